From an optimization exercise on the open Yosys and OpenROAD flow, aimed at small area, a short achievable clock period and few clock cycles per item; shortcuts taken in it are not production practice.
Where RTL was checked, it was by simulation tests only, not by an equivalence proof against the original.
Order is by start time. A run may have started before the one above it ended, and the first run may already hold edits.
Some runs may be left out. An edit can pass the tests and still lose a function that they never use.
The RTL of runs 1 to 3 was laid out without a check of its function.

[config.mk]
export PLATFORM = sky130hd
export DESIGN_NAME = linear_fade_gain_unit
export DESIGN_NICKNAME = linear_fade_gain_unit
export VERILOG_FILES = /design/flow/design.v
export SDC_FILE = /design/flow/constraint.sdc
export NUM_CORES = 4
export LEC_CHECK = 0
export CAP_MARGIN = 20
export CORE_MARGIN = 2
export CORE_UTILIZATION = 40
export SLEW_MARGIN = 20
[constraint.sdc]
create_clock -name core_clock -period 8.0 [get_ports {clk_i}]
set_input_delay 1.6000 -clock core_clock [delete_from_list [all_inputs] [get_ports {clk_i}]]
set_output_delay 1.6000 -clock core_clock [all_outputs]
set_load 0.01 [all_outputs]
[design.v]
`timescale 1ns / 1ps
module lfg_front (
  input  logic        clk_i,
  input  logic        rst_ni,
  input  logic        start_i,
  input  logic [39:0] frame_i,
  input  logic [23:0] sample_i,
  input  logic [39:0] fade_start_i,
  input  logic [39:0] fade_end_i,
  output logic        busy_o,
  output logic        job_valid_o,
  output logic [1:0]  job_cls_o,
  output logic [39:0] job_rem_o,
  output logic [39:0] job_span_o,
  output logic [23:0] job_smp_o,
  input  logic        job_ready_i
);
  localparam logic [1:0] CLS_ZERO = 2'd0;   
  localparam logic [1:0] CLS_ONE  = 2'd1;   
  localparam logic [1:0] CLS_DIV  = 2'd2;   
  logic        job_valid_q;
  logic [1:0]  cls_q, cls_d;
  logic [39:0] rem_q, span_q;
  logic [23:0] smp_q;
  logic        accept;
  assign busy_o = job_valid_q & ~job_ready_i;
  assign accept = start_i & ~busy_o;
  always_comb begin
    if (fade_end_i <= fade_start_i) begin
      cls_d = (frame_i >= fade_start_i) ? CLS_ONE : CLS_ZERO;
    end else if (frame_i <= fade_start_i) begin
      cls_d = CLS_ZERO;
    end else if (frame_i >= fade_end_i) begin
      cls_d = CLS_ONE;
    end else begin
      cls_d = CLS_DIV;
    end
  end
  always_ff @(posedge clk_i or negedge rst_ni) begin
    if (!rst_ni) begin
      job_valid_q <= 1'b0;
    end else if (accept) begin
      job_valid_q <= 1'b1;
    end else if (job_ready_i) begin
      job_valid_q <= 1'b0;
    end
  end
  always_ff @(posedge clk_i) begin
    if (accept) begin
      cls_q  <= cls_d;
      rem_q  <= frame_i - fade_start_i;
      span_q <= fade_end_i - fade_start_i;
      smp_q  <= sample_i;
    end
  end
  assign job_valid_o = job_valid_q;
  assign job_cls_o   = cls_q;
  assign job_rem_o   = rem_q;
  assign job_span_o  = span_q;
  assign job_smp_o   = smp_q;
endmodule
`timescale 1ns / 1ps
module lfg_queue (
  input  logic         clk_i,
  input  logic         rst_ni,
  input  logic         push_valid_i,
  input  logic [105:0] push_job_i,
  output logic         push_ready_o,
  output logic         pop_valid_o,
  output logic [105:0] pop_job_o
);
  localparam int DEPTH = 2;
  logic [105:0] mem0_q, mem1_q;
  logic         wr_ptr_q, rd_ptr_q;
  logic [1:0]   count_q, count_d;
  logic         push, pop;
  assign push_ready_o = (count_q != 2'(DEPTH));
  assign pop_valid_o  = (count_q != 2'd0);
  assign push         = push_valid_i & push_ready_o;
  assign pop          = pop_valid_o;
  assign pop_job_o    = rd_ptr_q ? mem1_q : mem0_q;
  always_comb begin
    count_d = count_q;
    if (push && !pop) begin
      count_d = count_q + 2'd1;
    end else if (pop && !push) begin
      count_d = count_q - 2'd1;
    end
  end
  always_ff @(posedge clk_i or negedge rst_ni) begin
    if (!rst_ni) begin
      wr_ptr_q <= 1'b0;
      rd_ptr_q <= 1'b0;
      count_q  <= 2'd0;
    end else begin
      count_q <= count_d;
      if (push) begin
        wr_ptr_q <= ~wr_ptr_q;
      end
      if (pop) begin
        rd_ptr_q <= ~rd_ptr_q;
      end
    end
  end
  always_ff @(posedge clk_i) begin
    if (push && !wr_ptr_q) begin
      mem0_q <= push_job_i;
    end
    if (push && wr_ptr_q) begin
      mem1_q <= push_job_i;
    end
  end
endmodule
`timescale 1ns / 1ps
module lfg_back (
  input  logic        clk_i,
  input  logic        rst_ni,
  input  logic        job_valid_i,
  input  logic [1:0]  job_cls_i,
  input  logic [39:0] job_rem_i,
  input  logic [39:0] job_span_i,
  input  logic [23:0] job_smp_i,
  input  logic [15:0] gain_start_i,
  input  logic [15:0] gain_end_i,
  output logic        done_o,
  output logic [23:0] sample_o,
  output logic        clipped_o
);
  localparam int FRAME_BITS  = 40;
  localparam int SAMPLE_BITS = 24;
  localparam int GAIN_BITS   = 16;
  localparam int Q_BITS      = 16;           
  localparam int T_BITS      = Q_BITS + 1;   
  localparam int PROD_BITS   = GAIN_BITS + T_BITS;
  localparam int SUM_BITS    = PROD_BITS + 1;
  localparam int P_BITS      = SAMPLE_BITS + GAIN_BITS + 1;
  localparam int PR_BITS     = P_BITS + 1;
  localparam int Y_BITS      = PR_BITS - 12;
  localparam logic [1:0] CLS_ZERO = 2'd0;
  localparam logic [1:0] CLS_ONE  = 2'd1;
  localparam logic [1:0] CLS_DIV  = 2'd2;
  localparam logic [T_BITS-1:0]  T_ONE   = {1'b1, {Q_BITS{1'b0}}};
  localparam logic [SUM_BITS-1:0] G_HALF = SUM_BITS'(1) << (Q_BITS - 1);
  localparam logic signed [PR_BITS-1:0] P_HALF = PR_BITS'(2048);
  localparam logic signed [Y_BITS-1:0] Y_MAX =
    {{(Y_BITS - SAMPLE_BITS + 1){1'b0}}, {(SAMPLE_BITS - 1){1'b1}}};
  localparam logic signed [Y_BITS-1:0] Y_MIN =
    {{(Y_BITS - SAMPLE_BITS + 1){1'b1}}, {(SAMPLE_BITS - 1){1'b0}}};
  logic                          div_vld_q  [Q_BITS];
  logic [1:0]                    div_cls_q  [Q_BITS];
  logic [FRAME_BITS-1:0]         div_rem_q  [Q_BITS];
  logic [FRAME_BITS-1:0]         div_span_q [Q_BITS];
  logic [Q_BITS-1:0]             div_quo_q  [Q_BITS];
  logic signed [SAMPLE_BITS-1:0] div_smp_q  [Q_BITS];
  for (genvar k = 0; k < Q_BITS; k++) begin : g_div
    logic                          in_vld;
    logic [1:0]                    in_cls;
    logic [FRAME_BITS-1:0]         in_rem, in_span;
    logic [Q_BITS-1:0]             in_quo;
    logic signed [SAMPLE_BITS-1:0] in_smp;
    logic [FRAME_BITS:0]           shifted, diff;
    logic                          take;
    if (k == 0) begin : g_first
      assign in_vld  = job_valid_i;
      assign in_cls  = job_cls_i;
      assign in_rem  = job_rem_i;
      assign in_span = job_span_i;
      assign in_quo  = '0;
      assign in_smp  = job_smp_i;
    end else begin : g_next
      assign in_vld  = div_vld_q[k-1];
      assign in_cls  = div_cls_q[k-1];
      assign in_rem  = div_rem_q[k-1];
      assign in_span = div_span_q[k-1];
      assign in_quo  = div_quo_q[k-1];
      assign in_smp  = div_smp_q[k-1];
    end
    assign shifted = {in_rem, 1'b0};
    assign diff    = shifted - {1'b0, in_span};
    assign take    = (shifted >= {1'b0, in_span});
    always_ff @(posedge clk_i or negedge rst_ni) begin
      if (!rst_ni) begin
        div_vld_q[k] <= 1'b0;
      end else begin
        div_vld_q[k] <= in_vld;
      end
    end
    always_ff @(posedge clk_i) begin
      div_cls_q[k]  <= in_cls;
      div_span_q[k] <= in_span;
      div_rem_q[k]  <= take ? diff[FRAME_BITS-1:0] : shifted[FRAME_BITS-1:0];
      div_quo_q[k]  <= {in_quo[Q_BITS-2:0], take};
      div_smp_q[k]  <= in_smp;
    end
  end
  logic [T_BITS-1:0] t_pos;
  always_comb begin
    case (div_cls_q[Q_BITS-1])
      CLS_ZERO: t_pos = '0;
      CLS_ONE:  t_pos = T_ONE;
      CLS_DIV:  t_pos = {1'b0, div_quo_q[Q_BITS-1]};
      default:  t_pos = '0;
    endcase
  end
  logic                          mix_vld_q, gain_vld_q, prod_vld_q, done_q;
  logic [PROD_BITS-1:0]          prod_s_q, prod_e_q;
  logic signed [SAMPLE_BITS-1:0] mix_smp_q, gain_smp_q;
  logic [SUM_BITS-1:0]           gain_sum;
  logic [GAIN_BITS-1:0]          gain_q;
  logic signed [P_BITS-1:0]      prod_q, prod_d;
  logic signed [PR_BITS-1:0]     prod_rnd;
  logic signed [Y_BITS-1:0]      y_val;
  logic [SAMPLE_BITS-1:0]        sample_q, sample_d;
  logic                          clipped_q, clipped_d;
  assign gain_sum = SUM_BITS'(prod_s_q) + SUM_BITS'(prod_e_q) + G_HALF;
  assign prod_d   = gain_smp_q * $signed({1'b0, gain_q});
  assign prod_rnd = $signed({prod_q[P_BITS-1], prod_q}) + P_HALF;
  assign y_val    = Y_BITS'(prod_rnd >>> 12);
  always_comb begin
    if (y_val > Y_MAX) begin
      sample_d  = Y_MAX[SAMPLE_BITS-1:0];
      clipped_d = 1'b1;
    end else if (y_val < Y_MIN) begin
      sample_d  = Y_MIN[SAMPLE_BITS-1:0];
      clipped_d = 1'b1;
    end else begin
      sample_d  = y_val[SAMPLE_BITS-1:0];
      clipped_d = 1'b0;
    end
  end
  always_ff @(posedge clk_i or negedge rst_ni) begin
    if (!rst_ni) begin
      mix_vld_q  <= 1'b0;
      gain_vld_q <= 1'b0;
      prod_vld_q <= 1'b0;
      done_q     <= 1'b0;
    end else begin
      mix_vld_q  <= div_vld_q[Q_BITS-1];
      gain_vld_q <= mix_vld_q;
      prod_vld_q <= gain_vld_q;
      done_q     <= prod_vld_q;
    end
  end
  always_ff @(posedge clk_i) begin
    prod_s_q   <= PROD_BITS'(gain_start_i) * PROD_BITS'(T_ONE - t_pos);
    prod_e_q   <= PROD_BITS'(gain_end_i) * PROD_BITS'(t_pos);
    mix_smp_q  <= div_smp_q[Q_BITS-1];
    gain_q     <= gain_sum[Q_BITS+GAIN_BITS-1:Q_BITS];
    gain_smp_q <= mix_smp_q;
    prod_q     <= prod_d;
    sample_q   <= sample_d;
    clipped_q  <= clipped_d;
  end
  assign done_o    = done_q;
  assign sample_o  = sample_q;
  assign clipped_o = clipped_q;
endmodule
`timescale 1ns / 1ps
module linear_fade_gain_unit (
  input  logic        clk_i,
  input  logic        rst_ni,
  input  logic        start_i,
  input  logic [63:0] item_i,
  output logic        busy_o,
  output logic        done_o,
  output logic [24:0] result_o,
  input  logic        cfg_valid_i,
  output logic        cfg_ready_o,
  input  logic [7:0]  cfg_index_i,
  input  logic [39:0] cfg_data_i
);
  localparam logic [7:0] REG_GAIN_START = 8'd0;
  localparam logic [7:0] REG_GAIN_END   = 8'd1;
  localparam logic [7:0] REG_FADE_START = 8'd2;
  localparam logic [7:0] REG_FADE_END   = 8'd3;
  logic [15:0]  gain_start_q, gain_end_q;
  logic [39:0]  fade_start_q, fade_end_q;
  logic         job_valid, job_ready, q_valid;
  logic [1:0]   job_cls;
  logic [39:0]  job_rem, job_span;
  logic [23:0]  job_smp;
  logic [105:0] q_job;
  logic [23:0]  sample_out;
  logic         clipped;
  assign cfg_ready_o = 1'b1;
  always_ff @(posedge clk_i or negedge rst_ni) begin
    if (!rst_ni) begin
      gain_start_q <= '0;
      gain_end_q   <= '0;
      fade_start_q <= '0;
      fade_end_q   <= '0;
    end else if (cfg_valid_i && cfg_ready_o) begin
      case (cfg_index_i)
        REG_GAIN_START: gain_start_q <= cfg_data_i[15:0];
        REG_GAIN_END:   gain_end_q   <= cfg_data_i[15:0];
        REG_FADE_START: fade_start_q <= cfg_data_i;
        REG_FADE_END:   fade_end_q   <= cfg_data_i;
        default: ;   
      endcase
    end
  end
  lfg_front u_front (
    .clk_i        (clk_i),
    .rst_ni       (rst_ni),
    .start_i      (start_i),
    .frame_i      (item_i[63:24]),
    .sample_i     (item_i[23:0]),
    .fade_start_i (fade_start_q),
    .fade_end_i   (fade_end_q),
    .busy_o       (busy_o),
    .job_valid_o  (job_valid),
    .job_cls_o    (job_cls),
    .job_rem_o    (job_rem),
    .job_span_o   (job_span),
    .job_smp_o    (job_smp),
    .job_ready_i  (job_ready)
  );
  lfg_queue u_queue (
    .clk_i        (clk_i),
    .rst_ni       (rst_ni),
    .push_valid_i (job_valid),
    .push_job_i   ({job_cls, job_rem, job_span, job_smp}),
    .push_ready_o (job_ready),
    .pop_valid_o  (q_valid),
    .pop_job_o    (q_job)
  );
  lfg_back u_back (
    .clk_i        (clk_i),
    .rst_ni       (rst_ni),
    .job_valid_i  (q_valid),
    .job_cls_i    (q_job[105:104]),
    .job_rem_i    (q_job[103:64]),
    .job_span_i   (q_job[63:24]),
    .job_smp_i    (q_job[23:0]),
    .gain_start_i (gain_start_q),
    .gain_end_i   (gain_end_q),
    .done_o       (done_o),
    .sample_o     (sample_out),
    .clipped_o    (clipped)
  );
  assign result_o = {sample_out, clipped};
endmodule
[run.sh]
#!/bin/bash
# synth_recipe.tcl (not shown) runs the flow's synth.tcl, then flattens the netlist and writes it again
# the make line also repeats each setting of config.mk as NAME=value (left out here)
make -C /OpenROAD-flow-scripts/flow DESIGN_CONFIG=/design/flow/config.mk WORK_HOME=/design/flow/orfs CLKGATE_MAP_FILE= SYNTH_SCRIPT=/design/flow/synth_recipe.tcl finish
==> impl_metrics.csv, run 1 <==
group,metric,value,unit
timing,slew_violations,0,
detailed_routing,route.detailed.drc,0,
synth,synth_top_flop_cell,"sky130_fd_sc_hd__dfxtp_1",
worst_setup_path,max_stage_delay_cell_worst_path,"sky130_fd_sc_hd__fa_1",
floorplanning,ioPinCount,144,
synth,ys_top_cells_by_area,"sky130_fd_sc_hd__dfxtp_1 29%, sky130_fd_sc_hd__fa_1 13%, sky130_fd_sc_hd__ha_1 10%",
global_route,groute.usage.overall,18.6,%
global_route,wire_length_of_the_first_global_routing_pass,501,mm
synth,yosysTopAreaCellShare,29.2,%
outcome,status,"timing/DRC/antenna clean",
place,gp_congestion,0.902,
detailed_routing,met3_wirelength,13.6,mm
global_route,largest_net_degree_at_the_start_of_global_routing,114,
detailed_routing,detail-route-antenna-nets,0,
synth,synth_enable_flop_cells,318,
synth,seq_area_frac_synth,39.0,%
timing,min_period,7580,ps
final_layout,layout.area.seq,0.0517,mm^2
detailed_routing,route.vias.total,90500,
timing,worst_slew_pin_slew,1070,ps
detailed_routing,wire_per_inst,17.3,um
clock_network,cts_max_path_buffers,4,
detailed_routing,drt-vias-per-instance,4.98,
detailed_routing,dr.pass1.iters,6,
synth,ys_async_rst_share,5.73,%
global_route,antenna_found_initial,13,
synth,ys_top_cells_by_count,"1935 x sky130_fd_sc_hd__dfxtp_1, 1887 x sky130_fd_sc_hd__inv_1, 1220 x sky130_fd_sc_hd__nand2_1",
detailed_routing,route.top_layer_used,"met5",
worst_setup_path,crit_path_max_incr_delay,560,ps
synth,synth_area,0.133,mm^2
final_layout,syn2layout_area_growth,12.0,%
global_route,globalRoute.totalOverflow,0,
worst_setup_path,cp_common_cell,"sky130_fd_sc_hd__fa_1",
worst_setup_path,worst-path-max-fanout,57,
detailed_routing,wirelength_met1,144,mm
final_layout,multi_input_logic_area,0.0728,mm^2
final_layout,fill_cells,31300,
synth,synth_register_bits,2390,
timing,fin_skew,82.2,ps
timing,rsz0062_at_grt,"no",
worst_setup_path,timing.critical_path.arrival,8270,ps
worst_setup_path,worstSetupEndpointType,"flop",
clock_network,clock_sinks,2390,
final_layout,drive_above_1_share,7.13,%
clock_network,clk_pin_slew,60,ps
synth,syn-mean-instance-area,9.96,um^2
hold_path,worst_min_delay_path_category,"reg2reg",
global_route,first_global_vias,90900,
clock_network,tritoncts,"built",
clock_network,htreeDepth,5,
timing,finalCritPeriodShare,94.7,%
synth,mapped_cells,13300,
worst_setup_path,timing_worst_setup_path_type,"reg2reg",
timing,setup_total_negative_slack,0,ps
final_layout,fin_nets,15700,
timing,slew-limit-headroom,26.8,%
place,detailed_place_hpwl,248,mm
floorplanning,num_rows,211,
floorplanning,placeable_core_region,0.330,mm^2
clock_network,cts.root.buffer_cell,"sky130_fd_sc_hd__clkbuf_16",
clock_network,cts.hold.buffers_added,0,
clock_network,clk_latency,890,ps
timing,max_clock_freq,0.132,GHz
detailed_routing,wirelength,315,mm
synth,synthMostInstantiatedCell,"sky130_fd_sc_hd__dfxtp_1",
job,cap_viol_max_count,0,
synth,ys.warnings.count,10,
floorplanning,fp.dieW,580,um
floorplanning,floorplan.die_area,0.336,mm^2
timing,final-setup-viol-count,0,
worst_setup_path,crit_required,8700,ps
timing,finalHoldViolCount,0,
floorplanning,die_h,580,um
place,io_buffers,142,
clock_network,cts_buffers,271,
detailed_routing,detailroute.wirelength.met2,147,mm
detailed_routing,drt_iter0_markers,5533,
worst_setup_path,timing.critical_path.from_type,"flop",
synth,ys_types,109,
floorplanning,initial_core_util,40.2,%
synth,synthDominantAreaCellType,"sky130_fd_sc_hd__dfxtp_1",
-- area by class of cell --
type,count,share of cell area [%]
multi-input combinational,8734,49.0
tap,4366,3.68
antenna,6,0.0101
clock inverter,106,0.782
clock buffer,373,5.17
sequential,2390,34.8
timing repair buffer,298,1.79
inverter,1889,4.77
-- per-layer routing --
layer,vias to the layer above,GRT usage (%)
met1,43300,24.5
met2,1876,31.5
met5,-,0
met4,6,6.29
met3,529,2.14
li1,44800,-
-- flip-flops by register name (all words and copies together) (netlist names), 30 cells and up --
| signal | flops |
|---|---|
| u_back.div_cls_q | 32 |
| u_back.prod_e_q | 32 |
| u_back.prod_q | 30 |
| u_back.div_rem_q | 600 |
| u_queue.mem1_q | 106 |
| u_back.div_smp_q | 384 |
| u_back.prod_s_q | 32 |
| u_front.span_q | 40 |
| u_back.div_quo_q | 136 |
| u_front.rem_q | 40 |
| fade_end_q | 40 |
| u_queue.mem0_q | 106 |
| u_back.div_span_q | 600 |
| fade_start_q | 40 |
-- worst max-delay path, delay by kind of cell, from the launching register on --
family / cells / cell delay (ps)
buffers and inverters: 7 / 870
and+or+nand+nor: 8 / 1440
xor gates and xnor gates: 2 / 280
adders and majority gates: 7 / 3480
AOI/OAI and AO/OA: 6 / 1030
DFF: 1 / 310
-- cells in the final DEF (no fill, tap or decap), drive strengths merged, types with 48 or more instances in the layout --
| cell | n |
|---|---|
| nand4 | 90 |
| xor2 | 261 |
| inv | 1906 |
| ha | 1087 |
| o21ai | 672 |
| a31oi | 81 |
| o31ai | 68 |
| and3 | 182 |
| dfrtp | 137 |
| nand2b | 106 |
| xnor2 | 437 |
| nor3 | 128 |
| clkinv | 63 |
| nor2b | 109 |
| o21bai | 87 |
| mux2 | 327 |
| o21a | 130 |
| nand2 | 1220 |
| dfxtp | 1935 |
| a21oi | 701 |
| nor2 | 545 |
| or3 | 48 |
| fa | 870 |
| a211oi | 73 |
| nand3 | 162 |
| clkbuf | 375 |
| a21o | 414 |
| buf | 155 |
| and2 | 331 |
| mux2i | 61 |
| edfxtp | 318 |
| clkdlybuf4s50 | 141 |
-- kinds of logic after synthesis --
family	after synthesis	share of synthesized area [%]
other cells	2	0.00566
xor+xnor	698	4.61
flops	2390	39.0
simple gates	3079	11.1
compound gates	2568	12.3
buf+inv	2233	6.42
fa+ha+maj	1961	23.4
mux	388	3.24
-- repair_timing --
item                       in CTS  in global routing
setup buffers                   0                  1
gates resized for setup         0                 11
setup endpoints to repair       0                  7
-- worst paths after layout --
path	startpoint	endpoint	slack (ps)	cells past startpoint
setup reg to reg	u_back.div_cls_q[15][1]	u_back.prod_s_q[25]	420	30
max in group asynchronous	rst_ni	gain_start_q[6]	5820	2
setup / recovery	u_back.div_cls_q[15][1]	u_back.prod_s_q[25]	420	30
min in group asynchronous	rst_ni	fade_start_q[23]	770	1
hold / removal	u_back.mix_smp_q[16]	u_back.gain_smp_q[16]	310	0
hold reg to reg	u_back.mix_smp_q[16]	u_back.gain_smp_q[16]	310	0
-- stage by stage --
step | utilization (%) | hold slack (ps) | cell area, um^2 | std cells | worst slack (ps)
floorplan | - | 310 | 133000 | 13400 | 129
global placement | 42.3 | 310 | 140000 | 17700 | 256
detailed placement | 42.3 | 312 | 140000 | 17700 | 141
CTS | 44.9 | 304 | 148000 | 18200 | 66.7
global route | 45.0 | 310 | 149000 | 18200 | 25.1
finish | 45.0 | 306 | 149000 | 18200 | 423
Power of run 1 is not shown: default switching activity piles up to over one toggle a cycle in this logic, so the estimate is an artifact.
==> run 2: changes to the inputs <==
==> design.v (replaced) <==
`timescale 1ns / 1ps
module lfg_front (
  input  logic               clk_i,
  input  logic               rst_ni,
  input  logic               start_i,
  input  logic [39:0]        frame_i,
  input  logic [23:0]        sample_i,
  output logic               busy_o,
  input  logic               cfg_wr_i,
  input  logic [15:0]        gain_start_i,
  input  logic [39:0]        fade_start_i,
  input  logic [39:0]        fade_end_i,
  input  logic [39:0]        span_i,
  input  logic               empty_i,
  input  logic signed [16:0] dgain_i,
  input  logic               qr_done_i,
  input  logic               qr_fin_i,
  input  logic [16:0]        step_r_i,
  input  logic [41:0]        step_rms_i,
  output logic               job_valid_o,
  output logic               job_zero_o,
  output logic               job_one_o,
  output logic               job_slow_o,
  output logic               job_c_o,
  output logic [23:0]        job_smp_o,
  output logic [31:0]        job_acc_o,
  output logic               job_qb_o
);
  logic        in_vld_q;
  logic [39:0] in_frame_q;
  logic [23:0] in_smp_q;
  logic        div_act_q;
  logic [4:0]  div_cnt_q;
  logic [39:0] div_rem_q;
  logic        div_qb_q;
  logic [31:0] div_acc_q;
  logic        st_vld_q;
  logic [39:0] st_next_q;
  logic [39:0] st_rem_q;
  logic        job_vld_q, job_zero_q, job_one_q, job_slow_q, job_c_q;
  logic [23:0] job_smp_q;
  always_ff @(posedge clk_i or negedge rst_ni) begin
    if (!rst_ni) begin
      in_vld_q <= 1'b0;
    end else if (!div_act_q) begin
      in_vld_q <= start_i;
    end
  end
  always_ff @(posedge clk_i) begin
    if (!div_act_q) begin
      in_frame_q <= frame_i;
      in_smp_q   <= sample_i;
    end
  end
  logic lt_fs, gt_fs, ge_fe, cls_zero, cls_one, cls_div;
  assign lt_fs    = in_frame_q < fade_start_i;
  assign gt_fs    = in_frame_q > fade_start_i;
  assign ge_fe    = in_frame_q >= fade_end_i;
  assign cls_zero = empty_i ? lt_fs : ~gt_fs;
  assign cls_one  = empty_i ? ~lt_fs : ge_fe;
  assign cls_div  = ~cls_zero & ~cls_one;
  logic [41:0] sum_a, sum_b;
  logic        step_c;
  logic [39:0] step_rem;
  assign sum_a    = {2'd0, st_rem_q} + {25'd0, step_r_i};
  assign sum_b    = {2'd0, st_rem_q} + step_rms_i;
  assign step_c   = ~sum_b[41];
  assign step_rem = step_c ? sum_b[39:0] : sum_a[39:0];
  logic eval, fast, go_fast, go_slow;
  assign eval    = in_vld_q & ~div_act_q;
  assign fast    = ~cls_div | (st_vld_q & qr_done_i & (in_frame_q == st_next_q));
  assign go_fast = eval & fast;
  assign go_slow = eval & ~fast;
  logic [40:0] rem2;
  logic [41:0] diff;
  logic        take, div_end;
  logic [39:0] rem_d;
  assign rem2    = {div_rem_q, 1'b0};
  assign diff    = {1'b0, rem2} - {2'd0, span_i};
  assign take    = ~diff[41];
  assign rem_d   = take ? diff[39:0] : rem2[39:0];
  assign div_end = div_act_q & (div_cnt_q[4] | (div_cnt_q[3:0] == 4'd15))
                   & (qr_done_i | qr_fin_i);
  always_ff @(posedge clk_i or negedge rst_ni) begin
    if (!rst_ni) begin
      div_act_q <= 1'b0;
      st_vld_q  <= 1'b0;
      job_vld_q <= 1'b0;
    end else begin
      if (go_slow) begin
        div_act_q <= 1'b1;
      end else if (div_end) begin
        div_act_q <= 1'b0;
      end
      if (cfg_wr_i) begin
        st_vld_q <= 1'b0;
      end else if (go_fast || div_end) begin
        st_vld_q <= 1'b1;
      end else if (go_slow) begin
        st_vld_q <= 1'b0;
      end
      job_vld_q <= go_fast | div_end;
    end
  end
  always_ff @(posedge clk_i) begin
    if (go_slow) begin
      div_rem_q <= in_frame_q - fade_start_i;
      div_acc_q <= 32'(gain_start_i);
      div_cnt_q <= '0;
    end else if (div_act_q && !div_cnt_q[4]) begin
      div_rem_q <= rem_d;
      div_qb_q  <= take;
      if (div_cnt_q != 5'd0) begin
        div_acc_q <= {div_acc_q[30:0], div_cnt_q == 5'd1}
                     + (div_qb_q ? 32'($signed(dgain_i)) : 32'd0);
      end
      div_cnt_q <= div_cnt_q + 5'd1;
    end
    if (eval) begin
      st_next_q  <= in_frame_q + 40'd1;
      job_smp_q  <= in_smp_q;
      job_zero_q <= cls_zero;
      job_one_q  <= cls_one;
      job_c_q    <= step_c;
      job_slow_q <= 1'b0;
    end else if (div_end) begin
      job_slow_q <= 1'b1;
    end
    if (go_fast) begin
      st_rem_q <= cls_zero ? 40'd0 : step_rem;
    end else if (div_end) begin
      st_rem_q <= div_cnt_q[4] ? div_rem_q : rem_d;
    end
  end
  assign busy_o      = div_act_q;
  assign job_valid_o = job_vld_q;
  assign job_zero_o  = job_zero_q;
  assign job_one_o   = job_one_q;
  assign job_slow_o  = job_slow_q;
  assign job_c_o     = job_c_q;
  assign job_smp_o   = job_smp_q;
  assign job_acc_o   = div_acc_q;
  assign job_qb_o    = div_qb_q;
endmodule
`timescale 1ns / 1ps
module lfg_queue (
  input  logic               clk_i,
  input  logic               rst_ni,
  input  logic               restart_i,
  input  logic [39:0]        span_i,
  input  logic signed [16:0] dgain_i,
  output logic               done_o,
  output logic               fin_o,
  output logic [16:0]        r_o,
  output logic [41:0]        rms_o,
  output logic [31:0]        dq_o,
  output logic [31:0]        dq1_o
);
  logic [1:0]  phase_q;
  logic [3:0]  cnt_q;
  logic        done_q;
  logic [16:0] rem_q;
  logic        qb_q;
  logic [31:0] acc_q;
  logic [17:0] rem2;
  logic [18:0] diff;
  logic        take, big;
  logic [31:0] dg32, acc_sh, dq_d;
  logic [16:0] r_d;
  assign rem2   = {rem_q, 1'b0};
  assign diff   = {1'b0, rem2} - {2'b0, span_i[16:0]};
  assign take   = ~diff[18];
  assign big    = |span_i[39:17];
  assign dg32   = 32'($signed(dgain_i));
  assign acc_sh = {acc_q[30:0], 1'b0};
  assign dq_d   = big ? 32'd0 : acc_sh + (qb_q ? dg32 : 32'd0);
  assign r_d    = big ? 17'h10000 : rem_q;
  always_ff @(posedge clk_i or negedge rst_ni) begin
    if (!rst_ni) begin
      phase_q <= 2'd0;
      done_q  <= 1'b0;
    end else if (restart_i) begin
      phase_q <= 2'd1;
      done_q  <= 1'b0;
    end else begin
      case (phase_q)
        2'd1: phase_q <= 2'd2;
        2'd2: if (cnt_q == 4'd15) phase_q <= 2'd3;
        2'd3: begin
          phase_q <= 2'd0;
          done_q  <= 1'b1;
        end
        default: ;
      endcase
    end
  end
  always_ff @(posedge clk_i) begin
    if (restart_i) begin
      rem_q <= 17'd1;
      acc_q <= '0;
      qb_q  <= 1'b0;
      cnt_q <= '0;
    end else if (phase_q == 2'd2) begin
      rem_q <= take ? diff[16:0] : rem2[16:0];
      qb_q  <= take;
      acc_q <= acc_sh + (qb_q ? dg32 : 32'd0);
      cnt_q <= cnt_q + 4'd1;
    end
    if (phase_q == 2'd3) begin
      r_o   <= r_d;
      rms_o <= {25'd0, r_d} - {2'd0, span_i};
      dq_o  <= dq_d;
      dq1_o <= big ? dg32 : acc_sh + (qb_q ? {dg32[30:0], 1'b0} : dg32);
    end
  end
  assign done_o = done_q;
  assign fin_o  = (phase_q == 2'd3) & ~restart_i;
endmodule
`timescale 1ns / 1ps
module lfg_back (
  input  logic               clk_i,
  input  logic               rst_ni,
  input  logic               job_valid_i,
  input  logic               job_zero_i,
  input  logic               job_one_i,
  input  logic               job_slow_i,
  input  logic               job_c_i,
  input  logic [23:0]        job_smp_i,
  input  logic [31:0]        job_acc_i,
  input  logic               job_qb_i,
  input  logic [15:0]        gain_start_i,
  input  logic [15:0]        gain_end_i,
  input  logic signed [16:0] dgain_i,
  input  logic [31:0]        step_dq_i,
  input  logic [31:0]        step_dq1_i,
  output logic               done_o,
  output logic [23:0]        sample_o,
  output logic               clipped_o
);
  logic [31:0] a_q, op_a, op_b;
  logic        g_vld_q;
  logic [23:0] g_smp_q;
  always_comb begin
    if (job_slow_i) begin
      op_a = {job_acc_i[30:0], 1'b0};
      op_b = job_qb_i ? 32'($signed(dgain_i)) : 32'd0;
    end else if (job_zero_i) begin
      op_a = {gain_start_i, 16'h8000};
      op_b = '0;
    end else if (job_one_i) begin
      op_a = {gain_end_i, 16'h8000};
      op_b = '0;
    end else begin
      op_a = a_q;
      op_b = job_c_i ? step_dq1_i : step_dq_i;
    end
  end
  always_ff @(posedge clk_i) begin
    if (job_valid_i) begin
      a_q <= op_a + op_b;
    end
    g_smp_q <= job_smp_i;
  end
  logic [15:0]        g;
  logic signed [31:0] plo_q, phi_q;
  logic               m_vld_q, done_q;
  assign g = a_q[31:16];
  always_ff @(posedge clk_i) begin
    plo_q <= $signed(g_smp_q) * $signed({1'b0, g[7:0]});
    phi_q <= $signed(g_smp_q) * $signed({1'b0, g[15:8]});
  end
  logic signed [39:0] prod;
  logic signed [27:0] y;
  logic [23:0]        sample_d;
  logic               clipped_d;
  logic [23:0]        sample_q;
  logic               clipped_q;
  assign prod = 40'(plo_q) + (40'(phi_q) <<< 8) + 40'sd2048;
  assign y    = prod[39:12];
  always_comb begin
    if (y[27:23] == 5'b00000 || y[27:23] == 5'b11111) begin
      sample_d  = y[23:0];
      clipped_d = 1'b0;
    end else begin
      sample_d  = y[27] ? 24'h800000 : 24'h7FFFFF;
      clipped_d = 1'b1;
    end
  end
  always_ff @(posedge clk_i or negedge rst_ni) begin
    if (!rst_ni) begin
      g_vld_q <= 1'b0;
      m_vld_q <= 1'b0;
      done_q  <= 1'b0;
    end else begin
      g_vld_q <= job_valid_i;
      m_vld_q <= g_vld_q;
      done_q  <= m_vld_q;
    end
  end
  always_ff @(posedge clk_i) begin
    sample_q  <= sample_d;
    clipped_q <= clipped_d;
  end
  assign done_o    = done_q;
  assign sample_o  = sample_q;
  assign clipped_o = clipped_q;
endmodule
`timescale 1ns / 1ps
module linear_fade_gain_unit (
  input  logic        clk_i,
  input  logic        rst_ni,
  input  logic        start_i,
  input  logic [63:0] item_i,
  output logic        busy_o,
  output logic        done_o,
  output logic [24:0] result_o,
  input  logic        cfg_valid_i,
  output logic        cfg_ready_o,
  input  logic [7:0]  cfg_index_i,
  input  logic [39:0] cfg_data_i
);
  logic [15:0] gain_start_q, gain_end_q;
  logic [39:0] fade_start_q, fade_end_q;
  logic        cfg_wr;
  assign cfg_ready_o = 1'b1;
  assign cfg_wr      = cfg_valid_i & (cfg_index_i[7:2] == 6'd0);
  always_ff @(posedge clk_i or negedge rst_ni) begin
    if (!rst_ni) begin
      gain_start_q <= '0;
      gain_end_q   <= '0;
      fade_start_q <= '0;
      fade_end_q   <= '0;
    end else if (cfg_valid_i) begin
      case (cfg_index_i)
        8'd0: gain_start_q <= cfg_data_i[15:0];
        8'd1: gain_end_q   <= cfg_data_i[15:0];
        8'd2: fade_start_q <= cfg_data_i;
        8'd3: fade_end_q   <= cfg_data_i;
        default: ;
      endcase
    end
  end
  logic [39:0]        span_q;
  logic               empty_q;
  logic signed [16:0] dgain_q;
  always_ff @(posedge clk_i) begin
    span_q  <= fade_end_q - fade_start_q;
    empty_q <= (fade_end_q <= fade_start_q);
    dgain_q <= $signed({1'b0, gain_end_q}) - $signed({1'b0, gain_start_q});
  end
  logic        qr_done, qr_fin;
  logic [16:0] step_r;
  logic [41:0] step_rms;
  logic [31:0] step_dq, step_dq1;
  lfg_queue u_step (
    .clk_i    (clk_i),
    .rst_ni   (rst_ni),
    .restart_i(cfg_wr),
    .span_i   (span_q),
    .dgain_i  (dgain_q),
    .done_o   (qr_done),
    .fin_o    (qr_fin),
    .r_o      (step_r),
    .rms_o    (step_rms),
    .dq_o     (step_dq),
    .dq1_o    (step_dq1)
  );
  logic        j_valid, j_zero, j_one, j_slow, j_c, j_qb;
  logic [23:0] j_smp;
  logic [31:0] j_acc;
  lfg_front u_front (
    .clk_i        (clk_i),
    .rst_ni       (rst_ni),
    .start_i      (start_i),
    .frame_i      (item_i[63:24]),
    .sample_i     (item_i[23:0]),
    .busy_o       (busy_o),
    .cfg_wr_i     (cfg_wr),
    .gain_start_i (gain_start_q),
    .fade_start_i (fade_start_q),
    .fade_end_i   (fade_end_q),
    .span_i       (span_q),
    .empty_i      (empty_q),
    .dgain_i      (dgain_q),
    .qr_done_i    (qr_done),
    .qr_fin_i     (qr_fin),
    .step_r_i     (step_r),
    .step_rms_i   (step_rms),
    .job_valid_o  (j_valid),
    .job_zero_o   (j_zero),
    .job_one_o    (j_one),
    .job_slow_o   (j_slow),
    .job_c_o      (j_c),
    .job_smp_o    (j_smp),
    .job_acc_o    (j_acc),
    .job_qb_o     (j_qb)
  );
  logic [23:0] sample_out;
  logic        clipped;
  lfg_back u_back (
    .clk_i        (clk_i),
    .rst_ni       (rst_ni),
    .job_valid_i  (j_valid),
    .job_zero_i   (j_zero),
    .job_one_i    (j_one),
    .job_slow_i   (j_slow),
    .job_c_i      (j_c),
    .job_smp_i    (j_smp),
    .job_acc_i    (j_acc),
    .job_qb_i     (j_qb),
    .gain_start_i (gain_start_q),
    .gain_end_i   (gain_end_q),
    .dgain_i      (dgain_q),
    .step_dq_i    (step_dq),
    .step_dq1_i   (step_dq1),
    .done_o       (done_o),
    .sample_o     (sample_out),
    .clipped_o    (clipped)
  );
  assign result_o = {sample_out, clipped};
endmodule
==> run 2 against run 1 <==
Compared with the run above: clock skew fell by 39 ps; critical path depth shrank 9; via count down 49%; area after synthesis is 54% lower; largest cell class unchanged; sequential cell count is 1649 lower; fmax up 20%; critical endpoint is now u_back.phi_q[30]; setup slack improved by 1200 ps; sequential share of layout area down 6.0 points; hold slack improved by 35 ps; highest routed layer is now met4.
==> impl_metrics.csv, run 2 <==
group,metric,value,unit
outcome,status,"timing/DRC/antenna clean",
timing,rsz0062_at_grt,"no",
place,gp_congestion,0.906,
timing,min_period,6330,ps
clock_network,cts_max_path_buffers,3,
floorplanning,ioPinCount,144,
synth,syn-mean-instance-area,9.42,um^2
synth,ys_top_cells_by_count,"677 x sky130_fd_sc_hd__inv_1, 578 x sky130_fd_sc_hd__nand2_1, 573 x sky130_fd_sc_hd__ha_1",
timing,fin_skew,43.6,ps
detailed_routing,dr.pass1.iters,5,
worst_setup_path,critical_path.n_buffers_inverters,3,
detailed_routing,drt_iter0_markers,3015,
worst_setup_path,worst-path-max-fanout,25,
final_layout,syn2layout_area_growth,10.7,%
timing,slew-limit-headroom,13.8,%
place,io_buffers,142,
clock_network,cts.root.buffer_cell,"sky130_fd_sc_hd__clkbuf_16",
clock_network,postCtsSetupBuffers,0,
floorplanning,floorplan.die_area,0.154,mm^2
clock_network,clock_sinks,741,
final_layout,finalCoreUtilization,44.7,%
timing,final_hold_slack,341,ps
detailed_routing,route.vias.total,46300,
synth,synth_register_bits,741,
synth,yosysTopAreaCellShare,19.0,%
worst_setup_path,crit_required,8580,ps
global_route,globalRoute.totalOverflow,0,
final_layout,largest-register,"u_step.rms_o",
floorplanning,initial_core_util,40.3,%
worst_setup_path,timing.critical_path.depth,21,
final_layout,drive_above_1_share,5.43,%
worst_setup_path,reg2reg_depth,21,
floorplanning,fp.dieW,393,um
clock_network,cts.hold.buffers_added,0,
synth,mapped_cells,6425,
place,numPlacedInstances,8423,
clock_network,tritoncts,"built",
worst_setup_path,max_stage_delay_cell_worst_path,"sky130_fd_sc_hd__edfxtp_1",
synth,synth_top_flop_cell,"sky130_fd_sc_hd__edfxtp_1",
timing,worst_slew_pin_slew,1260,ps
clock_network,htreeDepth,3,
worst_setup_path,timing_worst_setup_path_type,"reg2reg",
global_route,wire_length_of_the_first_global_routing_pass,260,mm
timing,finalCritPeriodShare,79.1,%
floorplanning,placeable_core_region,0.150,mm^2
global_route,largest_net_degree_at_the_start_of_global_routing,99,
timing,max_clock_freq,0.158,GHz
worst_setup_path,critical_path.top_delay_family,"compound AO/OA/AOI/OAI gates",
synth,synth_enable_flop_cells,382,
detailed_routing,detail-route-antenna-nets,0,
timing,finalHoldViolCount,0,
final_layout,largest_register_ffs,41,
detailed_routing,route.detailed.drc,0,
floorplanning,num_rows,142,
worst_setup_path,timing.critical_path.from_type,"flop",
timing,slew_violations,0,
clock_network,clk_latency,730,ps
synth,synthMostInstantiatedCell,"sky130_fd_sc_hd__inv_1",
global_route,antenna_found_initial,11,
detailed_routing,drt-vias-per-instance,5.39,
final_layout,fin_nets,7493,
synth,synthDominantAreaCellType,"sky130_fd_sc_hd__edfxtp_1",
synth,synth_area,0.0605,mm^2
hold_path,hold_depth,0,
synth,seq_area_frac_synth,31.8,%
global_route,groute.usage.overall,21.6,%
detailed_routing,wirelength,167,mm
job,cap_viol_max_count,0,
synth,ys_async_rst_share,16.5,%
final_layout,fill_cells,14500,
worst_setup_path,timing.critical_path.arrival,6910,ps
global_route,first_global_vias,45900,
timing,setup_total_negative_slack,0,ps
clock_network,cts_resized,0,
final_layout,commonest_non_fill_non_tap_cell_in_the_layout,"sky130_fd_sc_hd__inv_1",
synth,ys.warnings.count,4,
timing,final-setup-viol-count,0,
final_layout,most-common-layout-cells,"675 x sky130_fd_sc_hd__inv_1, 576 x sky130_fd_sc_hd__nand2_1, 573 x sky130_fd_sc_hd__ha_1, 400 x sky130_fd_sc_hd__a21oi_1, 382 x sky130_fd_sc_hd__edfxtp_1",
place,detailed_place_hpwl,129,mm
synth,ys_top_cells_by_area,"sky130_fd_sc_hd__edfxtp_1 19%, sky130_fd_sc_hd__ha_1 12%, sky130_fd_sc_hd__fa_1 10%",
worst_setup_path,crit_path_max_incr_delay,910,ps
worst_setup_path,cp_cell_instances,"nand2_1 -> fa_1 -> inv_1 -> ha_1 -> ha_1 -> inv_1 -> fa_1 -> inv_1 -> ha_1 -> fa_1 -> a21o_1 -> a21oi_1 -> o21ai_0 -> o311ai_0 -> a31oi_1 -> o21ai_0 -> o21ai_0 -> o31a_1 -> a21oi_1 -> o21bai_1 -> xor2_1",
detailed_routing,wire_per_inst,19.4,um
final_layout,stdcell_count,8594,
clock_network,clk_pin_slew,60,ps
synth,ys_types,99,
clock_network,cts_buffers,88,
floorplanning,die_h,393,um
hold_path,worst_min_delay_path_category,"reg2reg",
worst_setup_path,worstSetupEndpointType,"flop",
==> run 2: final cells by class <==
cell class              count  area [um^2]  share of cell area [%]
well taps                2016         2520                    3.77
clock buffers             110         2370                    3.53
diodes                      5         12.5                  0.0187
flip-flops and latches    741        19300                    28.8
repair buffers            185         1760                    2.62
multi-input cells        4800        37900                    56.6
clock inverters            56          599                   0.895
inverters                 681         2560                    3.82
==> run 2: cell families after synthesis <==
group,share of synthesized area [%]
AO/OA/AOI/OAI,15.2
XOR/XNOR,7.08
adder cells (fa/ha/maj),22.0
buffers and inverters,5.61
flip-flops,31.8
multiplexers,4.11
other,0.00620
AND/OR/NAND/NOR,14.2
==> run 2: final timing paths <==
path	slack [ps]	endpoint	start
setup reg to reg	1670	u_back.phi_q[30]	u_back.a_q[24]
hold / removal	340	u_back.g_smp_q[10]	u_front.job_smp_q[10]
min in group asynchronous	810	u_step.phase_q[0]	rst_ni
max in group asynchronous	6160	u_back.m_vld_q	rst_ni
setup / recovery	1670	u_back.phi_q[30]	u_back.a_q[24]
hold reg to reg	340	u_back.g_smp_q[10]	u_front.job_smp_q[10]
==> run 2: metrics by stage <==
step / instance area [um^2] / setup WS (ps)
6_report: 67000 / 1670
5_1_grt: 67000 / 1210
4_1_cts: 67000 / 1670
3_5_place_dp: 64000 / 1680
3_3_place_gp: 64000 / 1770
2_1_floorplan: 60500 / 2370
==> run 2: routing by layer <==
layer,vias up,track usage [%],wire (um)
li1,22400,-,-
met1,22500,28.4,74300
met2,1104,35.4,77200
met3,255,3.91,9560
met4,0,7.68,6020
met5,-,0,0
Power of run 2 is left out for the same reason.
==> run 3: changes to the inputs <==
==> design.v (replaced) <==
`timescale 1ns / 1ps
module lfg_front (
  input  logic               clk_i,
  input  logic               rst_ni,
  input  logic               start_i,
  input  logic [39:0]        frame_i,
  input  logic [23:0]        sample_i,
  output logic               busy_o,
  input  logic               cfg_wr_i,
  input  logic [15:0]        gain_start_i,
  input  logic [15:0]        gain_end_i,
  input  logic [39:0]        fade_start_i,
  input  logic [39:0]        fade_end_i,
  input  logic [39:0]        span_i,
  input  logic               empty_i,
  input  logic               span1_i,
  input  logic signed [16:0] dgain_i,
  input  logic               qr_done_i,
  input  logic [16:0]        step_r_i,
  input  logic [41:0]        step_rms_i,
  input  logic [31:0]        step_dq_i,
  input  logic [31:0]        step_dq1_i,
  output logic               job_valid_o,
  output logic [15:0]        job_gain_o,
  output logic [23:0]        job_smp_o,
  output logic [25:0]        job_smp3_o
);
  logic        in_vld_q;
  logic [39:0] in_frame_q;
  logic [23:0] in_smp_q;
  logic        st_vld_q, st_rok_q, st_c_q, st_zero_q, st_one_q, st_efs_q;
  logic [39:0] st_nf_q, st_r_q;
  logic        busy_q, sl_qb_q, sl_lt_q, sl_gefe_q;
  logic [4:0]  sl_cnt_q;
  logic        m_vld_q;
  logic [31:0] a_q;
  logic [23:0] s_q;
  logic [25:0] s3_q;
  always_ff @(posedge clk_i or negedge rst_ni) begin
    if (!rst_ni) begin
      in_vld_q <= 1'b0;
    end else if (!busy_q) begin
      in_vld_q <= start_i;
    end
  end
  always_ff @(posedge clk_i) begin
    if (!busy_q) begin
      in_frame_q <= frame_i;
      in_smp_q   <= sample_i;
    end
  end
  logic nf_eq_fs, nf_eq_fe, nf_eq_0, pc_zero, pc_one, pc_div;
  assign nf_eq_fs = (st_nf_q == fade_start_i);
  assign nf_eq_fe = (st_nf_q == fade_end_i);
  assign nf_eq_0  = (st_nf_q == 40'd0);
  always_comb begin
    pc_zero = 1'b0;
    pc_one  = 1'b0;
    if (empty_i) begin
      if (st_zero_q) begin
        pc_one  = nf_eq_fs;
        pc_zero = ~nf_eq_fs;
      end else begin
        pc_zero = nf_eq_0 & ~nf_eq_fs;
        pc_one  = ~pc_zero;
      end
    end else if (st_zero_q) begin
      pc_zero = ~st_efs_q;
      pc_one  = st_efs_q & span1_i;
    end else if (st_one_q) begin
      pc_zero = nf_eq_0;
      pc_one  = ~nf_eq_0;
    end else begin
      pc_one  = nf_eq_fe;
    end
  end
  assign pc_div = ~pc_zero & ~pc_one;
  logic eval, hit, go_fast, go_slow;
  assign eval    = in_vld_q & ~busy_q;
  assign hit     = st_vld_q & (in_frame_q == st_nf_q) & (~pc_div | st_rok_q);
  assign go_fast = eval & hit;
  assign go_slow = eval & ~hit;
  logic [41:0] sum_a, sum_b;
  logic        step_c;
  logic [39:0] step_rem;
  assign sum_a    = {2'd0, st_r_q} + {25'd0, step_r_i};
  assign sum_b    = {2'd0, st_r_q} + step_rms_i;
  assign step_c   = ~sum_b[41];
  assign step_rem = step_c ? sum_b[39:0] : sum_a[39:0];
  logic [40:0] off;
  logic        ge_fe;
  assign off   = {1'b0, in_frame_q} - {1'b0, fade_start_i};
  assign ge_fe = (in_frame_q >= fade_end_i);
  logic        sl_first, sl_dz, sl_zero, sl_one, sl_div, sl_fin0, sl_fin;
  assign sl_first = busy_q & (sl_cnt_q == 5'd0);
  assign sl_dz    = (st_r_q == 40'd0);
  assign sl_zero  = empty_i ? sl_lt_q : (sl_lt_q | sl_dz);
  assign sl_one   = empty_i ? ~sl_lt_q : sl_gefe_q;
  assign sl_div   = ~sl_zero & ~sl_one;
  assign sl_fin0  = sl_first & ~sl_div;
  assign sl_fin   = busy_q & sl_cnt_q[4] & qr_done_i;
  logic [40:0] rem2;
  logic [41:0] diff;
  logic        take;
  logic [39:0] rem_d;
  assign rem2  = {st_r_q, 1'b0};
  assign diff  = {1'b0, rem2} - {2'd0, span_i};
  assign take  = ~diff[41];
  assign rem_d = take ? diff[39:0] : rem2[39:0];
  logic [31:0] a_step, a_acc, dg32;
  assign dg32   = 32'($signed(dgain_i));
  assign a_step = a_q + (st_c_q ? step_dq1_i : step_dq_i);
  assign a_acc  = {a_q[30:0], sl_cnt_q == 5'd1} + (sl_qb_q ? dg32 : 32'd0);
  always_ff @(posedge clk_i or negedge rst_ni) begin
    if (!rst_ni) begin
      busy_q   <= 1'b0;
      st_vld_q <= 1'b0;
      st_rok_q <= 1'b0;
      m_vld_q  <= 1'b0;
    end else begin
      if (go_slow) begin
        busy_q <= 1'b1;
      end else if (sl_fin0 || sl_fin) begin
        busy_q <= 1'b0;
      end
      if (cfg_wr_i || go_slow) begin
        st_vld_q <= 1'b0;
      end else if (sl_fin0 || sl_fin) begin
        st_vld_q <= 1'b1;
      end
      if (go_fast) begin
        if (pc_zero) st_rok_q <= qr_done_i;
        else if (pc_div) st_rok_q <= 1'b1;
      end else if (sl_fin0) begin
        st_rok_q <= qr_done_i & sl_zero;
      end else if (sl_fin) begin
        st_rok_q <= 1'b1;
      end
      m_vld_q <= go_fast | sl_fin0 | sl_fin;
    end
  end
  always_ff @(posedge clk_i) begin
    if (eval) begin
      st_nf_q <= in_frame_q + 40'd1;
      s_q     <= in_smp_q;
      s3_q    <= 26'($signed(in_smp_q)) + {in_smp_q[23], in_smp_q, 1'b0};
    end
    if (go_slow) begin
      sl_lt_q   <= off[40];
      sl_gefe_q <= ge_fe;
      sl_cnt_q  <= '0;
    end else if (busy_q && (!sl_cnt_q[4] || sl_cnt_q == 5'd16)) begin
      sl_cnt_q <= sl_cnt_q + 5'd1;
    end
    if (busy_q && !sl_cnt_q[4]) begin
      sl_qb_q <= take;
    end
    if (go_fast) begin
      if (pc_zero) st_r_q <= {23'd0, step_r_i};
      else         st_r_q <= step_rem;
    end else if (go_slow) begin
      st_r_q <= off[39:0];
    end else if (sl_fin0) begin
      st_r_q <= {23'd0, step_r_i};
    end else if (busy_q && !sl_cnt_q[4]) begin
      st_r_q <= rem_d;
    end else if (sl_fin) begin
      st_r_q <= step_rem;
    end
    if (go_fast) begin
      st_c_q    <= pc_div & step_c;
      st_zero_q <= pc_zero;
      st_one_q  <= pc_one;
      st_efs_q  <= nf_eq_fs;
    end else if (sl_fin0) begin
      st_c_q    <= 1'b0;
      st_zero_q <= sl_zero;
      st_one_q  <= sl_one;
      st_efs_q  <= sl_dz;
    end else if (sl_fin) begin
      st_c_q    <= step_c;
      st_zero_q <= 1'b0;
      st_one_q  <= 1'b0;
      st_efs_q  <= 1'b0;
    end
    if (go_fast) begin
      if (pc_zero)     a_q <= {gain_start_i, 16'h8000};
      else if (pc_one) a_q <= {gain_end_i, 16'h8000};
      else             a_q <= a_step;
    end else if (go_slow) begin
      a_q <= {16'd0, gain_start_i};
    end else if (sl_fin0) begin
      a_q <= {sl_zero ? gain_start_i : gain_end_i, 16'h8000};
    end else if (busy_q && sl_cnt_q != 5'd0 && sl_cnt_q <= 5'd16) begin
      a_q <= a_acc;
    end
  end
  assign busy_o      = busy_q;
  assign job_valid_o = m_vld_q;
  assign job_gain_o  = a_q[31:16];
  assign job_smp_o   = s_q;
  assign job_smp3_o  = s3_q;
endmodule
`timescale 1ns / 1ps
module lfg_queue (
  input  logic               clk_i,
  input  logic               rst_ni,
  input  logic               restart_i,
  input  logic [39:0]        span_i,
  input  logic signed [16:0] dgain_i,
  output logic               done_o,
  output logic [16:0]        r_o,
  output logic [41:0]        rms_o,
  output logic [31:0]        dq_o,
  output logic [31:0]        dq1_o
);
  logic [1:0]  phase_q;
  logic [3:0]  cnt_q;
  logic        done_q;
  logic [16:0] rem_q;
  logic        qb_q;
  logic [31:0] acc_q;
  logic [17:0] rem2;
  logic [18:0] diff;
  logic        take, big;
  logic [31:0] dg32, acc_sh, acc_d;
  logic [16:0] r_fin;
  assign rem2   = {rem_q, 1'b0};
  assign diff   = {1'b0, rem2} - {2'b0, span_i[16:0]};
  assign take   = ~diff[18];
  assign big    = |span_i[39:17];
  assign dg32   = 32'($signed(dgain_i));
  assign acc_sh = {acc_q[30:0], 1'b0};
  assign acc_d  = acc_sh + (qb_q ? dg32 : 32'd0);
  assign r_fin  = big ? 17'h10000 : rem_q;
  always_ff @(posedge clk_i or negedge rst_ni) begin
    if (!rst_ni) begin
      phase_q <= 2'd0;
      done_q  <= 1'b0;
    end else if (restart_i) begin
      phase_q <= 2'd1;
      done_q  <= 1'b0;
    end else begin
      case (phase_q)
        2'd1: phase_q <= 2'd2;
        2'd2: if (cnt_q == 4'd15) phase_q <= 2'd3;
        2'd3: begin
          phase_q <= 2'd0;
          done_q  <= 1'b1;
        end
        default: ;
      endcase
    end
  end
  always_ff @(posedge clk_i) begin
    if (restart_i) begin
      rem_q <= 17'd1;
      acc_q <= '0;
      qb_q  <= 1'b0;
      cnt_q <= '0;
    end else if (phase_q == 2'd2) begin
      rem_q <= take ? diff[16:0] : rem2[16:0];
      qb_q  <= take;
      acc_q <= acc_d;
      cnt_q <= cnt_q + 4'd1;
    end else if (phase_q == 2'd3) begin
      rem_q <= r_fin;
      rms_o <= {25'd0, r_fin} - {2'd0, span_i};
      acc_q <= big ? 32'd0 : acc_d;
      dq1_o <= big ? dg32 : acc_sh + (qb_q ? {dg32[30:0], 1'b0} : dg32);
    end
  end
  assign done_o = done_q;
  assign r_o    = rem_q;
  assign dq_o   = acc_q;
endmodule
`timescale 1ns / 1ps
module lfg_back (
  input  logic        clk_i,
  input  logic        rst_ni,
  input  logic        job_valid_i,
  input  logic [15:0] job_gain_i,
  input  logic [23:0] job_smp_i,
  input  logic [25:0] job_smp3_i,
  output logic        done_o,
  output logic [23:0] sample_o,
  output logic        clipped_o
);
  function automatic logic [27:0] booth_pp(input logic [3:0] b,
                                           input logic [26:0] s1,
                                           input logic [26:0] s2,
                                           input logic [26:0] s3,
                                           input logic [26:0] s4);
    logic [26:0] mag;
    logic        neg;
    neg = b[3] & ~(b[2] & b[1] & b[0]);
    case (b)
      4'b0001, 4'b0010, 4'b1101, 4'b1110: mag = s1;
      4'b0011, 4'b0100, 4'b1011, 4'b1100: mag = s2;
      4'b0101, 4'b0110, 4'b1001, 4'b1010: mag = s3;
      4'b0111, 4'b1000:                   mag = s4;
      default:                            mag = '0;
    endcase
    booth_pp = {neg, neg ? ~mag : mag};
  endfunction
  function automatic logic [79:0] csa(input logic [39:0] a,
                                      input logic [39:0] b,
                                      input logic [39:0] c);
    logic [39:0] sum, cry;
    sum = a ^ b ^ c;
    cry = (a & b) | (a & c) | (b & c);
    csa = {cry[38:0], 1'b0, sum};
  endfunction
  logic [26:0] s1, s2, s3, s4;
  logic [18:0] gb;
  logic [27:0] pp [6];
  logic [39:0] row [6];
  assign s1 = 27'($signed(job_smp_i));
  assign s2 = {s1[25:0], 1'b0};
  assign s3 = 27'($signed(job_smp3_i));
  assign s4 = {s1[24:0], 2'b00};
  assign gb = {2'b00, job_gain_i, 1'b0};
  for (genvar j = 0; j < 6; j++) begin : g_pp
    assign pp[j] = booth_pp(gb[3*j+3 -: 4], s1, s2, s3, s4);
  end
  assign row[0] = {10'b1011011011, ~pp[0][26], {3{pp[0][26]}}, pp[0][25:0]};
  assign row[1] = {10'd0, ~pp[1][26], pp[1][25:0], 2'b0, pp[0][27]};
  assign row[2] = {7'd0,  ~pp[2][26], pp[2][25:0], 2'b0, pp[1][27], 3'b0};
  assign row[3] = {4'd0,  ~pp[3][26], pp[3][25:0], 2'b0, pp[2][27], 6'b0};
  assign row[4] = {1'b0,  ~pp[4][26], pp[4][25:0], 1'b1, 1'b0, pp[3][27], 9'b0};
  assign row[5] = {pp[5][24:0], 2'b0, pp[4][27], 12'b0};
  logic [79:0] l1a, l1b, l2, l3;
  assign l1a = csa(row[0], row[1], row[2]);
  assign l1b = csa(row[3], row[4], row[5]);
  assign l2  = csa(l1a[39:0], l1a[79:40], l1b[39:0]);
  assign l3  = csa(l2[39:0], l2[79:40], l1b[79:40]);
  logic [39:0] sum_q, cry_q;
  logic        m_vld_q, done_q;
  always_ff @(posedge clk_i) begin
    sum_q <= l3[39:0];
    cry_q <= l3[79:40];
  end
  logic [39:0] prod;
  logic [27:0] y;
  logic [23:0] sample_d, sample_q;
  logic        clipped_d, clipped_q;
  assign prod = sum_q + cry_q;
  assign y    = prod[39:12];
  always_comb begin
    if (y[27:23] == 5'b00000 || y[27:23] == 5'b11111) begin
      sample_d  = y[23:0];
      clipped_d = 1'b0;
    end else begin
      sample_d  = y[27] ? 24'h800000 : 24'h7FFFFF;
      clipped_d = 1'b1;
    end
  end
  always_ff @(posedge clk_i or negedge rst_ni) begin
    if (!rst_ni) begin
      m_vld_q <= 1'b0;
      done_q  <= 1'b0;
    end else begin
      m_vld_q <= job_valid_i;
      done_q  <= m_vld_q;
    end
  end
  always_ff @(posedge clk_i) begin
    sample_q  <= sample_d;
    clipped_q <= clipped_d;
  end
  assign done_o    = done_q;
  assign sample_o  = sample_q;
  assign clipped_o = clipped_q;
endmodule
`timescale 1ns / 1ps
module linear_fade_gain_unit (
  input  logic        clk_i,
  input  logic        rst_ni,
  input  logic        start_i,
  input  logic [63:0] item_i,
  output logic        busy_o,
  output logic        done_o,
  output logic [24:0] result_o,
  input  logic        cfg_valid_i,
  output logic        cfg_ready_o,
  input  logic [7:0]  cfg_index_i,
  input  logic [39:0] cfg_data_i
);
  logic [15:0] gain_start_q, gain_end_q;
  logic [39:0] fade_start_q, fade_end_q;
  logic        cfg_wr;
  assign cfg_ready_o = 1'b1;
  assign cfg_wr      = cfg_valid_i & (cfg_index_i[7:2] == 6'd0);
  always_ff @(posedge clk_i or negedge rst_ni) begin
    if (!rst_ni) begin
      gain_start_q <= '0;
      gain_end_q   <= '0;
      fade_start_q <= '0;
      fade_end_q   <= '0;
    end else if (cfg_valid_i) begin
      case (cfg_index_i)
        8'd0: gain_start_q <= cfg_data_i[15:0];
        8'd1: gain_end_q   <= cfg_data_i[15:0];
        8'd2: fade_start_q <= cfg_data_i;
        8'd3: fade_end_q   <= cfg_data_i;
        default: ;
      endcase
    end
  end
  logic [40:0]        span_d;
  logic [39:0]        span_q;
  logic               empty_q, span1_q;
  logic signed [16:0] dgain_q;
  assign span_d = {1'b0, fade_end_q} - {1'b0, fade_start_q};
  always_ff @(posedge clk_i) begin
    span_q  <= span_d[39:0];
    empty_q <= span_d[40] | (span_d[39:0] == 40'd0);
    span1_q <= (span_d == 41'd1);
    dgain_q <= $signed({1'b0, gain_end_q}) - $signed({1'b0, gain_start_q});
  end
  logic        qr_done;
  logic [16:0] step_r;
  logic [41:0] step_rms;
  logic [31:0] step_dq, step_dq1;
  lfg_queue u_step (
    .clk_i    (clk_i),
    .rst_ni   (rst_ni),
    .restart_i(cfg_wr),
    .span_i   (span_q),
    .dgain_i  (dgain_q),
    .done_o   (qr_done),
    .r_o      (step_r),
    .rms_o    (step_rms),
    .dq_o     (step_dq),
    .dq1_o    (step_dq1)
  );
  logic        m_vld;
  logic [15:0] m_gain;
  logic [23:0] m_smp;
  logic [25:0] m_smp3;
  lfg_front u_front (
    .clk_i        (clk_i),
    .rst_ni       (rst_ni),
    .start_i      (start_i),
    .frame_i      (item_i[63:24]),
    .sample_i     (item_i[23:0]),
    .busy_o       (busy_o),
    .cfg_wr_i     (cfg_wr),
    .gain_start_i (gain_start_q),
    .gain_end_i   (gain_end_q),
    .fade_start_i (fade_start_q),
    .fade_end_i   (fade_end_q),
    .span_i       (span_q),
    .empty_i      (empty_q),
    .span1_i      (span1_q),
    .dgain_i      (dgain_q),
    .qr_done_i    (qr_done),
    .step_r_i     (step_r),
    .step_rms_i   (step_rms),
    .step_dq_i    (step_dq),
    .step_dq1_i   (step_dq1),
    .job_valid_o  (m_vld),
    .job_gain_o   (m_gain),
    .job_smp_o    (m_smp),
    .job_smp3_o   (m_smp3)
  );
  logic [23:0] sample_out;
  logic        clipped;
  lfg_back u_back (
    .clk_i       (clk_i),
    .rst_ni      (rst_ni),
    .job_valid_i (m_vld),
    .job_gain_i  (m_gain),
    .job_smp_i   (m_smp),
    .job_smp3_i  (m_smp3),
    .done_o      (done_o),
    .sample_o    (sample_out),
    .clipped_o   (clipped)
  );
  assign result_o = {sample_out, clipped};
endmodule
--- a/config.mk
+++ b/config.mk
@@ -8,4 +8,5 @@
 export CAP_MARGIN = 20
 export CORE_MARGIN = 2
 export CORE_UTILIZATION = 40
+export SETUP_SLACK_MARGIN = 3
 export SLEW_MARGIN = 20
==> run 3 against run 2 <==
Compared with the run above: cell count decreased by 6.8%; register-to-register slack improved by 1200 ps; critical path depth increased by 2; sequential share of layout area decreased by 1.8 points; sequential cell count decreased by 100; area after synthesis decreased by 9.7%; clock skew decreased by 12 ps; design area decreased by 8.6%; critical endpoint is now u_step.rms_o[37].
==> impl_metrics.csv, run 3 <==
group,metric,value,unit
outcome,status,"timing/DRC/antenna clean",
timing,rsz0062_at_grt,"yes",
final_layout,syn2layout_area_growth,12.1,%
worst_setup_path,crit_path_max_incr_delay,540,ps
detailed_routing,detail-route-antenna-nets,0,
worst_setup_path,worst-path-max-fanout,8,
synth,synth-simple-area-share,14.0,%
final_layout,largest-register,"u_step.rms_o",
detailed_routing,drt_iter0_markers,4701,
worst_setup_path,timing.critical_path.arrival,5580,ps
global_route,wire_length_of_the_first_global_routing_pass,274,mm
timing,finalHoldViolCount,0,
timing,layout_setup_ws,2840,ps
detailed_routing,route.vias.total,47300,
timing,fin_skew,31.8,ps
synth,synthDominantAreaCellType,"sky130_fd_sc_hd__edfxtp_1",
synth,synth_register_bits,641,
place,gp_congestion,0.979,
worst_setup_path,crit_required,8420,ps
timing,worst_slew_pin_slew,1210,ps
floorplanning,ioPinCount,144,
synth,ys_async_rst_share,19.0,%
synth,ys_top_cells_by_count,"495 x sky130_fd_sc_hd__nand2_1, 472 x sky130_fd_sc_hd__ha_1, 424 x sky130_fd_sc_hd__a21oi_1",
place,io_buffers,142,
worst_setup_path,cp_common_cell,"sky130_fd_sc_hd__nor4_4",
worst_setup_path,max_stage_delay_cell_worst_path,"sky130_fd_sc_hd__or4_4",
floorplanning,num_rows,135,
synth,yosys.area_share.adder,14.7,%
detailed_routing,wire_per_inst,22.7,um
synth,ys_top_cells_by_area,"sky130_fd_sc_hd__edfxtp_1 17%, sky130_fd_sc_hd__ha_1 11%, sky130_fd_sc_hd__dfxtp_1 7.9%",
worst_setup_path,timing_worst_setup_path_type,"reg2reg",
synth,synth_area,0.0547,mm^2
timing,slew-limit-headroom,18.3,%
detailed_routing,wirelength,182,mm
place,dp_slack,1820,ps
detailed_routing,drt-vias-per-instance,5.91,
floorplanning,fp.dieW,374,um
global_route,first_global_vias,45400,
synth,synth-compound-area-share,22.1,%
global_route,groute.usage.overall,25.2,%
final_layout,largest_register_ffs,41,
place,dpl_cell_area,0.0579,mm^2
clock_network,clock_sinks,641,
synth,syn-mean-instance-area,8.98,um^2
synth,synth_top_flop_cell,"sky130_fd_sc_hd__edfxtp_1",
synth,synth_enable_flop_cells,304,
floorplanning,floorplan.die_area,0.140,mm^2
global_route,largest_net_degree_at_the_start_of_global_routing,74,
global_route,globalRoute.totalOverflow,0,
floorplanning,initial_core_util,40.3,%
detailed_routing,route.detailed.drc,0,
clock_network,cts.root.buffer_cell,"sky130_fd_sc_hd__clkbuf_16",
global_route,antenna_found_initial,4,
worst_setup_path,critical_path.n_buffers_inverters,3,
timing,final-setup-viol-count,0,
worst_setup_path,worstSetupEndpointType,"flop",
final_layout,stdcell_area,0.0612,mm^2
floorplanning,die_h,374,um
detailed_routing,dr.pass1.iters,9,
timing,max_clock_freq,0.194,GHz
synth,main_combinational_cell_family_by_area_after_synthesis,"compound AO/OA/AOI/OAI gates",
timing,setup_total_negative_slack,0,ps
worst_setup_path,cp_cell_instances,"or4_4 -> or3_4 -> nor3_4 -> nand3_2 -> nand3b_4 -> nor4_4 -> and3_4 -> buf_4 -> buf_6 -> nand2_2 -> inv_2 -> ha_4 -> nor2b_4 -> o21ai_2 -> a21boi_2 -> o211ai_1 -> a21oi_2 -> nor4_4 -> o32ai_2 -> o41a_1 -> nand2_4 -> nor3_1 -> xnor2_1",
final_layout,commonest_non_fill_non_tap_cell_in_the_layout,"sky130_fd_sc_hd__nand2_1",
final_layout,drive_above_1_share,8.25,%
final_layout,insertedDiodeCount,0,
clock_network,clk_latency,690,ps
synth,synthMostInstantiatedCell,"sky130_fd_sc_hd__nand2_1",
job,cap_viol_max_count,0,
synth,yosysTopAreaCellShare,16.7,%
clock_network,cts.hold.buffers_added,0,
clock_network,htreeDepth,3,
synth,synth.mux.area_fraction,4.13,%
hold_path,worst_min_delay_path_category,"reg2reg",
synth,mapped_cells,6083,
floorplanning,placeable_core_region,0.135,mm^2
clock_network,tritoncts,"built",
timing,finalCritPeriodShare,64.5,%
synth,seq_area_frac_synth,30.2,%
timing,slew_violations,0,
clock_network,clk_pin_slew,60,ps
final_layout,fin_nets,6857,
synth,synth_xor_area_share,10.2,%
global_route,global_route.peak_usage_layer,"met2",
timing,final_hold_slack,347,ps
clock_network,cts_buffers,80,
worst_setup_path,critical_path.top_delay_family,"simple AND/OR/NAND/NOR gates",
place,detailed_place_hpwl,141,mm
global_route,met2_usage,41.1,%
synth,ys_types,114,
timing,min_period,5160,ps
clock_network,cts_max_path_buffers,3,
worst_setup_path,timing.critical_path.from_type,"flop",
global_route,met3_usage,3.98,%
final_layout,fill_cells,13200,
synth,ys.warnings.count,6,
global_route,grt.met1_usage,32.5,%
final_layout,most-common-layout-cells,"491 x sky130_fd_sc_hd__nand2_1, 470 x sky130_fd_sc_hd__ha_1, 418 x sky130_fd_sc_hd__a21oi_1, 385 x sky130_fd_sc_hd__inv_1, 379 x sky130_fd_sc_hd__xnor2_1",
-- run 3: worst reg2reg max path: stages, from the launching register on --
cell and delay (ps):
sky130_fd_sc_hd__dfxtp_2 320, sky130_fd_sc_hd__or4_4 540, sky130_fd_sc_hd__or3_4 370, sky130_fd_sc_hd__nor3_4 150, sky130_fd_sc_hd__nand3_2 120, sky130_fd_sc_hd__nand3b_4 190
sky130_fd_sc_hd__nor4_4 250, sky130_fd_sc_hd__and3_4 320, sky130_fd_sc_hd__buf_4 130, sky130_fd_sc_hd__buf_6 80, sky130_fd_sc_hd__nand2_2 70, sky130_fd_sc_hd__inv_2 90
sky130_fd_sc_hd__ha_4 190, sky130_fd_sc_hd__nor2b_4 120, sky130_fd_sc_hd__o21ai_2 150, sky130_fd_sc_hd__a21boi_2 90, sky130_fd_sc_hd__o211ai_1 260, sky130_fd_sc_hd__a21oi_2 130
sky130_fd_sc_hd__nor4_4 350, sky130_fd_sc_hd__o32ai_2 150, sky130_fd_sc_hd__o41a_1 400, sky130_fd_sc_hd__nand2_4 200, sky130_fd_sc_hd__nor3_1 90, sky130_fd_sc_hd__xnor2_1 140
-- run 3: worst paths after layout --
path                                 start          endpoint  slack (ps)  cells past startpoint
setup / recovery                span_q[24]  u_step.rms_o[37]        2840                     23
hold / removal             u_front.m_vld_q    u_back.m_vld_q         350                      0
setup reg to reg                span_q[24]  u_step.rms_o[37]        2840                     23
hold reg to reg            u_front.m_vld_q    u_back.m_vld_q         350                      0
max in group asynchronous           rst_ni     gain_end_q[3]        5750                      2
min in group asynchronous           rst_ni    fade_end_q[38]         930                      1
-- run 3: what timing repair did --
action                     CTS  global route
gates resized for setup     21            34
setup buffers               41            11
pin swaps                   16            10
setup endpoints to repair   36            41
-- run 3: through the flow --
| stage | utilization, % | instances |
|---|---|---|
| detailed placement | 42.7 | 7808 |
| global route | 45.2 | 8009 |
| global placement | 42.7 | 7808 |
| finish | 45.2 | 8009 |
| CTS | 45.0 | 7997 |
| floorplan | - | 6083 |
-- run 3: metal layers --
| metal | vias up | wire length [um] |
|---|---|---|
| met2 | 1680 | 83300 |
| li1 | 22500 | - |
| met4 | 0 | 9600 |
| met1 | 22800 | 77100 |
| met3 | 372 | 11800 |
| met5 | - | 0 |
-- run 3: cell type report --
class / instances / area, um^2 / area share, %
multi-input cells: 4785 / 36000 / 58.8
well taps: 1781 / 2230 / 3.64
clock buffers: 119 / 2430 / 3.96
inverters: 392 / 1470 / 2.41
flip-flops and latches: 641 / 16500 / 26.9
clock inverters: 29 / 263 / 0.429
repair buffers: 262 / 2380 / 3.89
-- run 3: cells by family after synthesis --
family,Yosys count
DFF,641
muxes,209
xor gates and xnor gates,637
adders and majority gates,579
other,1
and+or+nand+nor,1571
buffers and inverters,657
AOI/OAI and AO/OA,1788
Power of run 3 is not shown: the default activity estimate is doubtful for this run.
==> run 4: changes to the inputs <==
--- a/design.v
+++ b/design.v
@@ -222,7 +222,7 @@
   logic [31:0] acc_q;
   logic [17:0] rem2;
   logic [18:0] diff;
-  logic        take, big;
+  logic        take, big, big_q;
   logic [31:0] dg32, acc_sh, acc_d;
   logic [16:0] r_fin;
   assign rem2   = {rem_q, 1'b0};
@@ -232,7 +232,7 @@
   assign dg32   = 32'($signed(dgain_i));
   assign acc_sh = {acc_q[30:0], 1'b0};
   assign acc_d  = acc_sh + (qb_q ? dg32 : 32'd0);
-  assign r_fin  = big ? 17'h10000 : rem_q;
+  assign r_fin  = big_q ? 17'h10000 : rem_q;
   always_ff @(posedge clk_i or negedge rst_ni) begin
     if (!rst_ni) begin
       phase_q <= 2'd0;
@@ -263,11 +263,12 @@
       qb_q  <= take;
       acc_q <= acc_d;
       cnt_q <= cnt_q + 4'd1;
+      big_q <= big;
     end else if (phase_q == 2'd3) begin
       rem_q <= r_fin;
       rms_o <= {25'd0, r_fin} - {2'd0, span_i};
-      acc_q <= big ? 32'd0 : acc_d;
-      dq1_o <= big ? dg32 : acc_sh + (qb_q ? {dg32[30:0], 1'b0} : dg32);
+      acc_q <= big_q ? 32'd0 : acc_d;
+      dq1_o <= big_q ? dg32 : acc_sh + (qb_q ? {dg32[30:0], 1'b0} : dg32);
     end
   end
   assign done_o = done_q;
@@ -407,15 +408,18 @@
       endcase
     end
   end
-  logic [40:0]        span_d;
   logic [39:0]        span_q;
   logic               empty_q, span1_q;
   logic signed [16:0] dgain_q;
-  assign span_d = {1'b0, fade_end_q} - {1'b0, fade_start_q};
+  logic [39:0]        s1_a, s1_b, s1_k, s1_cin;
+  assign s1_a   = fade_start_q;
+  assign s1_b   = ~fade_end_q;
+  assign s1_k   = {{39{1'b1}}, 1'b0};
+  assign s1_cin = {(s1_a[38:0] & s1_b[38:0]) | ((s1_a[38:0] | s1_b[38:0]) & ~s1_k[38:0]), 1'b0};
   always_ff @(posedge clk_i) begin
-    span_q  <= span_d[39:0];
-    empty_q <= span_d[40] | (span_d[39:0] == 40'd0);
-    span1_q <= (span_d == 41'd1);
+    span_q  <= fade_end_q - fade_start_q;
+    empty_q <= (fade_end_q <= fade_start_q);
+    span1_q <= ((s1_a ^ s1_b ^ s1_k) == s1_cin);
     dgain_q <= $signed({1'b0, gain_end_q}) - $signed({1'b0, gain_start_q});
   end
   logic        qr_done;
--- a/config.mk
+++ b/config.mk
@@ -8,5 +8,6 @@
 export CAP_MARGIN = 20
 export CORE_MARGIN = 2
 export CORE_UTILIZATION = 40
-export SETUP_SLACK_MARGIN = 3
+export SETUP_SLACK_MARGIN = 4.0
 export SLEW_MARGIN = 20
+export TNS_END_PERCENT = 10
==> run 4 against run 3 <==
Compared with the run above: still clean on timing, DRC and antenna; count of clock-buffer cells in the layout decreased by 10; sequential cell count increased by 1; register-to-register slack improved by 1100 ps; hold slack got worse by 5.7 ps; critical path type unchanged.
==> impl_metrics.csv, run 4 <==
group,metric,value,unit
clock_network,tritoncts,"built",
final_layout,syn2layout_area_growth,14.0,%
floorplanning,die_h,375,um
global_route,globalRoute.totalOverflow,0,
detailed_routing,route.detailed.drc,0,
outcome,status,"timing/DRC/antenna clean",
timing,finalHoldViolCount,0,
timing,rsz0062_at_grt,"yes",
synth,synthMostInstantiatedCell,"sky130_fd_sc_hd__ha_1",
final_layout,largest_register_ffs,41,
synth,synth_area,0.0549,mm^2
timing,finalCritPeriodShare,50.9,%
final_layout,fin_nets,6933,
floorplanning,floorplan.die_area,0.140,mm^2
detailed_routing,drt_iter0_markers,4646,
synth,ys_async_rst_share,19.0,%
detailed_routing,route.vias.total,47600,
worst_setup_path,worstSetupEndpointType,"flop",
detailed_routing,wire_per_inst,22.9,um
detailed_routing,dr.pass1.iters,9,
global_route,first_global_vias,44800,
detailed_routing,wirelength,185,mm
synth,ys.warnings.count,6,
timing,fin_skew,38.4,ps
synth,synthDominantAreaCellType,"sky130_fd_sc_hd__edfxtp_1",
floorplanning,fp.dieW,375,um
floorplanning,placeable_core_region,0.136,mm^2
synth,synth_register_bits,642,
synth,ys_top_cells_by_count,"509 x sky130_fd_sc_hd__ha_1, 469 x sky130_fd_sc_hd__nand2_1, 432 x sky130_fd_sc_hd__a21oi_1",
place,io_buffers,142,
floorplanning,num_rows,135,
place,gp_congestion,0.967,
timing,slew-limit-headroom,32.1,%
clock_network,cts_buffers,79,
synth,synth_top_flop_cell,"sky130_fd_sc_hd__edfxtp_1",
clock_network,htreeDepth,3,
clock_network,cts.hold.buffers_added,0,
final_layout,most-common-layout-cells,"484 x sky130_fd_sc_hd__ha_1, 464 x sky130_fd_sc_hd__nand2_1, 421 x sky130_fd_sc_hd__a21oi_1, 421 x sky130_fd_sc_hd__xnor2_1, 387 x sky130_fd_sc_hd__inv_1",
place,detailed_place_hpwl,143,mm
synth,seq_area_frac_synth,30.1,%
clock_network,clock_sinks,642,
synth,ys_top_cells_by_area,"sky130_fd_sc_hd__edfxtp_1 17%, sky130_fd_sc_hd__ha_1 12%, sky130_fd_sc_hd__dfxtp_1 7.8%",
synth,ys_types,97,
floorplanning,initial_core_util,40.4,%
timing,worst_slew_pin_slew,1020,ps
synth,syn-mean-instance-area,9.02,um^2
global_route,largest_net_degree_at_the_start_of_global_routing,70,
worst_setup_path,timing.critical_path.from_type,"flop",
timing,min_period,4070,ps
worst_setup_path,timing_worst_setup_path_type,"reg2reg",
clock_network,clk_pin_slew,60,ps
global_route,antenna_found_initial,7,
global_route,groute.usage.overall,25.1,%
timing,slew_violations,0,
job,cap_viol_max_count,0,
final_layout,drive_above_1_share,9.94,%
worst_setup_path,worst-path-max-fanout,19,
hold_path,worst_min_delay_path_category,"reg2reg",
clock_network,cts_max_path_buffers,3,
final_layout,largest-register,"u_step.rms_o",
global_route,wire_length_of_the_first_global_routing_pass,274,mm
final_layout,fill_cells,13100,
synth,synth_enable_flop_cells,305,
worst_setup_path,crit_required,8540,ps
final_layout,commonest_non_fill_non_tap_cell_in_the_layout,"sky130_fd_sc_hd__ha_1",
floorplanning,ioPinCount,144,
synth,yosysTopAreaCellShare,16.7,%
worst_setup_path,timing.critical_path.arrival,4610,ps
detailed_routing,drt-vias-per-instance,5.92,
synth,mapped_cells,6086,
timing,max_clock_freq,0.246,GHz
timing,setup_total_negative_slack,0,ps
timing,final-setup-viol-count,0,
clock_network,cts.root.buffer_cell,"sky130_fd_sc_hd__clkbuf_16",
clock_network,clk_latency,710,ps
detailed_routing,detail-route-antenna-nets,0,
[run 4: cell types whose count changed after synthesis, sizes merged, moves of 22 or more]
cell / delta
xnor2: +44
a22o: +37
ha: +37
a222oi: -27
nand2: -26
clkbuf: +22
[run 4: cells by family (layout without fill, tap and decap cells)]
| kind of cell | after synthesis | in the layout | share of synthesized area (%) |
|---|---|---|---|
| other | 1 | 5 | 0.00683 |
| AND/OR/NAND/NOR | 1531 | 1531 | 13.5 |
| multiplexers | 205 | 205 | 4.09 |
| adder cells (fa/ha/maj) | 616 | 616 | 15.5 |
| buffers and inverters | 663 | 841 | 4.67 |
| AO/OA/AOI/OAI | 1743 | 1746 | 21.2 |
| XOR/XNOR | 685 | 685 | 10.9 |
| flip-flops | 642 | 642 | 30.1 |
[run 4: metal layers]
layer	global-route usage, %	vias to the layer above	share of wire, %
met5	0	-	0.027
met4	11.5	2	5.3
met3	3.46	411	6.5
met2	40.4	1799	45
met1	33.6	23000	43
li1	-	22500	-
[run 4: area by class of cell]
cell class              instances  area (um^2)  share of cell area (%)
diodes                          4         10.0                  0.0160
clock buffers                 109         2300                    3.68
clock inverters                38          432                   0.689
inverters                     396         1510                    2.41
multi-input cells            4784        36800                    58.8
flip-flops and latches        642        16500                    26.4
well taps                    1781         2230                    3.56
repair buffers                297         2770                    4.43
repair inverters                1         7.51                  0.0120
[run 4: timing repair]
item | in CTS | in global routing
hold endpoints to repair | 0 | 0
setup endpoints to repair | 115 | 227
pin swaps | 4 | 34
cloned | 1 | 5
setup buffers | 10 | 77
gates resized for setup | 22 | 188
[run 4: worst max-delay path: stages, from the launching register on]
cell	delay [ps]
sky130_fd_sc_hd__edfxtp_1	510
sky130_fd_sc_hd__nor4_1	760
sky130_fd_sc_hd__a41oi_1	490
sky130_fd_sc_hd__a21oi_1	310
sky130_fd_sc_hd__a2bb2oi_2	250
sky130_fd_sc_hd__buf_4	330
sky130_fd_sc_hd__nand2_1	270
sky130_fd_sc_hd__nor3_1	690
sky130_fd_sc_hd__a222oi_1	200
sky130_fd_sc_hd__inv_1	100
[run 4: path summary, 6_finish.rpt]
check | startpoint | to | slack (ps) | cells past startpoint
setup / recovery | u_front.st_nf_q[21] | u_front.a_q[1] | 3930 | 9
hold / removal | u_back.m_vld_q | u_back.done_q | 340 | 0
setup reg to reg | u_front.st_nf_q[21] | u_front.a_q[1] | 3930 | 9
min in group asynchronous | rst_ni | fade_start_q[37] | 1030 | 1
max in group asynchronous | rst_ni | u_step.phase_q[1] | 5480 | 2
hold reg to reg | u_back.m_vld_q | u_back.done_q | 340 | 0
[run 4: through the flow]
step                      utilization (%)  instances  hold WS, ps  instance area [um^2]  setup WS, ps
final                                46.1       8052          341                 62600          3930
after global routing                 46.1       8052          331                 62600          3870
after CTS                            44.9       7966          330                 61000          3660
after detailed placement             42.8       7808          335                 58100          3090
after global placement               42.8       7808          334                 58100          3130
after floorplan                         -       6086          331                 54900          3770
Testbench counts for the RTL of run 4, summed over its fixed seeds: cycles 9,452, items 8,192.
Power of run 4 is not shown: the default activity estimate is doubtful for this run.
==> run 5: changes to the inputs <==
--- a/config.mk
+++ b/config.mk
@@ -5,9 +5,10 @@
 export SDC_FILE = /design/flow/constraint.sdc
 export NUM_CORES = 4
 export LEC_CHECK = 0
+export ABC_CLOCK_PERIOD_IN_PS = 2500
 export CAP_MARGIN = 20
 export CORE_MARGIN = 2
 export CORE_UTILIZATION = 40
-export SETUP_SLACK_MARGIN = 4.0
+export SETUP_SLACK_MARGIN = 4.5
 export SLEW_MARGIN = 20
 export TNS_END_PERCENT = 10
==> run 5 against run 4 <==
Compared with the run above: via count increased by 0.77%; setup slack better by 53 ps; clock skew decreased by 2.6 ps; global-route usage up 0.56 points; largest cell class unchanged.
==> impl_metrics.csv, run 5 <==
group,metric,value,unit
worst_setup_path,critical_path.top_delay_family,"compound AO/OA/AOI/OAI gates",
global_route,groute.usage.overall,25.7,%
worst_setup_path,timing.critical_path.from_type,"flop",
synth,synth_enable_flop_cells,305,
detailed_routing,wirelength_met1,79.2,mm
timing,max_clock_freq,0.249,GHz
worst_setup_path,worstSetupEndpointType,"flop",
final_layout,largest-register,"u_step.rms_o",
worst_setup_path,critPathLaunch,"u_front.st_r_q[9]",
detailed_routing,dr.pass1.iters,9,
timing,setup_total_negative_slack,0,ps
detailed_routing,route.vias.total,48000,
timing,finalHoldViolCount,0,
detailed_routing,route.top_layer_used,"met4",
synth,ys_types,97,
worst_setup_path,timing.critical_path.arrival,4440,ps
worst_setup_path,max_stage_delay_cell_worst_path,"sky130_fd_sc_hd__or4b_4",
synth,synth_area,0.0549,mm^2
clock_network,htreeDepth,3,
floorplanning,num_rows,135,
floorplanning,placeable_core_region,0.136,mm^2
clock_network,cts_max_path_buffers,3,
synth,syn-mean-instance-area,9.02,um^2
clock_network,cts.hold.buffers_added,0,
timing,slew_violations,0,
clock_network,cts.root.buffer_cell,"sky130_fd_sc_hd__clkbuf_16",
detailed_routing,route.detailed.drc,0,
global_route,wire_length_of_the_first_global_routing_pass,280,mm
global_route,globalRoute.totalOverflow,0,
clock_network,tritoncts,"built",
clock_network,clk_latency,690,ps
global_route,largest_net_degree_at_the_start_of_global_routing,79,
timing,final-setup-viol-count,0,
hold_path,worst_min_delay_path_category,"reg2reg",
synth,ys.warnings.count,6,
final_layout,commonest_non_fill_non_tap_cell_in_the_layout,"sky130_fd_sc_hd__ha_1",
detailed_routing,drt_iter0_markers,4836,
synth,synth_register_bits,642,
synth,synthDominantAreaCellType,"sky130_fd_sc_hd__edfxtp_1",
synth,ys_top_cells_by_area,"sky130_fd_sc_hd__edfxtp_1 17%, sky130_fd_sc_hd__ha_1 12%, sky130_fd_sc_hd__dfxtp_1 7.8%",
worst_setup_path,worst-path-max-fanout,4,
timing,worst_slew_pin_slew,1070,ps
synth,seq_area_frac_synth,30.1,%
synth,mapped_cells,6086,
floorplanning,floorplan.die_area,0.140,mm^2
worst_setup_path,timing_worst_setup_path_type,"reg2reg",
final_layout,fin_nets,6997,
worst_setup_path,reg2reg_depth,13,
detailed_routing,met3_wirelength,13.4,mm
worst_setup_path,rr_endpoint,"u_front.st_r_q[30]",
floorplanning,ioPinCount,144,
detailed_routing,wire_per_inst,23.1,um
place,io_buffers,142,
worst_setup_path,crit_required,8420,ps
final_layout,largest_register_ffs,41,
worst_setup_path,crit_end,"u_front.st_r_q[30]",
final_layout,drive_above_1_share,12.1,%
clock_network,cts_buffers,79,
detailed_routing,drt-vias-per-instance,5.92,
timing,fin_skew,35.8,ps
place,detailed_place_hpwl,141,mm
global_route,first_global_vias,45800,
floorplanning,fp.dieW,375,um
final_layout,most-common-layout-cells,"472 x sky130_fd_sc_hd__ha_1, 463 x sky130_fd_sc_hd__nand2_1, 417 x sky130_fd_sc_hd__xnor2_1, 409 x sky130_fd_sc_hd__a21oi_1, 382 x sky130_fd_sc_hd__inv_1",
worst_setup_path,reg2reg_slack,3980,ps
floorplanning,die_h,375,um
job,cap_viol_max_count,0,
worst_setup_path,critical_path.n_buffers_inverters,1,
worst_setup_path,crit_path_max_incr_delay,580,ps
worst_setup_path,timing.critical_path.depth,13,
timing,rsz0062_at_grt,"yes",
place,gp_congestion,0.962,
detailed_routing,detail-route-antenna-nets,0,
worst_setup_path,cp_common_cell,"sky130_fd_sc_hd__a21o_1",
synth,ys_top_cells_by_count,"509 x sky130_fd_sc_hd__ha_1, 469 x sky130_fd_sc_hd__nand2_1, 432 x sky130_fd_sc_hd__a21oi_1",
clock_network,clk_pin_slew,70,ps
timing,slew-limit-headroom,28.4,%
worst_setup_path,crit-reg2reg-launch,"u_front.st_r_q[9]",
detailed_routing,wirelength,187,mm
outcome,status,"timing/DRC/antenna clean",
synth,ys_async_rst_share,19.0,%
timing,finalCritPeriodShare,50.2,%
clock_network,clock_sinks,642,
detailed_routing,detailroute.wirelength.met2,85.1,mm
global_route,antenna_found_initial,8,
timing,min_period,4020,ps
worst_setup_path,cp_cell_instances,"ha_1 -> and3_1 -> nor3b_1 -> a21o_1 -> a211oi_2 -> nor3_1 -> or4b_4 -> a221oi_4 -> buf_4 -> o21a_2 -> mux2i_4 -> o22ai_1 -> a21o_1",
synth,synth_top_flop_cell,"sky130_fd_sc_hd__edfxtp_1",
final_layout,syn2layout_area_growth,16.4,%
synth,yosysTopAreaCellShare,16.7,%
synth,synthMostInstantiatedCell,"sky130_fd_sc_hd__ha_1",
floorplanning,initial_core_util,40.4,%
==> run 5: worst register-to-register path, delay by kind of cell (launching register included) <==
kind	cells	cell delay (ps)
muxes	1	330
buffers and inverters	1	170
DFF	1	450
AOI/OAI and AO/OA	6	1400
adders and majority gates	1	340
and+or+nand+nor	4	1050
==> run 5: how the worst min path moves through the flow <==
stage | start | end | slack, ps | cells after the start
2_1_floorplan | u_back.m_vld_q | u_back.done_q | 330 | 0
3_3_place_gp | u_back.m_vld_q | u_back.done_q | 340 | 0
3_5_place_dp | u_front.m_vld_q | u_back.m_vld_q | 340 | 0
4_1_cts | u_front.m_vld_q | u_back.m_vld_q | 350 | 0
5_1_grt | u_front.m_vld_q | u_back.m_vld_q | 360 | 0
6_report | u_front.m_vld_q | u_back.m_vld_q | 350 | 0
==> run 5: metal layers <==
metal / vias to the layer above / global-route usage [%]
met4: 0 / 11.5
li1: 22600 / -
met3: 404 / 3.99
met2: 1936 / 41.6
met1: 23100 / 33.8
met5: - / 0
==> run 5: logic make-up after synthesis <==
family          synth area share [%]
compound gates                  21.2
xor+xnor                        10.9
fa+ha+maj                       15.5
buf+inv                         4.67
flops                           30.1
mux                             4.09
other cells                  0.00683
simple gates                    13.5
==> run 5: final cells by class <==
type	count	area, um^2
clock inverters	31	343
repair inverters	1	7.51
multi-input cells	4784	37500
diodes	4	10.0
well taps	1781	2230
flip-flops and latches	642	16500
fillers	12900	71900
repair buffers	361	3490
clock buffers	115	2330
inverters	396	1510
==> run 5: stage by stage <==
| step | worst slack [ps] | hold slack [ps] | cells | util (%) | cell area (um^2) |
|---|---|---|---|---|---|
| floorplan | 4150 | 331 | 6086 | - | 55000 |
| global placement | 3320 | 337 | 7804 | 42.8 | 58100 |
| detailed placement | 3260 | 341 | 7804 | 42.8 | 58100 |
| CTS | 4080 | 353 | 8060 | 46.2 | 62700 |
| global route | 3930 | 361 | 8113 | 47.1 | 63900 |
| finish | 3980 | 351 | 8115 | 47.1 | 63900 |
==> run 5: repair_timing <==
action / 4_1_cts / 5_1_grt
setup buffers: 99 / 49
pin swaps: 41 / 54
hold endpoints to repair: 0 / 0
cloned: 11 / 2
resized for setup: 184 / 167
setup endpoints to repair: 303 / 366
Power of run 5 is not shown: the default activity estimate is doubtful for this run.
==> run 6: changes to the inputs <==
--- a/design.v
+++ b/design.v
@@ -17,7 +17,7 @@
   input  logic signed [16:0] dgain_i,
   input  logic               qr_done_i,
   input  logic [16:0]        step_r_i,
-  input  logic [41:0]        step_rms_i,
+  input  logic [39:0]        step_smr_i,
   input  logic [31:0]        step_dq_i,
   input  logic [31:0]        step_dq1_i,
   output logic               job_valid_o,
@@ -30,7 +30,7 @@
   logic [23:0] in_smp_q;
   logic        st_vld_q, st_rok_q, st_c_q, st_zero_q, st_one_q, st_efs_q;
   logic [39:0] st_nf_q, st_r_q;
-  logic        busy_q, sl_qb_q, sl_lt_q, sl_gefe_q;
+  logic        busy_q, sl_qb_q, sl_lt_q, sl_gefe_q, sl_efs_q;
   logic [4:0]  sl_cnt_q;
   logic        m_vld_q;
   logic [31:0] a_q;
@@ -80,33 +80,30 @@
   assign hit     = st_vld_q & (in_frame_q == st_nf_q) & (~pc_div | st_rok_q);
   assign go_fast = eval & hit;
   assign go_slow = eval & ~hit;
-  logic [41:0] sum_a, sum_b;
   logic        step_c;
-  logic [39:0] step_rem;
-  assign sum_a    = {2'd0, st_r_q} + {25'd0, step_r_i};
-  assign sum_b    = {2'd0, st_r_q} + step_rms_i;
-  assign step_c   = ~sum_b[41];
-  assign step_rem = step_c ? sum_b[39:0] : sum_a[39:0];
-  logic [40:0] off;
-  logic        ge_fe;
-  assign off   = {1'b0, in_frame_q} - {1'b0, fade_start_i};
-  assign ge_fe = (in_frame_q >= fade_end_i);
-  logic        sl_first, sl_dz, sl_zero, sl_one, sl_div, sl_fin0, sl_fin;
+  logic [39:0] step_p, step_m, step_v;
+  assign step_c = (st_r_q[39:17] == 23'd0) & (st_r_q[16:0] < step_r_i);
+  assign step_p = st_r_q + step_smr_i + 40'd1;
+  assign step_m = st_r_q - {23'd0, step_r_i};
+  assign step_v = step_c ? step_p : step_m;
+  logic [40:0] v0;
+  logic        lt_fs, eq_fs;
+  assign v0    = {1'b0, fade_end_i} + {1'b1, ~in_frame_q};
+  assign lt_fs = (in_frame_q < fade_start_i);
+  assign eq_fs = (in_frame_q == fade_start_i);
+  logic        sl_first, sl_zero, sl_one, sl_div, sl_fin0, sl_fin;
   assign sl_first = busy_q & (sl_cnt_q == 5'd0);
-  assign sl_dz    = (st_r_q == 40'd0);
-  assign sl_zero  = empty_i ? sl_lt_q : (sl_lt_q | sl_dz);
+  assign sl_zero  = empty_i ? sl_lt_q : (sl_lt_q | sl_efs_q);
   assign sl_one   = empty_i ? ~sl_lt_q : sl_gefe_q;
   assign sl_div   = ~sl_zero & ~sl_one;
   assign sl_fin0  = sl_first & ~sl_div;
   assign sl_fin   = busy_q & sl_cnt_q[4] & qr_done_i;
-  logic [40:0] rem2;
   logic [41:0] diff;
   logic        take;
-  logic [39:0] rem_d;
-  assign rem2  = {st_r_q, 1'b0};
-  assign diff  = {1'b0, rem2} - {2'd0, span_i};
-  assign take  = ~diff[41];
-  assign rem_d = take ? diff[39:0] : rem2[39:0];
+  logic [39:0] div_v;
+  assign diff  = {1'b0, st_r_q, 1'b1} - {2'd0, span_i};
+  assign take  = diff[41];
+  assign div_v = take ? {st_r_q[38:0], 1'b1} : diff[39:0];
   logic [31:0] a_step, a_acc, dg32;
   assign dg32   = 32'($signed(dgain_i));
   assign a_step = a_q + (st_c_q ? step_dq1_i : step_dq_i);
@@ -146,8 +143,9 @@
       s3_q    <= 26'($signed(in_smp_q)) + {in_smp_q[23], in_smp_q, 1'b0};
     end
     if (go_slow) begin
-      sl_lt_q   <= off[40];
-      sl_gefe_q <= ge_fe;
+      sl_lt_q   <= lt_fs;
+      sl_efs_q  <= eq_fs;
+      sl_gefe_q <= v0[40];
       sl_cnt_q  <= '0;
     end else if (busy_q && (!sl_cnt_q[4] || sl_cnt_q == 5'd16)) begin
       sl_cnt_q <= sl_cnt_q + 5'd1;
@@ -155,17 +153,16 @@
     if (busy_q && !sl_cnt_q[4]) begin
       sl_qb_q <= take;
     end
-    if (go_fast) begin
-      if (pc_zero) st_r_q <= {23'd0, step_r_i};
-      else         st_r_q <= step_rem;
+    if ((go_fast && pc_div) || sl_fin) begin
+      st_r_q <= step_v;
+    end else if (go_fast && pc_zero) begin
+      st_r_q <= step_smr_i;
     end else if (go_slow) begin
-      st_r_q <= off[39:0];
+      st_r_q <= v0[39:0];
     end else if (sl_fin0) begin
-      st_r_q <= {23'd0, step_r_i};
+      st_r_q <= step_smr_i;
     end else if (busy_q && !sl_cnt_q[4]) begin
-      st_r_q <= rem_d;
-    end else if (sl_fin) begin
-      st_r_q <= step_rem;
+      st_r_q <= div_v;
     end
     if (go_fast) begin
       st_c_q    <= pc_div & step_c;
@@ -176,7 +173,7 @@
       st_c_q    <= 1'b0;
       st_zero_q <= sl_zero;
       st_one_q  <= sl_one;
-      st_efs_q  <= sl_dz;
+      st_efs_q  <= sl_efs_q;
     end else if (sl_fin) begin
       st_c_q    <= step_c;
       st_zero_q <= 1'b0;
@@ -210,7 +207,7 @@
   input  logic signed [16:0] dgain_i,
   output logic               done_o,
   output logic [16:0]        r_o,
-  output logic [41:0]        rms_o,
+  output logic [39:0]        smr_o,
   output logic [31:0]        dq_o,
   output logic [31:0]        dq1_o
 );
@@ -222,27 +219,25 @@
   logic [31:0] acc_q;
   logic [17:0] rem2;
   logic [18:0] diff;
-  logic        take, big, big_q;
+  logic        take, big;
   logic [31:0] dg32, acc_sh, acc_d;
-  logic [16:0] r_fin;
   assign rem2   = {rem_q, 1'b0};
   assign diff   = {1'b0, rem2} - {2'b0, span_i[16:0]};
-  assign take   = ~diff[18];
+  logic big_q;
   assign big    = |span_i[39:17];
+  assign take   = ~diff[18] & ~(big_q & (cnt_q != 4'd0));
   assign dg32   = 32'($signed(dgain_i));
   assign acc_sh = {acc_q[30:0], 1'b0};
   assign acc_d  = acc_sh + (qb_q ? dg32 : 32'd0);
-  assign r_fin  = big_q ? 17'h10000 : rem_q;
   always_ff @(posedge clk_i or negedge rst_ni) begin
     if (!rst_ni) begin
       phase_q <= 2'd0;
       done_q  <= 1'b0;
     end else if (restart_i) begin
-      phase_q <= 2'd1;
+      phase_q <= 2'd2;
       done_q  <= 1'b0;
     end else begin
       case (phase_q)
-        2'd1: phase_q <= 2'd2;
         2'd2: if (cnt_q == 4'd15) phase_q <= 2'd3;
         2'd3: begin
           phase_q <= 2'd0;
@@ -253,22 +248,27 @@
     end
   end
   always_ff @(posedge clk_i) begin
+    big_q <= big;
     if (restart_i) begin
       rem_q <= 17'd1;
       acc_q <= '0;
       qb_q  <= 1'b0;
       cnt_q <= '0;
     end else if (phase_q == 2'd2) begin
-      rem_q <= take ? diff[16:0] : rem2[16:0];
-      qb_q  <= take;
-      acc_q <= acc_d;
+      if (big_q && cnt_q == 4'd1) begin
+        rem_q <= 17'd4;
+        qb_q  <= 1'b0;
+        acc_q <= '0;
+      end else begin
+        rem_q <= take ? diff[16:0] : rem2[16:0];
+        qb_q  <= take;
+        acc_q <= acc_d;
+      end
       cnt_q <= cnt_q + 4'd1;
-      big_q <= big;
     end else if (phase_q == 2'd3) begin
-      rem_q <= r_fin;
-      rms_o <= {25'd0, r_fin} - {2'd0, span_i};
-      acc_q <= big_q ? 32'd0 : acc_d;
-      dq1_o <= big_q ? dg32 : acc_sh + (qb_q ? {dg32[30:0], 1'b0} : dg32);
+      smr_o <= span_i + {23'h7FFFFF, ~rem_q};
+      acc_q <= acc_d;
+      dq1_o <= acc_sh + (qb_q ? {dg32[30:0], 1'b0} : dg32);
     end
   end
   assign done_o = done_q;
@@ -389,7 +389,7 @@
 );
   logic [15:0] gain_start_q, gain_end_q;
   logic [39:0] fade_start_q, fade_end_q;
-  logic        cfg_wr;
+  logic        cfg_wr, cfg_wr_q;
   assign cfg_ready_o = 1'b1;
   assign cfg_wr      = cfg_valid_i & (cfg_index_i[7:2] == 6'd0);
   always_ff @(posedge clk_i or negedge rst_ni) begin
@@ -409,32 +409,31 @@
     end
   end
   logic [39:0]        span_q;
-  logic               empty_q, span1_q;
+  logic               span_neg_q, empty_q, span1_q;
   logic signed [16:0] dgain_q;
-  logic [39:0]        s1_a, s1_b, s1_k, s1_cin;
-  assign s1_a   = fade_start_q;
-  assign s1_b   = ~fade_end_q;
-  assign s1_k   = {{39{1'b1}}, 1'b0};
-  assign s1_cin = {(s1_a[38:0] & s1_b[38:0]) | ((s1_a[38:0] | s1_b[38:0]) & ~s1_k[38:0]), 1'b0};
+  always_ff @(posedge clk_i or negedge rst_ni) begin
+    if (!rst_ni) cfg_wr_q <= 1'b0;
+    else         cfg_wr_q <= cfg_wr;
+  end
   always_ff @(posedge clk_i) begin
-    span_q  <= fade_end_q - fade_start_q;
-    empty_q <= (fade_end_q <= fade_start_q);
-    span1_q <= ((s1_a ^ s1_b ^ s1_k) == s1_cin);
+    {span_neg_q, span_q} <= {1'b0, fade_end_q} - {1'b0, fade_start_q};
+    empty_q <= span_neg_q | (span_q == 40'd0);
+    span1_q <= (span_q == 40'd1);
     dgain_q <= $signed({1'b0, gain_end_q}) - $signed({1'b0, gain_start_q});
   end
   logic        qr_done;
   logic [16:0] step_r;
-  logic [41:0] step_rms;
+  logic [39:0] step_smr;
   logic [31:0] step_dq, step_dq1;
   lfg_queue u_step (
     .clk_i    (clk_i),
     .rst_ni   (rst_ni),
-    .restart_i(cfg_wr),
+    .restart_i(cfg_wr_q),
     .span_i   (span_q),
     .dgain_i  (dgain_q),
     .done_o   (qr_done),
     .r_o      (step_r),
-    .rms_o    (step_rms),
+    .smr_o    (step_smr),
     .dq_o     (step_dq),
     .dq1_o    (step_dq1)
   );
@@ -449,7 +448,7 @@
     .frame_i      (item_i[63:24]),
     .sample_i     (item_i[23:0]),
     .busy_o       (busy_o),
-    .cfg_wr_i     (cfg_wr),
+    .cfg_wr_i     (cfg_wr_q),
     .gain_start_i (gain_start_q),
     .gain_end_i   (gain_end_q),
     .fade_start_i (fade_start_q),
@@ -460,7 +459,7 @@
     .dgain_i      (dgain_q),
     .qr_done_i    (qr_done),
     .step_r_i     (step_r),
-    .step_rms_i   (step_rms),
+    .step_smr_i   (step_smr),
     .step_dq_i    (step_dq),
     .step_dq1_i   (step_dq1),
     .job_valid_o  (m_vld),
--- a/config.mk
+++ b/config.mk
@@ -5,10 +5,9 @@
 export SDC_FILE = /design/flow/constraint.sdc
 export NUM_CORES = 4
 export LEC_CHECK = 0
-export ABC_CLOCK_PERIOD_IN_PS = 2500
 export CAP_MARGIN = 20
 export CORE_MARGIN = 2
-export CORE_UTILIZATION = 40
-export SETUP_SLACK_MARGIN = 4.5
+export CORE_UTILIZATION = 55
+export SETUP_SLACK_MARGIN = 4.0
 export SLEW_MARGIN = 20
 export TNS_END_PERCENT = 10
==> run 6 against run 5 <==
Compared with the run above: wire length decreased by 6.1%; area after synthesis is 3.6% lower; highest routed layer unchanged; cell count down 11%.
==> impl_metrics.csv, run 6 <==
group,metric,value,unit
outcome,status,"timing/DRC/antenna clean",
final_layout,drive_above_1_share,9.60,%
floorplanning,initial_core_util,55.6,%
floorplanning,floorplan.die_area,0.0987,mm^2
clock_network,htreeDepth,3,
worst_setup_path,worstSetupEndpointType,"flop",
global_route,met2_usage,51.5,%
synth,ys_types,105,
timing,max_clock_freq,0.248,GHz
worst_setup_path,timing.critical_path.from_type,"flop",
detailed_routing,route.detailed.drc,0,
global_route,groute.usage.overall,34.6,%
final_layout,multi_input_logic_area,0.0347,mm^2
synth,seq_area_frac_synth,31.3,%
clock_network,cts.root.buffer_cell,"sky130_fd_sc_hd__clkbuf_16",
timing,final-setup-viol-count,0,
worst_setup_path,timing_worst_setup_path_type,"reg2reg",
timing,worst_slew_pin_slew,1110,ps
worst_setup_path,max_stage_delay_cell_worst_path,"sky130_fd_sc_hd__edfxtp_1",
place,gp_congestion,1.01,
final_layout,most-common-layout-cells,"467 x sky130_fd_sc_hd__ha_1, 423 x sky130_fd_sc_hd__xnor2_1, 415 x sky130_fd_sc_hd__a21oi_1, 408 x sky130_fd_sc_hd__inv_1, 342 x sky130_fd_sc_hd__nand2_1",
floorplanning,die_h,314,um
final_layout,insertedDiodeCount,0,
synth,synth_top_flop_cell,"sky130_fd_sc_hd__edfxtp_1",
global_route,grt.met1_usage,51.2,%
synth,synth_enable_flop_cells,304,
timing,final_hold_slack,354,ps
timing,slew-limit-headroom,25.5,%
global_route,largest_net_degree_at_the_start_of_global_routing,71,
timing,fin_skew,31.8,ps
global_route,global_route.peak_usage_layer,"met2",
synth,ys_async_rst_share,19.1,%
synth,syn-mean-instance-area,9.14,um^2
detailed_routing,drt_iter0_markers,5044,
worst_setup_path,reg2reg_slack,3970,ps
detailed_routing,wire_per_inst,24.3,um
synth,ys_top_cells_by_count,"471 x sky130_fd_sc_hd__ha_1, 434 x sky130_fd_sc_hd__a21oi_1, 427 x sky130_fd_sc_hd__xnor2_1",
timing,setup_total_negative_slack,0,ps
final_layout,fill_cells,8264,
hold_path,worst_min_delay_path_category,"reg2reg",
global_route,wire_length_of_the_first_global_routing_pass,263,mm
timing,finalCritPeriodShare,50.4,%
clock_network,clk_pin_slew,60,ps
final_layout,fin_nets,6588,
global_route,met3_usage,7.27,%
worst_setup_path,crit_required,8410,ps
synth,yosysTopAreaCellShare,17.3,%
timing,slew_violations,0,
timing,min_period,4030,ps
final_layout,commonest_non_fill_non_tap_cell_in_the_layout,"sky130_fd_sc_hd__ha_1",
job,cap_viol_max_count,0,
synth,ys_top_cells_by_area,"sky130_fd_sc_hd__edfxtp_1 17%, sky130_fd_sc_hd__ha_1 11%, sky130_fd_sc_hd__dfxtp_1 8.2%",
floorplanning,fp.dieW,314,um
synth,synth_register_bits,644,
clock_network,cts_max_path_buffers,3,
detailed_routing,dr.pass1.iters,8,
global_route,antenna_found_initial,1,
floorplanning,ioPinCount,144,
detailed_routing,drt-vias-per-instance,6.42,
synth,synth_area,0.0529,mm^2
final_layout,syn2layout_area_growth,12.5,%
worst_setup_path,critical_path.n_buffers_inverters,2,
global_route,first_global_vias,42900,
timing,rsz0062_at_grt,"yes",
place,detailed_place_hpwl,132,mm
detailed_routing,detail-route-antenna-nets,0,
synth,ys.warnings.count,6,
detailed_routing,wirelength,176,mm
timing,finalHoldViolCount,0,
detailed_routing,route.vias.total,46400,
final_layout,stdcell_count,7223,
clock_network,cts_buffers,77,
place,dpl_cell_area,0.0555,mm^2
worst_setup_path,worst-path-max-fanout,6,
place,io_buffers,142,
worst_setup_path,cp_cell_instances,"buf_4 -> ha_1 -> nor2b_1 -> o2111a_1 -> o311a_1 -> o211ai_1 -> buf_4 -> a21oi_1 -> nor4_4 -> o21bai_1 -> a211oi_1 -> xor2_1 -> o21ai_0 -> a211oi_1 -> nor4_1",
synth,synthMostInstantiatedCell,"sky130_fd_sc_hd__ha_1",
final_layout,stdcell_area,0.0595,mm^2
global_route,globalRoute.totalOverflow,0,
synth,mapped_cells,5792,
clock_network,clk_latency,670,ps
clock_network,clock_sinks,644,
floorplanning,num_rows,113,
worst_setup_path,crit_path_max_incr_delay,490,ps
worst_setup_path,critical_path.top_delay_family,"compound AO/OA/AOI/OAI gates",
synth,synthDominantAreaCellType,"sky130_fd_sc_hd__edfxtp_1",
place,numPlacedInstances,7019,
worst_setup_path,timing.critical_path.arrival,4440,ps
final_layout,layout.area.seq,0.0166,mm^2
floorplanning,placeable_core_region,0.0952,mm^2
clock_network,tritoncts,"built",
## run 6: cell count changes in the layout (fill, tap and decap cells not counted), moves of 26 or more
cell,before,now
sky130_fd_sc_hd__a21o_1,174,207
sky130_fd_sc_hd__o22ai_1,17,61
sky130_fd_sc_hd__buf_4,186,100
sky130_fd_sc_hd__nand2_1,463,342
sky130_fd_sc_hd__inv_1,382,408
sky130_fd_sc_hd__xor2_1,259,202
## run 6: what timing repair did
item / 4_1_cts / 5_1_grt
pin swaps: 17 / 31
endpoints found under the setup margin: 172 / 213
resized for setup: 67 / 122
gates cloned: 6 / 1
hold buffers: 0 / 0
setup buffers: 24 / 30
## run 6: kinds of logic (layout without fill, tap and decap cells)
family / Yosys count / count (layout) / share of synthesized area (%)
AOI/OAI and AO/OA: 1721 / 1722 / 21.9
muxes: 164 / 164 / 3.42
adders and majority gates: 579 / 579 / 15.2
and+or+nand+nor: 1395 / 1397 / 13.0
other: 1 / 1 / 0.00709
xor gates and xnor gates: 630 / 630 / 10.4
buffers and inverters: 658 / 821 / 4.77
DFF: 644 / 644 / 31.3
## run 6: cell type report
cell class                 instances  share of cell area (%)
multi-input combinational       4493                    58.2
sequential                       644                    27.8
timing repair buffer             259                    4.22
clock buffer                     108                    3.89
inverter                         418                    2.67
tap                             1265                    2.66
clock inverter                    35                   0.546
timing repair inverter             1                 0.00840
## run 6: metal layers
metal | wire length (um) | part of all wire [%]
met2 | 75400 | 43
met3 | 17200 | 9.8
met5 | 0 | 0
met1 | 79100 | 45
met4 | 3930 | 2.2
## run 6: worst paths after layout
path	from	end	cells past startpoint
hold reg to reg	u_front.m_vld_q	u_back.m_vld_q	0
hold / removal	u_front.m_vld_q	u_back.m_vld_q	0
setup / recovery	u_front.st_r_q[1]	u_front.st_r_q[38]	15
setup reg to reg	u_front.st_r_q[1]	u_front.st_r_q[38]	15
max in group asynchronous	rst_ni	cfg_wr_q	2
min in group asynchronous	rst_ni	fade_end_q[35]	1
## run 6: metrics by stage
stage                     setup slack, ps  util (%)
final                                3970      62.6
after global routing                 3830      62.6
after CTS                            3840      61.7
after detailed placement             3200      58.3
after global placement               3260      58.3
after floorplan                      3990         -
## run 6: worst register-to-register path, stage by stage (launching register included)
cell and delay (ps):
sky130_fd_sc_hd__edfxtp_1 490, sky130_fd_sc_hd__buf_4 180, sky130_fd_sc_hd__ha_1 270, sky130_fd_sc_hd__nor2b_1 170, sky130_fd_sc_hd__o2111a_1 270, sky130_fd_sc_hd__o311a_1 340
sky130_fd_sc_hd__o211ai_1 190, sky130_fd_sc_hd__buf_4 180, sky130_fd_sc_hd__a21oi_1 120, sky130_fd_sc_hd__nor4_4 350, sky130_fd_sc_hd__o21bai_1 220, sky130_fd_sc_hd__a211oi_1 340
sky130_fd_sc_hd__xor2_1 230, sky130_fd_sc_hd__o21ai_0 100, sky130_fd_sc_hd__a211oi_1 240, sky130_fd_sc_hd__nor4_1 80
Testbench counts for the RTL of run 6, summed over its fixed seeds: cycles 9,452, items 8,192.
Power of run 6 is not shown: the default activity estimate is doubtful for this run.
==> run 7: changes to the inputs <==
--- a/config.mk
+++ b/config.mk
@@ -8,6 +8,8 @@
 export CAP_MARGIN = 20
 export CORE_MARGIN = 2
 export CORE_UTILIZATION = 55
+export CTS_CLUSTER_DIAMETER = 100
+export CTS_CLUSTER_SIZE = 20
 export SETUP_SLACK_MARGIN = 4.0
 export SLEW_MARGIN = 20
 export TNS_END_PERCENT = 10
==> run 7 against run 6 <==
Compared with the run above: cell count shrank 0.89%; sequential share of layout area rose by 0.59 points; largest cell class unchanged; first-iteration DRC count rose by 4.9%; utilization shrank 1.3 points; register-to-register slack got worse by 50 ps; fmax decreased by 1.3%; highest routed layer unchanged; wire length fell by 0.77%; global-route usage down 0.33 points; area after synthesis unchanged.
==> impl_metrics.csv, run 7 <==
group,metric,value,unit
synth,synthDominantAreaCellType,"sky130_fd_sc_hd__edfxtp_1",
final_layout,layout.area.seq,0.0166,mm^2
clock_network,cts.hold.buffers_added,0,
global_route,antenna_found_initial,1,
synth,ys_types,105,
outcome,status,"timing/DRC/antenna clean",
place,io_buffers,142,
global_route,globalRoute.totalOverflow,0,
final_layout,commonest_non_fill_non_tap_cell_in_the_layout,"sky130_fd_sc_hd__ha_1",
floorplanning,fp.dieW,314,um
timing,slew-limit-headroom,17.2,%
timing,slew_violations,0,
clock_network,clk_latency,670,ps
worst_setup_path,timing.critical_path.arrival,4490,ps
clock_network,cts_buffers,40,
clock_network,htreeDepth,2,
final_layout,multi_input_logic_area,0.0348,mm^2
worst_setup_path,reg2reg_slack,3910,ps
timing,max_clock_freq,0.245,GHz
worst_setup_path,worstSetupEndpointType,"flop",
worst_setup_path,crit_end,"u_front.st_r_q[38]",
worst_setup_path,reg2reg_depth,14,
global_route,first_global_vias,42300,
floorplanning,die_h,314,um
global_route,largest_net_degree_at_the_start_of_global_routing,71,
worst_setup_path,timing.critical_path.from_type,"flop",
clock_network,clock_sinks,644,
timing,rsz0062_at_grt,"yes",
synth,ys_async_rst_share,19.1,%
detailed_routing,wirelength,174,mm
timing,min_period,4090,ps
clock_network,clk_pin_slew,90,ps
floorplanning,placeable_core_region,0.0952,mm^2
place,detailed_place_hpwl,132,mm
detailed_routing,detail-route-antenna-nets,0,
timing,finalCritPeriodShare,51.1,%
place,gp_congestion,1.01,
synth,synth_area,0.0529,mm^2
synth,ys_top_cells_by_area,"sky130_fd_sc_hd__edfxtp_1 17%, sky130_fd_sc_hd__ha_1 11%, sky130_fd_sc_hd__dfxtp_1 8.2%",
final_layout,fill_cells,8413,
worst_setup_path,rr_endpoint,"u_front.st_r_q[38]",
timing,setup_total_negative_slack,0,ps
detailed_routing,route.detailed.drc,0,
final_layout,insertedDiodeCount,0,
worst_setup_path,timing_worst_setup_path_type,"reg2reg",
synth,synth_register_bits,644,
final_layout,most-common-layout-cells,"464 x sky130_fd_sc_hd__ha_1, 421 x sky130_fd_sc_hd__xnor2_1, 412 x sky130_fd_sc_hd__a21oi_1, 406 x sky130_fd_sc_hd__inv_1, 339 x sky130_fd_sc_hd__nand2_1",
final_layout,syn2layout_area_growth,10.2,%
job,cap_viol_max_count,0,
detailed_routing,wire_per_inst,24.3,um
timing,worst_slew_pin_slew,1230,ps
synth,syn-mean-instance-area,9.14,um^2
global_route,groute.usage.overall,34.3,%
floorplanning,floorplan.die_area,0.0987,mm^2
floorplanning,ioPinCount,144,
worst_setup_path,critPathLaunch,"span_q[15]",
worst_setup_path,crit_required,8400,ps
clock_network,cts_max_path_buffers,3,
detailed_routing,drt-vias-per-instance,6.43,
detailed_routing,drt_iter0_markers,5291,
synth,ys_top_cells_by_count,"471 x sky130_fd_sc_hd__ha_1, 434 x sky130_fd_sc_hd__a21oi_1, 427 x sky130_fd_sc_hd__xnor2_1",
global_route,wire_length_of_the_first_global_routing_pass,260,mm
timing,finalHoldViolCount,0,
synth,synth_top_flop_cell,"sky130_fd_sc_hd__edfxtp_1",
clock_network,tritoncts,"built",
synth,mapped_cells,5792,
synth,synthMostInstantiatedCell,"sky130_fd_sc_hd__ha_1",
clock_network,cts.root.buffer_cell,"sky130_fd_sc_hd__clkbuf_16",
floorplanning,num_rows,113,
hold_path,worst_min_delay_path_category,"reg2reg",
final_layout,fin_nets,6557,
synth,ys.warnings.count,6,
final_layout,drive_above_1_share,8.94,%
worst_setup_path,crit-reg2reg-launch,"span_q[15]",
detailed_routing,dr.pass1.iters,8,
detailed_routing,route.vias.total,46000,
timing,fin_skew,31.3,ps
synth,yosysTopAreaCellShare,17.3,%
floorplanning,initial_core_util,55.6,%
timing,final-setup-viol-count,0,
synth,seq_area_frac_synth,31.3,%
worst_setup_path,worst-path-max-fanout,7,
synth,synth_enable_flop_cells,304,
==> run 7: cell count changes in the layout (fill, tap and decap cells not counted), sizes merged <==
cell	before	now
buf	113	120
bufinv	4	0
clkbuf	110	66
clkinv	21	5
inv	425	419
nor2	345	344
==> run 7: timing repair <==
action / in CTS / in global routing
setup buffers: 25 / 36
pin swaps: 19 / 42
cloned: 6 / 0
setup endpoints to repair: 173 / 212
resized for setup: 72 / 157
==> run 7: metrics by stage <==
step	hold WS (ps)	instance area [um^2]	util, %	instances	setup WS, ps
after floorplan	331	52900	-	5792	3990
final	360	58300	61.3	7159	3910
after CTS	367	57300	60.3	7123	3830
after global placement	348	55500	58.3	7019	3260
after global routing	372	58300	61.3	7159	3840
after detailed placement	337	55500	58.3	7019	3200
==> run 7: routing by layer <==
layer  vias to the layer above  wire, um  GRT usage, %
li1                      21300         -             -
met1                     22400     78900          51.1
met2                      2067     74100          50.7
met3                       242     16900          6.73
met4                         0      4400          8.70
met5                         -         0             0
==> run 7: cell families (layout without fill, tap and decap cells) <==
| kind of cell | Yosys count | after routing | synth area share [%] |
|---|---|---|---|
| AO/OA/AOI/OAI | 1721 | 1722 | 21.9 |
| flip-flops | 644 | 644 | 31.3 |
| adder cells (fa/ha/maj) | 579 | 579 | 15.2 |
| buffers and inverters | 658 | 758 | 4.77 |
| multiplexers | 164 | 164 | 3.42 |
| XOR/XNOR | 630 | 630 | 10.4 |
| other | 1 | 1 | 0.00709 |
| AND/OR/NAND/NOR | 1395 | 1396 | 13.0 |
==> run 7: layout make-up <==
cell class,instances,share of cell area [%]
Sequential cell,644,28.4
Tap cell,1265,2.71
Clock buffer,64,1.91
Timing Repair Buffer,266,4.44
Multi-Input combinational cell,4492,59.6
Clock inverter,9,0.152
Inverter,418,2.73
Timing Repair inverter,1,0.00858
==> run 7: worst min-delay path by stage <==
stage | slack (ps) | startpoint | cells past startpoint | to
after floorplan | 330 | u_back.m_vld_q | 0 | u_back.done_q
after global placement | 350 | u_front.m_vld_q | 0 | u_back.m_vld_q
after detailed placement | 340 | u_front.m_vld_q | 0 | u_back.m_vld_q
after CTS | 370 | u_front.m_vld_q | 0 | u_back.m_vld_q
after global routing | 370 | u_back.m_vld_q | 0 | u_back.done_q
final | 360 | u_front.m_vld_q | 0 | u_back.m_vld_q
==> run 7: critical path: stages, from the launching register on <==
cell	delay (ps)
sky130_fd_sc_hd__dfxtp_1	540
sky130_fd_sc_hd__inv_1	170
sky130_fd_sc_hd__ha_1	430
sky130_fd_sc_hd__a21o_1	190
sky130_fd_sc_hd__a21o_1	170
sky130_fd_sc_hd__a21o_1	190
sky130_fd_sc_hd__a211oi_2	350
sky130_fd_sc_hd__a21oi_1	190
sky130_fd_sc_hd__nor4_4	350
sky130_fd_sc_hd__o21bai_1	230
sky130_fd_sc_hd__a211oi_1	350
sky130_fd_sc_hd__xor2_1	240
sky130_fd_sc_hd__o21ai_0	110
sky130_fd_sc_hd__a211oi_1	240
sky130_fd_sc_hd__nor4_1	80
Power of run 7 is not shown: the default activity estimate is doubtful for this run.

## static timing again, ports no longer ideal
No port has a modelled driver above. Below, the same layouts with a new extraction and two added sets of constraints. Step 1: set_driving_cell puts a clkbuf_16 on clk_i and a buf_2 on each other input, an assumption about the parent block. Step 2 also shifts input and output timing later by t, the mid clock arrival at the registers, as if the neighbouring blocks saw the same clock. Three values: ideal ports, drivers, drivers and shift; two values: the first two.
run	t, ns	slack for setup (ns)	worst slew at a driven data input, ns
run 1	0.939	0.423 / 0.423 / 0.423	0.22
run 2	0.791	1.669 / 1.669 / 1.669	0.11
run 3	0.756	2.838 / 2.838 / 2.685	0.11
run 4	0.765	3.931 / 3.931 / 3.499	0.11
run 5	0.756	3.983 / 3.983 / 3.483	0.10
run 6	0.732	3.968 / 3.968 / 3.363	0.07
run 7	0.726	3.914 / 3.914 / 3.353	0.07
After both steps setup and hold are still met in every run listed. For run 6, which loses most, drivers alone change the setup slack by 0.000 ns; drivers and shift together by -0.605 ns.
